What follows belongs to an exercise in optimizing a design on an open flow for small area and a short achievable clock period; a production flow would make more cautious choices.
Function was checked by simulation only, so behaviour that the tests miss may differ from the original.
Order is by start time. A run may have started before the one above it ended, and the first run may already hold edits.
Some runs may be left out. An edit can pass the tests and still lose a function that they never use.

## flow/config.mk

```make
export PLATFORM = sky130hd
export DESIGN_NAME = md5_core
export DESIGN_NICKNAME = md5_core
export VERILOG_FILES = /design/flow/design.v
export SDC_FILE = /design/flow/constraint.sdc
export NUM_CORES = 4
export LEC_CHECK = 0
export CAP_MARGIN = 20
export CORE_MARGIN = 2
export CORE_UTILIZATION = 40
export SLEW_MARGIN = 20
```

## flow/constraint.sdc

```tcl
create_clock -name core_clock -period 11.0 [get_ports {clk}]
set_input_delay 2.2000 -clock core_clock [delete_from_list [all_inputs] [get_ports {clk}]]
set_output_delay 2.2000 -clock core_clock [all_outputs]
set_load 0.01 [all_outputs]
```

## flow/design.v

```verilog
`timescale 1ns/1ps
package md5_pkg;
	typedef logic [31:0]  word_t;
	typedef logic [5:0]   step_t;
	typedef logic [3:0]   rstep_t;
	typedef logic [4:0]   shift_t;
	typedef logic [3:0]   widx_t;
	typedef logic [511:0] block_t;
	typedef logic [127:0] digest_t;
	localparam int WORDS_PER_BLOCK = 16;
	localparam int STEPS_PER_ROUND = 16;
	localparam int NUM_ROUNDS      = 4;
	localparam word_t IV_A = 32'h67452301;
	localparam word_t IV_B = 32'hefcdab89;
	localparam word_t IV_C = 32'h98badcfe;
	localparam word_t IV_D = 32'h10325476;
	function automatic word_t t_const(input step_t step);
		case (step)
			6'd0: t_const = 32'hd76aa478;
			6'd1: t_const = 32'he8c7b756;
			6'd2: t_const = 32'h242070db;
			6'd3: t_const = 32'hc1bdceee;
			6'd4: t_const = 32'hf57c0faf;
			6'd5: t_const = 32'h4787c62a;
			6'd6: t_const = 32'ha8304613;
			6'd7: t_const = 32'hfd469501;
			6'd8: t_const = 32'h698098d8;
			6'd9: t_const = 32'h8b44f7af;
			6'd10: t_const = 32'hffff5bb1;
			6'd11: t_const = 32'h895cd7be;
			6'd12: t_const = 32'h6b901122;
			6'd13: t_const = 32'hfd987193;
			6'd14: t_const = 32'ha679438e;
			6'd15: t_const = 32'h49b40821;
			6'd16: t_const = 32'hf61e2562;
			6'd17: t_const = 32'hc040b340;
			6'd18: t_const = 32'h265e5a51;
			6'd19: t_const = 32'he9b6c7aa;
			6'd20: t_const = 32'hd62f105d;
			6'd21: t_const = 32'h02441453;
			6'd22: t_const = 32'hd8a1e681;
			6'd23: t_const = 32'he7d3fbc8;
			6'd24: t_const = 32'h21e1cde6;
			6'd25: t_const = 32'hc33707d6;
			6'd26: t_const = 32'hf4d50d87;
			6'd27: t_const = 32'h455a14ed;
			6'd28: t_const = 32'ha9e3e905;
			6'd29: t_const = 32'hfcefa3f8;
			6'd30: t_const = 32'h676f02d9;
			6'd31: t_const = 32'h8d2a4c8a;
			6'd32: t_const = 32'hfffa3942;
			6'd33: t_const = 32'h8771f681;
			6'd34: t_const = 32'h6d9d6122;
			6'd35: t_const = 32'hfde5380c;
			6'd36: t_const = 32'ha4beea44;
			6'd37: t_const = 32'h4bdecfa9;
			6'd38: t_const = 32'hf6bb4b60;
			6'd39: t_const = 32'hbebfbc70;
			6'd40: t_const = 32'h289b7ec6;
			6'd41: t_const = 32'heaa127fa;
			6'd42: t_const = 32'hd4ef3085;
			6'd43: t_const = 32'h04881d05;
			6'd44: t_const = 32'hd9d4d039;
			6'd45: t_const = 32'he6db99e5;
			6'd46: t_const = 32'h1fa27cf8;
			6'd47: t_const = 32'hc4ac5665;
			6'd48: t_const = 32'hf4292244;
			6'd49: t_const = 32'h432aff97;
			6'd50: t_const = 32'hab9423a7;
			6'd51: t_const = 32'hfc93a039;
			6'd52: t_const = 32'h655b59c3;
			6'd53: t_const = 32'h8f0ccc92;
			6'd54: t_const = 32'hffeff47d;
			6'd55: t_const = 32'h85845dd1;
			6'd56: t_const = 32'h6fa87e4f;
			6'd57: t_const = 32'hfe2ce6e0;
			6'd58: t_const = 32'ha3014314;
			6'd59: t_const = 32'h4e0811a1;
			6'd60: t_const = 32'hf7537e82;
			6'd61: t_const = 32'hbd3af235;
			6'd62: t_const = 32'h2ad7d2bb;
			6'd63: t_const = 32'heb86d391;
			default: t_const = '0;
		endcase
	endfunction
	function automatic shift_t s_const(input step_t step);
		case (step)
			6'd0: s_const = 5'd7;
			6'd1: s_const = 5'd12;
			6'd2: s_const = 5'd17;
			6'd3: s_const = 5'd22;
			6'd4: s_const = 5'd7;
			6'd5: s_const = 5'd12;
			6'd6: s_const = 5'd17;
			6'd7: s_const = 5'd22;
			6'd8: s_const = 5'd7;
			6'd9: s_const = 5'd12;
			6'd10: s_const = 5'd17;
			6'd11: s_const = 5'd22;
			6'd12: s_const = 5'd7;
			6'd13: s_const = 5'd12;
			6'd14: s_const = 5'd17;
			6'd15: s_const = 5'd22;
			6'd16: s_const = 5'd5;
			6'd17: s_const = 5'd9;
			6'd18: s_const = 5'd14;
			6'd19: s_const = 5'd20;
			6'd20: s_const = 5'd5;
			6'd21: s_const = 5'd9;
			6'd22: s_const = 5'd14;
			6'd23: s_const = 5'd20;
			6'd24: s_const = 5'd5;
			6'd25: s_const = 5'd9;
			6'd26: s_const = 5'd14;
			6'd27: s_const = 5'd20;
			6'd28: s_const = 5'd5;
			6'd29: s_const = 5'd9;
			6'd30: s_const = 5'd14;
			6'd31: s_const = 5'd20;
			6'd32: s_const = 5'd4;
			6'd33: s_const = 5'd11;
			6'd34: s_const = 5'd16;
			6'd35: s_const = 5'd23;
			6'd36: s_const = 5'd4;
			6'd37: s_const = 5'd11;
			6'd38: s_const = 5'd16;
			6'd39: s_const = 5'd23;
			6'd40: s_const = 5'd4;
			6'd41: s_const = 5'd11;
			6'd42: s_const = 5'd16;
			6'd43: s_const = 5'd23;
			6'd44: s_const = 5'd4;
			6'd45: s_const = 5'd11;
			6'd46: s_const = 5'd16;
			6'd47: s_const = 5'd23;
			6'd48: s_const = 5'd6;
			6'd49: s_const = 5'd10;
			6'd50: s_const = 5'd15;
			6'd51: s_const = 5'd21;
			6'd52: s_const = 5'd6;
			6'd53: s_const = 5'd10;
			6'd54: s_const = 5'd15;
			6'd55: s_const = 5'd21;
			6'd56: s_const = 5'd6;
			6'd57: s_const = 5'd10;
			6'd58: s_const = 5'd15;
			6'd59: s_const = 5'd21;
			6'd60: s_const = 5'd6;
			6'd61: s_const = 5'd10;
			6'd62: s_const = 5'd15;
			6'd63: s_const = 5'd21;
			default: s_const = '0;
		endcase
	endfunction
	function automatic word_t md5_func(input logic [1:0] rnd, input word_t b,
			input word_t c, input word_t d);
		case (rnd)
			2'd0:    md5_func = (b & c) | (~b & d);
			2'd1:    md5_func = (b & d) | (c & ~d);
			2'd2:    md5_func = b ^ c ^ d;
			default: md5_func = c ^ (b | ~d);
		endcase
	endfunction
	function automatic word_t rot4(input logic [1:0] rnd, input logic [1:0] sel,
			input word_t x);
		word_t r0, r1, r2, r3;
		r0 = (x << s_const({rnd, 4'd0})) | (x >> (6'd32 - {1'b0, s_const({rnd, 4'd0})}));
		r1 = (x << s_const({rnd, 4'd1})) | (x >> (6'd32 - {1'b0, s_const({rnd, 4'd1})}));
		r2 = (x << s_const({rnd, 4'd2})) | (x >> (6'd32 - {1'b0, s_const({rnd, 4'd2})}));
		r3 = (x << s_const({rnd, 4'd3})) | (x >> (6'd32 - {1'b0, s_const({rnd, 4'd3})}));
		case (sel)
			2'd0:    rot4 = r0;
			2'd1:    rot4 = r1;
			2'd2:    rot4 = r2;
			default: rot4 = r3;
		endcase
	endfunction
endpackage
`timescale 1ns/1ps
module md5_block_loader (
	input  logic            clk,
	input  logic            rstb,
	input  logic            word_valid_i,
	input  md5_pkg::word_t  word_i,
	output logic            ld_o,       
	output logic            go_o,       
	output md5_pkg::block_t blk_o,      
	output md5_pkg::word_t  nb_o,       
	output md5_pkg::word_t  b_o,
	output md5_pkg::word_t  c_o,
	output md5_pkg::word_t  d_o
);
	logic            valid_q;
	md5_pkg::word_t  word_q;
	md5_pkg::widx_t  cnt;               
	md5_pkg::word_t  ld_q [0:14];
	md5_pkg::word_t  b_q, c_q, d_q, x_q;
	md5_pkg::word_t  nb;
	logic [1:0]      rsel;
	logic            first;
	always_ff @(posedge clk or negedge rstb) begin
		if (!rstb) begin
			valid_q <= 1'b0;
			cnt     <= '0;
			go_o    <= 1'b0;
		end else begin
			valid_q <= word_valid_i;
			go_o    <= ld_o;
			if (valid_q)
				cnt <= cnt + 1'b1;
		end
	end
	always_ff @(posedge clk)
		word_q <= word_i;
	always_ff @(posedge clk) begin
		if (valid_q) begin
			for (int k = 0; k < 14; k++)
				ld_q[k] <= ld_q[k+1];
			ld_q[14] <= word_q;
		end
	end
	assign ld_o  = valid_q && (cnt == 4'd15);
	assign first = (cnt == 4'd0);
	assign rsel = go_o ? 2'd3 : 2'(cnt - 1'b1);
	assign nb   = b_q + md5_pkg::rot4(2'd0, rsel,
		md5_pkg::md5_func(2'd0, b_q, c_q, d_q) + x_q);
	always_ff @(posedge clk) begin
		if (valid_q) begin
			if (first) begin
				b_q <= md5_pkg::IV_B;
				c_q <= md5_pkg::IV_C;
				d_q <= md5_pkg::IV_D;
			end else begin
				b_q <= nb;
				c_q <= b_q;
				d_q <= c_q;
			end
			x_q <= (first ? md5_pkg::IV_A : d_q) + word_q +
				md5_pkg::t_const({2'd0, cnt});
		end
	end
	for (genvar w = 0; w < 15; w++) begin : g_blk
		assign blk_o[32*w +: 32] = ld_q[w];
	end
	assign blk_o[511:480] = word_q;
	assign nb_o = nb;
	assign b_o  = b_q;
	assign c_o  = c_q;
	assign d_o  = d_q;
endmodule
`timescale 1ns/1ps
module md5_round #(
	parameter int ROUND_IDX = 1
) (
	input  logic            clk,
	input  logic            rstb,
	input  logic            ld_i,       
	input  logic            go_i,       
	input  md5_pkg::block_t blk_i,
	input  md5_pkg::word_t  nb_i,
	input  md5_pkg::word_t  b_i,
	input  md5_pkg::word_t  c_i,
	input  md5_pkg::word_t  d_i,
	output logic            ld_o,
	output logic            go_o,
	output md5_pkg::block_t blk_o,
	output md5_pkg::word_t  nb_o,
	output md5_pkg::word_t  b_o,
	output md5_pkg::word_t  c_o,
	output md5_pkg::word_t  d_o
);
	localparam int ROT      = (ROUND_IDX == 1) ? 5 : (ROUND_IDX == 2) ? 3 : 7;
	localparam int LOAD_SRC = (ROUND_IDX == 1) ? 1 : (ROUND_IDX == 2) ? 9 : 14;
	logic            active;
	md5_pkg::widx_t  cnt;
	md5_pkg::word_t  ring_q [0:15];
	md5_pkg::word_t  b_q, c_q, d_q, x_q;
	md5_pkg::word_t  nb, badd;
	logic [1:0]      rsel;
	always_ff @(posedge clk or negedge rstb) begin
		if (!rstb) begin
			active <= 1'b0;
			go_o   <= 1'b0;
		end else begin
			go_o <= ld_o;
			if (ld_i)
				active <= 1'b1;
			else if (cnt == 4'd15)
				active <= 1'b0;
		end
	end
	always_ff @(posedge clk)
		cnt <= ld_i ? 4'd0 : cnt + 1'b1;
	assign ld_o = active && (cnt == 4'd15);
	always_ff @(posedge clk) begin
		for (int q = 0; q < 16; q++) begin
			if (ld_i)
				ring_q[q] <= blk_i[32*((q + LOAD_SRC) % 16) +: 32];
			else
				ring_q[q] <= ring_q[(q + ROT) % 16];
		end
	end
	assign rsel = 2'(cnt - 1'b1);
	generate
		if (ROUND_IDX == 3) begin : g_iv
			assign badd = go_o ? b_q + md5_pkg::IV_B : b_q;
		end else begin : g_noiv
			assign badd = b_q;
		end
	endgenerate
	assign nb = badd + md5_pkg::rot4(2'(ROUND_IDX), rsel,
		md5_pkg::md5_func(2'(ROUND_IDX), b_q, c_q, d_q) + x_q);
	always_ff @(posedge clk) begin
		if (go_i) begin
			b_q <= nb_i;
			c_q <= b_i;
			d_q <= c_i;
		end else begin
			b_q <= nb;
			c_q <= b_q;
			d_q <= c_q;
		end
		x_q <= (go_i ? d_i : d_q) + ring_q[0] +
			md5_pkg::t_const(md5_pkg::step_t'(ROUND_IDX * 16) + md5_pkg::step_t'(cnt));
	end
	for (genvar q = 0; q < 16; q++) begin : g_blk
		assign blk_o[32*q +: 32] = ring_q[q];
	end
	assign nb_o = nb;
	assign b_o  = b_q;
	assign c_o  = c_q;
	assign d_o  = d_q;
endmodule
`timescale 1ns/1ps
module md5_digest_adder (
	input  logic              clk,
	input  logic              rstb,
	input  logic              go_i,       
	input  md5_pkg::word_t    nb_i,
	input  md5_pkg::word_t    b_i,
	input  md5_pkg::word_t    c_i,
	input  md5_pkg::word_t    d_i,
	output logic              digest_valid_o,
	output md5_pkg::digest_t  digest_o
);
	logic             valid_q;
	md5_pkg::digest_t digest_q;
	always_ff @(posedge clk or negedge rstb) begin
		if (!rstb)
			valid_q <= 1'b0;
		else
			valid_q <= go_i;
	end
	always_ff @(posedge clk)
		digest_q <= {d_i + md5_pkg::IV_A, nb_i, b_i + md5_pkg::IV_C,
			c_i + md5_pkg::IV_D};
	assign digest_valid_o = valid_q;
	assign digest_o       = digest_q;
endmodule
`timescale 1ns/1ps
module md5_core (
	input  logic              clk,
	input  logic              rstb,
	input  logic              word_valid_i,
	input  md5_pkg::word_t    word_i,
	output logic              digest_valid_o,
	output md5_pkg::digest_t  digest_o
);
	logic            link_ld  [0:md5_pkg::NUM_ROUNDS-1];
	logic            link_go  [0:md5_pkg::NUM_ROUNDS-1];
	md5_pkg::block_t link_blk [0:md5_pkg::NUM_ROUNDS-1];
	md5_pkg::word_t  link_nb  [0:md5_pkg::NUM_ROUNDS-1];
	md5_pkg::word_t  link_b   [0:md5_pkg::NUM_ROUNDS-1];
	md5_pkg::word_t  link_c   [0:md5_pkg::NUM_ROUNDS-1];
	md5_pkg::word_t  link_d   [0:md5_pkg::NUM_ROUNDS-1];
	md5_block_loader u_loader (
		.clk          (clk),
		.rstb         (rstb),
		.word_valid_i (word_valid_i),
		.word_i       (word_i),
		.ld_o         (link_ld[0]),
		.go_o         (link_go[0]),
		.blk_o        (link_blk[0]),
		.nb_o         (link_nb[0]),
		.b_o          (link_b[0]),
		.c_o          (link_c[0]),
		.d_o          (link_d[0])
	);
	for (genvar n = 1; n < md5_pkg::NUM_ROUNDS; n++) begin : g_round
		md5_round #(
			.ROUND_IDX (n)
		) u_round (
			.clk   (clk),
			.rstb  (rstb),
			.ld_i  (link_ld[n-1]),
			.go_i  (link_go[n-1]),
			.blk_i (link_blk[n-1]),
			.nb_i  (link_nb[n-1]),
			.b_i   (link_b[n-1]),
			.c_i   (link_c[n-1]),
			.d_i   (link_d[n-1]),
			.ld_o  (link_ld[n]),
			.go_o  (link_go[n]),
			.blk_o (link_blk[n]),
			.nb_o  (link_nb[n]),
			.b_o   (link_b[n]),
			.c_o   (link_c[n]),
			.d_o   (link_d[n])
		);
	end
	md5_digest_adder u_adder (
		.clk            (clk),
		.rstb           (rstb),
		.go_i           (link_go[md5_pkg::NUM_ROUNDS-1]),
		.nb_i           (link_nb[md5_pkg::NUM_ROUNDS-1]),
		.b_i            (link_b[md5_pkg::NUM_ROUNDS-1]),
		.c_i            (link_c[md5_pkg::NUM_ROUNDS-1]),
		.d_i            (link_d[md5_pkg::NUM_ROUNDS-1]),
		.digest_valid_o (digest_valid_o),
		.digest_o       (digest_o)
	);
endmodule
```

## flow/run.sh

```bash
#!/bin/bash
# synth_recipe.tcl (not shown) runs the flow's synth.tcl, then flattens the netlist and writes it again
# the make line also repeats each setting of config.mk as NAME=value (left out here)
make -C /OpenROAD-flow-scripts/flow DESIGN_CONFIG=/design/flow/config.mk WORK_HOME=/design/flow/orfs CLKGATE_MAP_FILE= SYNTH_SCRIPT=/design/flow/synth_recipe.tcl finish
```

==> flow_summary.toml, run 1 <==
[worst_hold_path]
worstHoldPathType = "reg -> reg"

[clock_tree]
cts_sinks = 2713
clockRootBuffer = "clkbuf_16"
cts_tree = "built"
path_clk_slew_ns = 0.06
cts_resized = 0
post_cts_buffers = 0
htreeDepth = 5
cts-buffers-inserted = 294
cts-hold-fix-buffers = 0
cts_buffer_depth = 4
clk_latency_ns = 0.90

[place]
gp_congestion = 0.9903
io_buffers = 163
post-place-ws_ns = 3.893
dp_hpwl_um = 263400

[logic_synthesis]
yosysSeqAreaShare_pct = 52.41
avgSynthCellArea_um2 = 9.159
ys_types = 102
netlist_area_um2 = 115400
synthSimpleGateAreaFrac_pct = 20.16
synth_xor_xnor_area_share_pct = 4.221
synth-edff-count = 608
synth_flop_cell = "dfxtp_1"
synth_cells = 12600
synth_nets = 13190
synthArstFlopShare_pct = 0.4792
ys_ff_latch = 2713
yosys_warnings = 17
synthAdderAreaFrac_pct = 6.980
muxShareOfSynthArea_pct = 4.298
synth_comb_area_leader = "simple AND/OR/NAND/NOR gates"
synth_compound_area_share_pct = 9.063

[timing]
setup-violations-final = 0
finalMaxSlewViolations = 0
tightest_slew_ns = 1.187
finalHoldViolations = 0
fin_ws_ns = 3.722
relSlewSlack_pct = 20.05
fin_skew_ns = 0.05440
grt_setup_unrepaired = "no"
fmax_mhz = 137.4
tns_ns = 0
finalCritPeriodShare_pct = 66.17
min_period_ns = 7.278

[floorplanning]
pin_count = 164
die_h_um = 541.1
die_area_um2 = 292700
die_x_um = 541.1
initial_core_util_pct = 40.14
rows = 197
placeableCoreArea_um2 = 287400

[finish]
num-fill-cells = 27840
multi_input_area_um2 = 51610
final_nets = 13180
syn_to_final_growth_pct = 12.79
drive_gt1_share_pct = 7.888
regArea_um2 = 60480

[worst_setup_path]
reg2reg_setup_slack_ns = 3.72
path_class = "reg -> reg"
cp-startpoint = "g_round[1].u_round.d_q[2]"
critPathMaxStageDelay_ns = 0.60
path_common_cell = "o21ai_1"
rr_worst_depth = 25
cp_max_fo = 6
crit_path_top_delay_cell = "xnor2_1"
crit_required_ns = 11.72
arrival_ns = 8.00
setup.worst_path.start_class = "register"
r2r-start = "g_round[1].u_round.d_q[2]"
cp-end-kind = "register"
r2r-end = "g_round[1].u_round.b_q[28]"
cp-endpoint = "g_round[1].u_round.b_q[28]"

[routing]
route.detailed.drc = 0
drtIter0Drc = 8515
wl_um = 353400
antenna_left = 0
wl_per_cell_um = 21.26
avgViaCountPerCell = 5.159
num_vias = 85770
first_pass_iters = 9

[status]
status = "complete, no violations"

[global_routing]
grt_pass1_vias = 81620
globalRoute.totalOverflow = 0
grt_pass1_wl_um = 523900
grt_use_total_pct = 23.58
antenna_found_initial = 24
grt_max_degree = 175

[run]
drv_cap = 0
==> cell type report <==
cell class / count / area share [%]
inverter: 307 / 0.9029
multi-input combinational: 9002 / 39.66
tap: 3781 / 3.635
antenna: 17 / 0.03269
timing repair buffer: 266 / 1.886
clock inverter: 111 / 0.9077
sequential: 2713 / 46.48
clock buffer: 430 / 6.493
==> routing by layer <==
metal | global-route usage [%] | routed length [um]
met2 | 35.86 | 151900
met1 | 33.25 | 161700
met3 | 3.539 | 23230
met5 | 0 | 40
met4 | 10.06 | 16520
==> metrics by stage <==
stage	instances	hold slack (ns)	utilization (%)	area, um^2
finish	16630	0.3963	45.28	130100
global route	16610	0.4122	45.26	130100
CTS	16610	0.3963	45.26	130100
detailed placement	16070	0.4035	41.91	120500
global placement	16070	0.3996	41.91	120500
floorplan	12600	0.3519	-	115400
==> worst min path at each step <==
| stage | cells past startpoint | from | endpoint | slack, ns |
|---|---|---|---|---|
| floorplan | 0 | g_round[3].u_round.go_o | u_adder.valid_q | 0.35 |
| global placement | 2 | g_round[3].u_round.ring_q[11][27] | g_round[3].u_round.ring_q[4][27] | 0.40 |
| detailed placement | 2 | g_round[3].u_round.ring_q[5][22] | g_round[3].u_round.ring_q[14][22] | 0.40 |
| CTS | 2 | g_round[3].u_round.ring_q[3][2] | g_round[3].u_round.ring_q[12][2] | 0.40 |
| global route | 2 | g_round[3].u_round.ring_q[6][2] | g_round[3].u_round.ring_q[15][2] | 0.41 |
| finish | 2 | g_round[3].u_round.ring_q[3][2] | g_round[3].u_round.ring_q[12][2] | 0.40 |
==> state kept, by name (all words and copies together) (netlist names), 12 cells and up <==
name	count
g_round.u_round.b_q	96
g_round.u_round.c_q	96
g_round.u_round.cnt	12
g_round.u_round.d_q	96
g_round.u_round.ring_q	1536
g_round.u_round.x_q	96
u_adder.digest_q	128
u_loader.b_q	32
u_loader.c_q	32
u_loader.d_q	32
u_loader.ld_q	480
u_loader.word_q	32
u_loader.x_q	32
==> placed cells by master, fill, tap and decap left out, types with 80 or more instances in the layout <==
cell,n
edfxtp_1,608
clkbuf_16,303
nor2b_1,80
fa_1,136
nand3_1,80
nand2_1,4900
a21o_1,176
a221oi_1,89
xor2_1,143
buf_4,99
a21oi_1,472
xnor2_1,413
dfxtp_1,2090
nor2_1,375
o21ai_0,306
ha_1,423
nand2b_1,114
clkdlybuf4s50_1,163
clkbuf_1,88
inv_1,297
mux2_2,383
==> logic make-up (layout without fill, tap and decap cells) <==
kind of cell | count (synthesis) | count (layout)
multiplexers | 447 | 447
adder cells (fa/ha/maj) | 562 | 562
buffers and inverters | 882 | 1114
AND/OR/NAND/NOR | 5844 | 5844
XOR/XNOR | 556 | 556
flip-flops | 2713 | 2713
AO/OA/AOI/OAI | 1593 | 1593
other | 0 | 17
==> critical path: cells and delay by family (launching register included) <==
kind	cells	cell delay (ns)
AO/OA/AOI/OAI	19	4.07
XOR/XNOR	2	0.99
adder cells (fa/ha/maj)	2	0.79
flip-flops	1	0.45
AND/OR/NAND/NOR	1	0.38
multiplexers	1	0.37
==> synth_stat cells, types with 176 or more instances <==
library cell  number  area (um^2)
xnor2_1          413         3617
edfxtp_1         608        18260
dfxtp_1         2092        41880
mux2_2           383         4313
clkbuf_1         528         1982
a21o_1           176         1321
inv_1            299         1122
nor2_1           375         1408
nand2_1         4901        18400
ha_1             426         5330
a21oi_1          472         2362
o21ai_0          306         1531
Power of run 1 is left out: the tool's default activity adds up to more than one toggle a clock period on the data nets, which glitch-free logic cannot reach.
==> run 2: changes to the inputs <==
--- a/flow/design.v
+++ b/flow/design.v
@@ -198,4 +198,4 @@
 	md5_pkg::word_t  nb;
-	logic [1:0]      rsel;
-	logic            first;
+	logic [1:0]      rsel;              
+	logic            first;             
 	always_ff @(posedge clk or negedge rstb) begin
@@ -204,2 +204,3 @@
 			cnt     <= '0;
+			first   <= 1'b1;
 			go_o    <= 1'b0;
@@ -208,4 +209,6 @@
 			go_o    <= ld_o;
-			if (valid_q)
-				cnt <= cnt + 1'b1;
+			if (valid_q) begin
+				cnt   <= cnt + 1'b1;
+				first <= (cnt == 4'd15);
+			end
 		end
@@ -213,2 +216,4 @@
 	always_ff @(posedge clk)
+		rsel <= ld_o ? 2'd3 : (valid_q ? cnt[1:0] : cnt[1:0] - 1'b1);
+	always_ff @(posedge clk)
 		word_q <= word_i;
@@ -222,4 +227,2 @@
 	assign ld_o  = valid_q && (cnt == 4'd15);
-	assign first = (cnt == 4'd0);
-	assign rsel = go_o ? 2'd3 : 2'(cnt - 1'b1);
 	assign nb   = b_q + md5_pkg::rot4(2'd0, rsel,
@@ -291,4 +294,6 @@
 	end
-	always_ff @(posedge clk)
-		cnt <= ld_i ? 4'd0 : cnt + 1'b1;
+	always_ff @(posedge clk) begin
+		cnt  <= ld_i ? 4'd0 : cnt + 1'b1;
+		rsel <= ld_i ? 2'd3 : cnt[1:0];
+	end
 	assign ld_o = active && (cnt == 4'd15);
@@ -302,3 +307,2 @@
 	end
-	assign rsel = 2'(cnt - 1'b1);
 	generate
==> flow/flow/run.sh (new file) <==
#!/bin/bash
# The standard layout, except that synthesis leaves the adders to ABC
# instead of mapping them onto the library's full- and half-adder cells
# (ADDER_MAP_FILE empty). Registers come out exactly as in the standard
# synthesis; only the combinational mapping differs. Timing repair
# aims 7 ns below the period, so it keeps working past zero slack.
set -euo pipefail
bash standard.sh ADDER_MAP_FILE= SETUP_SLACK_MARGIN=7 finish > make_standard.log 2>&1
==> flow/standard.sh (new file) <==
#!/bin/bash
# synth_recipe.tcl (not shown) runs the flow's synth.tcl, then flattens the netlist and writes it again
# the make line also repeats each setting of config.mk as NAME=value (left out here)
make -C /OpenROAD-flow-scripts/flow DESIGN_CONFIG=/design/flow/config.mk WORK_HOME=/design/flow/orfs CLKGATE_MAP_FILE= SYNTH_SCRIPT=/design/flow/synth_recipe.tcl "${@:-finish}"
--- a/flow/config.mk
+++ b/flow/config.mk
@@ -7,2 +7,3 @@
 export LEC_CHECK = 0
+export ABC_AREA = 1
 export CAP_MARGIN = 20
removed: flow/run.sh
==> run 2 against run 1 <==
Non-clock buffer count up 189. Still clean. Sequential share of layout area decreased by 5.5 points. Global-route usage is 7.1 points higher. Fmax grew 84%. Highest routed layer unchanged. Critical path depth shrank 3. Sequential cell count increased by 9. Wire length up 42%. Via count rose by 34%. Register-to-register slack better by 3.3 ns. Critical endpoint is now g_round[2].u_round.b_q[22].
==> flow_summary.toml, run 2 <==
[global_routing]
antenna_found_initial = 54
grt_use_total_pct = 30.65
globalRoute.totalOverflow = 0
grt_max_degree = 197
grt_pass1_wl_um = 713900
grt_pass1_vias = 106300

[routing]
antenna_left = 0
wl_per_cell_um = 22.44
wl_um = 501500
num_vias = 114700
first_pass_iters = 6
drtIter0Drc = 11660
route.detailed.drc = 0
avgViaCountPerCell = 5.136

[timing]
min_period_ns = 3.962
relSlewSlack_pct = 16.07
setup-violations-final = 0
tns_ns = 0
fmax_mhz = 252.4
finalHoldViolations = 0
tightest_slew_ns = 1.248
finalCritPeriodShare_pct = 36.01
fin_skew_ns = 0.05749
grt_setup_unrepaired = "yes"
finalMaxSlewViolations = 0

[floorplanning]
die_h_um = 561.6
initial_core_util_pct = 40.23
pin_count = 164
die_area_um2 = 315400
rows = 204
die_x_um = 561.6
placeableCoreArea_um2 = 309100

[finish]
drive_gt1_share_pct = 14.55
mostFrequentLayoutCells = "7945 x nand2_1, 1896 x dfxtp_1, 1554 x inv_1, 767 x o21ai_0, 750 x nand3_1"
syn_to_final_growth_pct = 19.94
largest_reg_flops = 1536
num-fill-cells = 31260
reg.largest.list = "g_round.u_round.ring_q x1536, u_loader.ld_q x480, u_adder.digest_q x128"
final_nets = 17990
top_register = "g_round.u_round.ring_q"
layout_commonest_cell = "nand2_1"

[worst_hold_path]
hp-start = "g_round[3].u_round.ring_q[15][23]"
min_to = "g_round[3].u_round.ring_q[8][23]"
whs_path_depth = 2
worstHoldPathType = "reg -> reg"

[logic_synthesis]
synth_commonest_cells = "8420 x nand2_1, 2100 x dfxtp_1, 1635 x inv_1"
ys_ff_latch = 2722
yosysTopAreaCellShare_pct = 33.81
synth_flop_cell = "dfxtp_1"
synth_nets = 17750
netlist_area_um2 = 124400
synth-edff-count = 608
yosysTopAreaCell = "dfxtp_1"
yosysMostFrequentCell = "nand2_1"
avgSynthCellArea_um2 = 7.020
synth_area_leaders = "dfxtp_1 34%, nand2_1 25%, edfxtp_1 15%, inv_1 4.9%, nand3_1 3.9%"
yosys_warnings = 17
synthArstFlopShare_pct = 0.5143
synth_cells = 17720
yosysSeqAreaShare_pct = 48.77
ys_types = 70

[worst_setup_path]
crit_path_top_delay_cell = "inv_1"
critPathMaxStageDelay_ns = 0.34
reg2reg_setup_slack_ns = 7.04
setup.worst_path.start_class = "register"
cp-end-kind = "register"
crit_required_ns = 11.79
cp_max_fo = 4
path_cells = "inv_1 > nand2_1 > nand3_2 > nand2_1 > nand2_1 > nor2_1 > nor2_2 > nand2_4 > nand2_1 > nand3_1 > nand3_1 > o21ai_0 > inv_1 > nand4_1 > nand2_4 > o21ai_1 > a21oi_2 > nand2_1 > inv_1 > nand4_1 > nand3_2 > nand2_2"
rr_worst_depth = 22
path_common_cell = "nand2_1"
r2r-end = "g_round[2].u_round.b_q[22]"
arrival_ns = 4.75
path_class = "reg -> reg"
r2r-start = "g_round[2].u_round.d_q[2]"

[clock_tree]
cts-buffers-inserted = 297
clockRootBuffer = "clkbuf_16"
cts_sinks = 2722
htreeDepth = 5
cts-hold-fix-buffers = 0
clk_latency_ns = 0.94
path_clk_slew_ns = 0.06
cts_tree = "built"
cts_buffer_depth = 4

[place]
gp_congestion = 1.041
dp_hpwl_um = 387800
io_buffers = 163

[status]
status = "complete, no violations"

[run]
drv_cap = 0
==> run 2: cell families (layout without fill, tap and decap cells) <==
kind of cell | Yosys count | count (layout) | share of synthesized area [%]
and+or+nand+nor | 10790 | 10790 | 34.72
AOI/OAI and AO/OA | 1535 | 1535 | 6.623
adders and majority gates | 3 | 3 | 0.02415
buffers and inverters | 2253 | 2746 | 6.880
xor gates and xnor gates | 416 | 416 | 2.978
DFF | 2722 | 2722 | 48.77
muxes | 1 | 1 | 0.008049
other | 0 | 15 | 0
==> run 2: final cells by class <==
cell class / count / area, um^2 / share of cell area, %
clock buffer: 424 / 8687 / 5.824
sequential: 2722 / 61130 / 40.99
timing repair buffer: 455 / 4299 / 2.882
inverter: 1737 / 6656 / 4.463
tap: 4120 / 5155 / 3.456
antenna: 15 / 37.54 / 0.02517
multi-input combinational: 12740 / 61370 / 41.14
clock inverter: 129 / 1808 / 1.212
timing repair inverter: 1 / 7.507 / 0.005033
==> run 2: how the worst max path moves through the flow <==
stage,start,end,slack [ns]
2_1_floorplan,u_loader.valid_q,g_round[1].u_round.ring_q[11][9],5.16
3_3_place_gp,g_round[2].u_round.b_q[3],g_round[2].u_round.b_q[17],5.90
3_5_place_dp,g_round[2].u_round.b_q[6],g_round[2].u_round.b_q[17],5.95
4_1_cts,g_round[2].u_round.b_q[12],g_round[2].u_round.b_q[17],6.88
5_1_grt,g_round[3].u_round.b_q[1],g_round[3].u_round.b_q[29],6.83
6_report,g_round[2].u_round.d_q[2],g_round[2].u_round.b_q[22],7.04
==> run 2: repair_timing <==
action / 4_1_cts / 5_1_grt
pin swaps: 28 / 244
endpoints found under the setup margin: 654 / 407
setup buffers: 71 / 137
gates cloned: 5 / 3
gates resized for setup: 694 / 1466
==> run 2: metal layers <==
metal | wire length, um | global-route usage, % | up-vias | share of wire [%]
met5 | 161 | 0 | - | 0.032
met4 | 31610 | 15.84 | 22 | 6.3
met3 | 34080 | 4.155 | 1089 | 6.8
met2 | 217400 | 47.84 | 4193 | 43
met1 | 218200 | 41.36 | 53800 | 44
li1 | - | - | 55650 | -
==> run 2: per-stage QoR <==
| stage | hold WS [ns] | utilization, % | worst slack, ns | cell area (um^2) | std cells |
|---|---|---|---|---|---|
| after global routing | 0.3920 | 48.24 | 6.834 | 149100 | 22330 |
| after CTS | 0.3786 | 46.26 | 6.882 | 143000 | 22190 |
| final | 0.3761 | 48.25 | 7.038 | 149200 | 22340 |
| after detailed placement | 0.4074 | 42.02 | 5.949 | 129900 | 21560 |
| after global placement | 0.4053 | 42.02 | 5.899 | 129900 | 21560 |
| after floorplan | 0.3478 | - | 5.159 | 125000 | 17720 |
==> run 2: worst max-delay path: cells and delay by family, from the launching register on <==
kind | cells | cell delay (ns)
and+or+nand+nor | 16 | 2.56
buffers and inverters | 3 | 0.55
AOI/OAI and AO/OA | 3 | 0.41
DFF | 1 | 0.31
Power of run 2 is left out for the same reason.
==> run 3: changes to the inputs <==
--- a/flow/config.mk
+++ b/flow/config.mk
@@ -11,2 +11,5 @@
 export CORE_UTILIZATION = 40
+export CTS_CLUSTER_DIAMETER = 120
+export CTS_CLUSTER_SIZE = 24
 export SLEW_MARGIN = 20
+export TNS_END_PERCENT = 0
==> run 3 against run 2 <==
Setup slack got worse by 0.23 ns. Die area unchanged. Final cell count decreased by 1.8%. Design area decreased by 6.9%. Global-route usage decreased by 0.66 points. Critical path depth decreased by 2. Synthesized cell count unchanged. Worst hold slack improved by 0.029 ns. Highest routed layer unchanged.
==> flow_summary.toml, run 3 <==
[status]
status = "complete, no violations"

[timing]
finalMaxSlewViolations = 0
grt_setup_unrepaired = "yes"
tns_ns = 0
fmax_mhz = 238.8
finalHoldViolations = 0
setup-violations-final = 0
min_period_ns = 4.188
finalCritPeriodShare_pct = 38.07
relSlewSlack_pct = 28.05
fin_skew_ns = 0.05760
tightest_slew_ns = 1.073

[run]
drv_cap = 0

[worst_setup_path]
rr_worst_depth = 20
cp.depth = 20
cp_max_fo = 15
cp_top_family = "simple AND/OR/NAND/NOR gates"
crit_path_top_delay_cell = "nor2_1"
crit_required_ns = 11.76
critPathMaxStageDelay_ns = 0.60
cp-endpoint = "g_round[2].u_round.b_q[25]"
crit_buf_inv = 5
cp-startpoint = "g_round[2].u_round.rsel[1]"
arrival_ns = 4.95
path_cells = "buf_4 > inv_1 > nor2_1 > buf_4 > inv_1 > o22ai_1 > nand3b_1 > nand2_1 > nand2_2 > nand2_1 > nor2_2 > inv_1 > nor2_1 > nand2_1 > nor2_1 > nand2_1 > nand2_1 > nand2_1 > nand3_2 > nand2_1"
setup.worst_path.start_class = "register"
path_common_cell = "nand2_1"
path_class = "reg -> reg"
r2r-start = "g_round[2].u_round.rsel[1]"
cp-end-kind = "register"
reg2reg_setup_slack_ns = 6.81
r2r-end = "g_round[2].u_round.b_q[25]"

[finish]
reg.largest.list = "g_round.u_round.ring_q x1536, u_loader.ld_q x480, u_adder.digest_q x128"
largest_reg_flops = 1536
syn_to_final_growth_pct = 11.68
mostFrequentLayoutCells = "8217 x nand2_1, 1938 x dfxtp_1, 1590 x inv_1, 871 x nand3_1, 842 x o21ai_0"
design_area_um2 = 138900
drive_gt1_share_pct = 8.920
layout_commonest_cell = "nand2_1"
final_nets = 17740
top_register = "g_round.u_round.ring_q"

[logic_synthesis]
synth-edff-count = 608
avgSynthCellArea_um2 = 7.020
ys_types = 70
netlist_area_um2 = 124400
yosysMostFrequentCell = "nand2_1"
synth_cells = 17720
synth_flop_cell = "dfxtp_1"
synth_commonest_cells = "8420 x nand2_1, 2100 x dfxtp_1, 1635 x inv_1"
synth_area_leaders = "dfxtp_1 34%, nand2_1 25%, edfxtp_1 15%, inv_1 4.9%, nand3_1 3.9%"
yosysTopAreaCellShare_pct = 33.81
yosysTopAreaCell = "dfxtp_1"
synthArstFlopShare_pct = 0.5143
ys_ff_latch = 2722
synth_nets = 17750
yosys_warnings = 17
yosysSeqAreaShare_pct = 48.77

[clock_tree]
cts-buffers-inserted = 142
clockRootBuffer = "clkbuf_16"
cts_tree = "built"
cts-hold-fix-buffers = 0
clk_latency_ns = 0.90
htreeDepth = 4
path_clk_slew_ns = 0.10
cts_buffer_depth = 4
cts_sinks = 2722

[floorplanning]
die_h_um = 561.6
initial_core_util_pct = 40.23
die_x_um = 561.6
die_area_um2 = 315400
placeableCoreArea_um2 = 309100
rows = 204
pin_count = 164

[routing]
route.detailed.drc = 0
first_pass_iters = 9
avgViaCountPerCell = 5.131
antenna_left = 0
wl_um = 488900
drtIter0Drc = 11060
num_vias = 112500
wl_per_cell_um = 22.29

[place]
place_area_um2 = 129900
io_buffers = 163
dp_hpwl_um = 386000
gp_congestion = 1.055

[global_routing]
grt_max_degree = 204
globalRoute.totalOverflow = 0
antenna_found_initial = 53
grt_pass1_vias = 103800
grt_use_total_pct = 29.99
grt_pass1_wl_um = 699800

[worst_hold_path]
worstHoldPathType = "reg -> reg"
run 3: logic make-up after synthesis:
kind of cell,Yosys count,share of synthesized area [%]
adders and majority gates,3,0.02415
muxes,1,0.008049
DFF,2722,48.77
xor gates and xnor gates,416,2.978
buffers and inverters,2253,6.880
AOI/OAI and AO/OA,1535,6.623
and+or+nand+nor,10790,34.72
run 3: worst register-to-register path, stage by stage, from the launching register on:
cell and delay [ns]:
dfxtp_1 0.32, buf_4 0.31, inv_1 0.38, nor2_1 0.60, buf_4 0.33, inv_1 0.15, o22ai_1 0.17, nand3b_1 0.19
nand2_1 0.15, nand2_2 0.17, nand2_1 0.18, nor2_2 0.20, inv_1 0.06, nor2_1 0.17, nand2_1 0.13, nor2_1 0.12
nand2_1 0.10, nand2_1 0.09, nand2_1 0.07, nand3_2 0.15, nand2_1 0.07
run 3: routing by layer:
layer  global-route usage, %  part of all wire, %  vias up
met4                   14.82                  5.9       16
met2                   46.73                   43     4052
met5                       0                0.023        -
met1                   41.10                   44    52650
met3                   3.589                  6.8      909
li1                        -                    -    54900
run 3: cell type report:
class | instances | area, um^2
Antenna cell | 8 | 20.02
Clock buffer | 219 | 3916
Clock inverter | 27 | 420.4
Fill cell | 32220 | 170200
Inverter | 1737 | 6623
Multi-Input combinational cell | 12740 | 58300
Sequential cell | 2722 | 61000
Tap cell | 4120 | 5155
Timing Repair Buffer | 357 | 3443
Timing Repair inverter | 1 | 5.005
run 3: worst min path at each step:
stage | cells past startpoint | to | startpoint
2_1_floorplan | 0 | u_adder.digest_q[0] | g_round[3].u_round.c_q[0]
3_3_place_gp | 2 | g_round[3].u_round.ring_q[6][18] | g_round[3].u_round.ring_q[13][18]
3_5_place_dp | 2 | g_round[3].u_round.ring_q[5][30] | g_round[3].u_round.ring_q[12][30]
4_1_cts | 2 | g_round[3].u_round.ring_q[12][15] | g_round[3].u_round.ring_q[3][15]
5_1_grt | 0 | u_adder.digest_q[0] | g_round[3].u_round.c_q[0]
6_report | 2 | g_round[3].u_round.ring_q[10][11] | g_round[3].u_round.ring_q[1][11]
run 3: per-stage QoR:
stage	util (%)	cells	worst slack, ns	hold WS (ns)
finish	44.93	21930	6.812	0.4055
global route	44.93	21930	6.739	0.4228
CTS	43.87	21840	6.788	0.4067
detailed placement	42.02	21560	5.962	0.4074
global placement	42.02	21560	5.993	0.4050
floorplan	-	17720	5.159	0.3478
run 3: timing repair:
item,in CTS,in global routing
gates resized for setup,326,806
setup buffers,33,77
pin swaps,4,66
gates cloned,4,2
setup endpoints to repair,843,781
Power of run 3 is left out for the same reason.
==> run 4: changes to the inputs <==
==> flow/flow/run.sh (replaced) <==
#!/bin/bash
# The standard layout, with three changes to how it is made:
# - synthesis leaves the adders to ABC instead of mapping them onto the
#   library's full- and half-adder cells (ADDER_MAP_FILE empty); registers
#   come out exactly as in the standard synthesis;
# - timing repair aims 7.3 ns below the period, so it keeps working past
#   zero slack;
# - every port still gets its own buffer, a buf_4.
set -euo pipefail
bash standard.sh ADDER_MAP_FILE= SETUP_SLACK_MARGIN=7.3 \
	"BUFFER_PORTS_ARGS=-buffer_cell sky130_fd_sc_hd__buf_4" finish > make_standard.log 2>&1
==> run 4 against run 3 <==
Synthesized area did not move. Sequential share of layout area fell by 1.2 points. Critical path type unchanged. Sequential cell count did not move. Still clean on timing, DRC and antenna. Worst hold slack got worse by 0.015 ns. Highest routed layer unchanged. Setup slack improved by 0.27 ns. Die area did not move. Register-to-register slack improved by 0.27 ns. Via count rose by 1.2%. Critical path depth rose by 3. Count of clock-buffer cells in the layout rose by 1. Clock skew rose by 0.015 ns. Largest cell class is now multi-input combinational cells.
==> flow_summary.toml, run 4 <==
[status]
status = "complete, no violations"

[logic_synthesis]
synth_area_leaders = "dfxtp_1 34%, nand2_1 25%, edfxtp_1 15%, inv_1 4.9%, nand3_1 3.9%"
synth-edff-count = 608
yosysSeqAreaShare_pct = 48.77
synth_flop_cell = "dfxtp_1"
synth_commonest_cells = "8420 x nand2_1, 2100 x dfxtp_1, 1635 x inv_1"
avgSynthCellArea_um2 = 7.020
synth_nets = 17750
yosysTopAreaCellShare_pct = 33.81
ys_ff_latch = 2722
synth_cells = 17720
yosysMostFrequentCell = "nand2_1"
yosys_warnings = 17
netlist_area_um2 = 124400
synthArstFlopShare_pct = 0.5143
ys_types = 70
yosysTopAreaCell = "dfxtp_1"

[timing]
relSlewSlack_pct = 21.92
grt_setup_unrepaired = "yes"
finalHoldViolations = 0
fmax_mhz = 255.2
min_period_ns = 3.919
setup-violations-final = 0
finalMaxSlewViolations = 0
fin_ws_ns = 7.081
fin_skew_ns = 0.07267
tightest_slew_ns = 1.171
tns_ns = 0
finalCritPeriodShare_pct = 35.62
timing.hold.ws_ns = 0.3909

[routing]
wl_per_cell_um = 22.09
route.detailed.drc = 0
avgViaCountPerCell = 5.160
drtIter0Drc = 11430
wl_um = 487300
first_pass_iters = 6
antenna_left = 0
num_vias = 113800

[floorplanning]
rows = 204
placeableCoreArea_um2 = 309100
initial_core_util_pct = 40.23
die_h_um = 561.6
die_x_um = 561.6
pin_count = 164
die_area_um2 = 315400

[worst_setup_path]
cp_max_fo = 4
setup.worst_path.start_class = "register"
path_common_cell = "nand2_4"
crit_path_top_delay_cell = "edfxtp_1"
r2r-start = "u_loader.b_q[5]"
critPathMaxStageDelay_ns = 0.53
cp-end-kind = "register"
r2r-end = "u_loader.b_q[14]"
path_class = "reg -> reg"
crit_required_ns = 11.64
arrival_ns = 4.56
path_cells = "o21ai_2 > nand2_2 > nand2_4 > nor2_4 > buf_4 > a21oi_4 > o21ai_4 > buf_6 > nand3_4 > nand4_1 > nand3_1 > nand4_1 > nor2_2 > inv_1 > nand2_4 > nor2_4 > nand2_1 > nand2_2 > a21oi_2 > nand2_4 > buf_12 > xor2_4 > nor2_1"
rr_worst_depth = 23
reg2reg_setup_slack_ns = 7.08

[finish]
syn_to_final_growth_pct = 15.19
reg.largest.list = "g_round.u_round.ring_q x1536, u_loader.ld_q x480, u_adder.digest_q x128"
top_register = "g_round.u_round.ring_q"
layout_commonest_cell = "nand2_1"
largest_reg_flops = 1536
stdcell_count = 22060
num-fill-cells = 31740
mostFrequentLayoutCells = "7904 x nand2_1, 1893 x dfxtp_1, 1540 x inv_1, 797 x o21ai_0, 749 x nand3_1"
regArea_um2 = 61180
final_nets = 17860
drive_gt1_share_pct = 14.61
multi_input_area_um2 = 61830

[worst_hold_path]
whs_path_depth = 2
worstHoldPathType = "reg -> reg"
hp-start = "g_round[3].u_round.ring_q[8][16]"
min_to = "g_round[3].u_round.ring_q[1][16]"

[clock_tree]
cts_sinks = 2722
cts-buffers-inserted = 142
path_clk_slew_ns = 0.10
clockRootBuffer = "clkbuf_16"
cts-hold-fix-buffers = 0
cts_tree = "built"
clk_latency_ns = 0.91
cts_buffer_depth = 4
htreeDepth = 4

[global_routing]
antenna_found_initial = 48
grt_pass1_wl_um = 693800
globalRoute.totalOverflow = 0
grt_max_degree = 187
grt_pass1_vias = 104100
grt_use_total_pct = 29.74

[run]
drv_cap = 0

[place]
gp_congestion = 1.077
io_buffers = 163
dp_hpwl_um = 379800
post-place-ws_ns = 6.173
dp.cells = 21560
-- run 4: cell counts after synthesis --
No cell type changed its count.
-- run 4: kinds of logic (layout without fill, tap and decap cells) --
| group | Yosys count | in the layout | share of synthesized area, % |
|---|---|---|---|
| flip-flops | 2722 | 2722 | 48.77 |
| XOR/XNOR | 416 | 416 | 2.978 |
| multiplexers | 1 | 1 | 0.008049 |
| AO/OA/AOI/OAI | 1535 | 1535 | 6.623 |
| adder cells (fa/ha/maj) | 3 | 3 | 0.02415 |
| buffers and inverters | 2253 | 2464 | 6.880 |
| other | 0 | 14 | 0 |
| AND/OR/NAND/NOR | 10790 | 10790 | 34.72 |
-- run 4: per-layer routing --
metal	part of all wire, %	global-route usage [%]
met5	0.029	0
met4	6.5	16.22
met3	7.9	4.694
met2	42	45.33
met1	43	40.32
-- run 4: repair_timing --
item                       4_1_cts  5_1_grt
gates resized for setup        933     1304
gates cloned                     2        3
setup buffers                  111      124
pin swaps                       74      296
setup endpoints to repair     1019      773
-- run 4: worst max-delay path, delay by kind of cell, from the launching register on --
family / cells / cell delay, ns
and+or+nand+nor: 14 / 1.71
AOI/OAI and AO/OA: 4 / 0.70
DFF: 1 / 0.53
buffers and inverters: 4 / 0.50
xor gates and xnor gates: 1 / 0.23
-- run 4: worst max path at each step --
stage | from | end | slack, ns | depth (start not counted)
after floorplan | u_loader.valid_q | g_round[1].u_round.ring_q[11][9] | 5.16 | 7
after global placement | g_round[2].u_round.b_q[4] | g_round[2].u_round.b_q[18] | 6.08 | 29
after detailed placement | g_round[3].u_round.b_q[15] | g_round[3].u_round.b_q[14] | 6.17 | 22
after CTS | u_loader.b_q[11] | u_loader.b_q[19] | 7.16 | 28
after global routing | u_loader.b_q[6] | u_loader.b_q[19] | 6.90 | 25
final | u_loader.b_q[5] | u_loader.b_q[14] | 7.08 | 23
-- run 4: metrics by stage --
stage / cell area (um^2) / util, %
global route: 143200 / 46.33
detailed placement: 129500 / 41.88
global placement: 129500 / 41.88
floorplan: 124900 / -
finish: 143200 / 46.34
CTS: 137700 / 44.56
-- run 4: final cells by class --
type,instances,share of cell area [%]
Multi-Input combinational cell,12740,43.16
Antenna cell,14,0.02446
Tap cell,4120,3.599
Timing Repair Buffer,475,2.782
Timing Repair inverter,2,0.01048
Sequential cell,2722,42.71
Clock inverter,30,0.3048
Clock buffer,220,2.758
Inverter,1737,4.650
Power of run 4 is left out for the same reason.
==> run 5: changes to the inputs <==
--- a/flow/config.mk
+++ b/flow/config.mk
@@ -11,4 +11,4 @@
 export CORE_UTILIZATION = 40
-export CTS_CLUSTER_DIAMETER = 120
-export CTS_CLUSTER_SIZE = 24
+export CTS_CLUSTER_DIAMETER = 100
+export CTS_CLUSTER_SIZE = 20
 export SLEW_MARGIN = 20
==> run 5 against run 4 <==
Final cell count hardly changed. Count of clock-buffer cells in the layout rose by 46. Sequential cell count stayed put. Critical path type unchanged. First-iteration DRC count grew 1.2%. Still clean on timing, DRC and antenna. Fmax shrank 0.97%. Setup slack got worse by 0.038 ns.
==> flow_summary.toml, run 5 <==
[status]
status = "complete, no violations"

[worst_setup_path]
r2r-end = "g_round[2].u_round.b_q[18]"
crit_path_top_delay_cell = "dfxtp_2"
reg2reg_setup_slack_ns = 7.04
r2r-start = "g_round[1].u_round.c_q[18]"
setup.worst_path.start_class = "register"
path_common_cell = "nand2_1"
path_class = "reg -> reg"
arrival_ns = 4.75
cp-end-kind = "register"
rr_worst_depth = 26
cp_max_fo = 4
critPathMaxStageDelay_ns = 0.47
crit_required_ns = 11.80

[floorplanning]
placeableCoreArea_um2 = 309100
pin_count = 164
rows = 204
die_h_um = 561.6
die_area_um2 = 315400
die_x_um = 561.6
initial_core_util_pct = 40.23

[place]
gp_congestion = 1.077
dp_hpwl_um = 379800
io_buffers = 163

[clock_tree]
path_clk_slew_ns = 0.09
clk_latency_ns = 0.92
cts_buffer_depth = 4
clockRootBuffer = "clkbuf_16"
htreeDepth = 4
cts_tree = "built"
cts_sinks = 2722
cts-buffers-inserted = 169

[logic_synthesis]
synth_comb_area_leader = "simple AND/OR/NAND/NOR gates"
yosysSeqAreaShare_pct = 48.77
yosysMostFrequentCell = "nand2_1"
yosys_warnings = 17
synth_commonest_cells = "8420 x nand2_1, 2100 x dfxtp_1, 1635 x inv_1"
yosysTopAreaCellShare_pct = 33.81
synthArstFlopShare_pct = 0.5143
synth_xor_xnor_area_share_pct = 2.978
ys_types = 70
synth_flop_cell = "dfxtp_1"
avgSynthCellArea_um2 = 7.020
synthAdderAreaFrac_pct = 0.02415
muxShareOfSynthArea_pct = 0.008049
synth_area_leaders = "dfxtp_1 34%, nand2_1 25%, edfxtp_1 15%, inv_1 4.9%, nand3_1 3.9%"
synthSimpleGateAreaFrac_pct = 34.72
netlist_area_um2 = 124400
ys_ff_latch = 2722
synth-edff-count = 608
yosysTopAreaCell = "dfxtp_1"
synth_cells = 17720
synth_nets = 17750
synth_compound_area_share_pct = 6.623

[finish]
layout_commonest_cell = "nand2_1"
top_register = "g_round.u_round.ring_q"
final_nets = 17820
largest_reg_flops = 1536
drive_gt1_share_pct = 12.29
mostFrequentLayoutCells = "8055 x nand2_1, 1919 x dfxtp_1, 1576 x inv_1, 815 x o21ai_0, 801 x nand3_1"
num-fill-cells = 31910
syn_to_final_growth_pct = 13.76
reg.largest.list = "g_round.u_round.ring_q x1536, u_loader.ld_q x480, u_adder.digest_q x128"

[global_routing]
grt_pass1_wl_um = 694800
globalRoute.totalOverflow = 0
antenna_found_initial = 53
grt_use_total_pct = 29.79
grt_max_degree = 187
grt_pass1_vias = 104300

[timing]
fmax_mhz = 252.7
finalCritPeriodShare_pct = 35.97
fin_skew_ns = 0.06220
finalHoldViolations = 0
min_period_ns = 3.957
grt_setup_unrepaired = "yes"
finalMaxSlewViolations = 0
tightest_slew_ns = 1.177
setup-violations-final = 0
relSlewSlack_pct = 21.50
timing.hold.ws_ns = 0.3872
tns_ns = 0

[run]
drv_cap = 0

[routing]
route.detailed.drc = 0
wl_um = 485600
avgViaCountPerCell = 5.143
wl_per_cell_um = 22.02
antenna_left = 0
drtIter0Drc = 11560
first_pass_iters = 8
num_vias = 113400

[worst_hold_path]
whs_path_depth = 2
hp-start = "g_round[3].u_round.ring_q[14][26]"
worstHoldPathType = "reg -> reg"
min_to = "g_round[3].u_round.ring_q[7][26]"
-- run 5: changes by cell type in the layout (fill, tap and decap cells not counted), sizes merged --
cell / previous run / this run
buf: 471 / 409
bufinv: 2 / 1
clkbuf: 223 / 268
clkinv: 18 / 20
clkinvlp: 18 / 16
diode: 14 / 16
inv: 1731 / 1736
-- run 5: metrics by stage --
step	utilization (%)	instances	setup slack [ns]	instance area (um^2)
CTS	44.76	21960	7.154	138400
global placement	41.88	21560	6.077	129500
global route	45.76	22040	6.860	141400
detailed placement	41.88	21560	6.173	129500
floorplan	-	17720	5.159	124900
finish	45.77	22050	7.043	141500
-- run 5: how the worst max path moves through the flow --
stage | startpoint | slack, ns | to
2_1_floorplan | u_loader.valid_q | 5.16 | g_round[1].u_round.ring_q[11][9]
3_3_place_gp | g_round[2].u_round.b_q[4] | 6.08 | g_round[2].u_round.b_q[18]
3_5_place_dp | g_round[3].u_round.b_q[15] | 6.17 | g_round[3].u_round.b_q[14]
4_1_cts | g_round[3].u_round.b_q[2] | 7.15 | u_adder.digest_q[63]
5_1_grt | g_round[2].u_round.b_q[6] | 6.86 | g_round[2].u_round.b_q[20]
6_report | g_round[1].u_round.c_q[18] | 7.04 | g_round[2].u_round.b_q[18]
-- run 5: final cells by class --
cell class	count	area, um^2	area share [%]
Timing Repair Buffer	412	3450	2.438
Tap cell	4120	5155	3.644
Sequential cell	2722	61070	43.17
Inverter	1737	6640	4.694
Timing Repair inverter	2	12.51	0.008845
Clock inverter	34	506.7	0.3582
Antenna cell	16	40.04	0.02830
Clock buffer	266	4656	3.291
Multi-Input combinational cell	12740	59930	42.36
-- run 5: worst max-delay path, delay by kind of cell, from the launching register on --
family,cells,cell delay (ns)
AO/OA/AOI/OAI,1,0.23
buffers and inverters,2,0.20
flip-flops,1,0.47
AND/OR/NAND/NOR,23,2.93
-- run 5: what timing repair did --
| item | CTS | global route |
|---|---|---|
| gates cloned | 2 | 2 |
| pin swaps | 62 | 151 |
| setup buffers | 105 | 68 |
| setup endpoints to repair | 992 | 814 |
| resized for setup | 910 | 742 |
| hold buffers | 0 | 0 |
-- run 5: kinds of logic (layout without fill, tap and decap cells) --
kind of cell,after synthesis,in the layout
fa+ha+maj,3,3
compound gates,1535,1535
mux,1,1
buf+inv,2253,2451
other cells,0,16
flops,2722,2722
xor+xnor,416,416
simple gates,10790,10790
-- run 5: layer usage --
metal	wire length (um)	GRT usage, %	part of all wire [%]	vias up
li1	-	-	-	55140
met1	210000	40.35	43	52910
met2	205300	45.37	42	4275
met3	38730	4.838	8.0	1063
met4	31330	16.17	6.5	24
met5	192	0	0.040	-
Power of run 5 is left out for the same reason.
==> run 6: changes to the inputs <==
--- a/flow/config.mk
+++ b/flow/config.mk
@@ -11,4 +11,5 @@
 export CORE_UTILIZATION = 40
-export CTS_CLUSTER_DIAMETER = 100
-export CTS_CLUSTER_SIZE = 20
+export CTS_CLUSTER_DIAMETER = 110
+export CTS_CLUSTER_SIZE = 22
+export PLACE_DENSITY = 0.55
 export SLEW_MARGIN = 20
==> run 6 against run 5 <==
Final cell count increased by 0.39%. Setup slack better by 0.063 ns. Global-route usage increased by 0.81 points. Sequential share of layout area down 0.96 points. Critical path type unchanged. Design area is 2.5% higher. Die area did not move. Still clean. Clock skew fell by 0.0081 ns. Via count grew 0.41%.
==> flow_summary.toml, run 6 <==
[worst_setup_path]
crit_path_top_delay_cell = "edfxtp_1"
setup.worst_path.start_class = "register"
crit_buf_inv = 2
cp-end-kind = "register"
cp_max_fo = 4
critPathMaxStageDelay_ns = 0.57
cp_top_family = "simple AND/OR/NAND/NOR gates"
crit_required_ns = 11.62
path_common_cell = "nand2_1"
arrival_ns = 4.52
path_class = "reg -> reg"

[global_routing]
grt_use_total_pct = 30.60
globalRoute.totalOverflow = 0
antenna_found_initial = 42
grt_pass1_vias = 104200
grt_pass1_wl_um = 711100
grt_max_degree = 188

[logic_synthesis]
yosysTopAreaCellShare_pct = 33.81
synth_compound_area_share_pct = 6.623
synthArstFlopShare_pct = 0.5143
synth_area_leaders = "dfxtp_1 34%, nand2_1 25%, edfxtp_1 15%, inv_1 4.9%, nand3_1 3.9%"
netlist_area_um2 = 124400
ys_types = 70
synth_flop_cell = "dfxtp_1"
yosysMostFrequentCell = "nand2_1"
muxShareOfSynthArea_pct = 0.008049
synthSimpleGateAreaFrac_pct = 34.72
yosysTopAreaCell = "dfxtp_1"
synth_comb_area_leader = "simple AND/OR/NAND/NOR gates"
ys_ff_latch = 2722
synth_nets = 17750
synth-edff-count = 608
yosysSeqAreaShare_pct = 48.77
synth_xor_xnor_area_share_pct = 2.978
yosys_warnings = 17
avgSynthCellArea_um2 = 7.020
synth_cells = 17720
synthAdderAreaFrac_pct = 0.02415
synth_commonest_cells = "8420 x nand2_1, 2100 x dfxtp_1, 1635 x inv_1"

[routing]
avgViaCountPerCell = 5.144
drtIter0Drc = 11560
route.detailed.drc = 0
num_vias = 113900
wl_per_cell_um = 22.67
antenna_left = 0
wl_um = 501800
first_pass_iters = 7

[floorplanning]
die_area_um2 = 315400
pin_count = 164
placeableCoreArea_um2 = 309100
initial_core_util_pct = 40.23
die_h_um = 561.6
rows = 204
die_x_um = 561.6

[clock_tree]
clockRootBuffer = "clkbuf_16"
cts-hold-fix-buffers = 0
cts_buffer_depth = 4
cts_tree = "built"
clk_latency_ns = 0.91
htreeDepth = 4
cts-buffers-inserted = 158
cts_sinks = 2722
path_clk_slew_ns = 0.10

[timing]
finalHoldViolations = 0
fin_skew_ns = 0.05414
grt_setup_unrepaired = "yes"
min_period_ns = 3.894
finalCritPeriodShare_pct = 35.40
finalMaxSlewViolations = 0
setup-violations-final = 0
relSlewSlack_pct = 14.53
fmax_mhz = 256.8
tightest_slew_ns = 1.282
tns_ns = 0

[finish]
syn_to_final_growth_pct = 16.56
final_nets = 17910
drive_gt1_share_pct = 15.84
mostFrequentLayoutCells = "7843 x nand2_1, 1882 x dfxtp_1, 1528 x inv_1, 791 x o21ai_0, 717 x nand3_1"
top_register = "g_round.u_round.ring_q"
largest_reg_flops = 1536
reg.largest.list = "g_round.u_round.ring_q x1536, u_loader.ld_q x480, u_adder.digest_q x128"
layout_commonest_cell = "nand2_1"

[run]
drv_cap = 0

[place]
dp_hpwl_um = 385800
io_buffers = 163
gp_congestion = 1.029

[status]
status = "complete, no violations"

[worst_hold_path]
worstHoldPathType = "reg -> reg"
==> run 6: layout make-up <==
cell class	instances	area (um^2)
well taps	4120	5155
diodes	13	32.53
fillers	31780	164100
clock buffers	246	4347
flip-flops and latches	2722	61190
multi-input cells	12740	62480
inverters	1737	6686
repair buffers	517	4512
clock inverters	37	526.8
repair inverters	3	22.52
==> run 6: final timing paths <==
path                                            startpoint                               end  slack [ns]  cells after the start
min in group asynchronous                             rstb                  u_loader.valid_q        1.21                      1
max in group asynchronous                             rstb                   u_loader.cnt[0]        9.41                      1
setup / recovery                          u_loader.b_q[15]                  u_loader.b_q[27]        7.11                     26
hold / removal             g_round[3].u_round.ring_q[1][3]  g_round[3].u_round.ring_q[10][3]        0.39                      2
setup reg to reg                          u_loader.b_q[15]                  u_loader.b_q[27]        7.11                     26
hold reg to reg            g_round[3].u_round.ring_q[1][3]  g_round[3].u_round.ring_q[10][3]        0.39                      2
==> run 6: worst reg2reg max path, cell delays in order, from the launching register on <==
cell      delay, ns
edfxtp_1       0.57
o21ai_4        0.32
inv_2          0.07
nand2_4        0.10
nand2_8        0.07
nor2_4         0.12
inv_2          0.07
nor2_4         0.11
nand2_1        0.08
nor2_1         0.14
nand2_2        0.09
nand2_2        0.08
nand2_1        0.06
nand3_2        0.07
nand4_1        0.23
nand3_2        0.24
nand3_2        0.13
a21boi_2       0.23
nand2_1        0.12
nand2_2        0.15
nand2_2        0.09
nand2_4        0.13
nand2_2        0.07
nand2_1        0.06
nand2_1        0.06
nand2_1        0.08
nand2_1        0.05
==> run 6: logic make-up after synthesis <==
logic type	Yosys count
buffers and inverters	2253
AND/OR/NAND/NOR	10790
multiplexers	1
adder cells (fa/ha/maj)	3
AO/OA/AOI/OAI	1535
XOR/XNOR	416
flip-flops	2722
==> run 6: metal layers <==
| metal | wire length [um] | up-vias | share of wire [%] | global-route usage [%] |
|---|---|---|---|---|
| met4 | 29090 | 14 | 5.8 | 14.44 |
| met2 | 215200 | 4010 | 43 | 47.13 |
| li1 | - | 55380 | - | - |
| met3 | 35500 | 949 | 7.1 | 3.897 |
| met1 | 222000 | 53510 | 44 | 42.51 |
| met5 | 91 | - | 0.018 | 0 |
==> run 6: timing repair <==
| item | 4_1_cts | 5_1_grt |
|---|---|---|
| hold endpoints to repair | 0 | 0 |
| endpoints found under the setup margin | 1339 | 954 |
| cloned | 6 | 4 |
| pin swaps | 69 | 327 |
| resized for setup | 902 | 1544 |
| setup buffers | 101 | 175 |
==> run 6: metrics by stage <==
stage | util [%] | setup WS [ns] | hold slack (ns) | instances | area, um^2
final | 46.90 | 7.106 | 0.3947 | 22140 | 145000
after global routing | 46.89 | 6.942 | 0.4104 | 22130 | 144900
after CTS | 44.71 | 7.133 | 0.3875 | 21940 | 138200
after detailed placement | 41.89 | 5.846 | 0.4080 | 21550 | 129500
after global placement | 41.89 | 5.843 | 0.4053 | 21550 | 129500
after floorplan | - | 5.159 | 0.3478 | 17720 | 124900
Power of run 6 is left out for the same reason.
==> run 7: changes to the inputs <==
--- a/flow/flow/run.sh
+++ b/flow/flow/run.sh
@@ -5,3 +5,3 @@
 #   come out exactly as in the standard synthesis;
-# - timing repair aims 7.3 ns below the period, so it keeps working past
+# - timing repair aims 7.6 ns below the period, so it keeps working past
 #   zero slack;
@@ -9,3 +9,3 @@
 set -euo pipefail
-bash standard.sh ADDER_MAP_FILE= SETUP_SLACK_MARGIN=7.3 \
+bash standard.sh ADDER_MAP_FILE= SETUP_SLACK_MARGIN=7.6 \
 	"BUFFER_PORTS_ARGS=-buffer_cell sky130_fd_sc_hd__buf_4" finish > make_standard.log 2>&1
--- a/flow/config.mk
+++ b/flow/config.mk
@@ -11,5 +11,4 @@
 export CORE_UTILIZATION = 40
-export CTS_CLUSTER_DIAMETER = 110
-export CTS_CLUSTER_SIZE = 22
-export PLACE_DENSITY = 0.55
+export CTS_CLUSTER_DIAMETER = 120
+export CTS_CLUSTER_SIZE = 24
 export SLEW_MARGIN = 20
==> run 7 against run 6 <==
Still clean on timing, DRC and antenna. Synthesized area is the same. Worst hold slack lost 0.0024 ns. Wire length decreased by 2.7%. Count of clock-buffer cells in the layout down 26. Design area fell by 0.90%. Register-to-register slack worse by 0.02 ns. Clock skew up 0.023 ns. Via count barely moved. Critical endpoint is now g_round[3].u_round.b_q[30].
==> flow_summary.toml, run 7 <==
[logic_synthesis]
synth_nets = 17750
ys_ff_latch = 2722
ys_types = 70
synth_cells = 17720
yosysSeqAreaShare_pct = 48.77
avgSynthCellArea_um2 = 7.020
yosys_warnings = 17
synth_flop_cell = "dfxtp_1"
yosysTopAreaCellShare_pct = 33.81
synth_area_leaders = "dfxtp_1 34%, nand2_1 25%, edfxtp_1 15%, inv_1 4.9%, nand3_1 3.9%"
yosysMostFrequentCell = "nand2_1"
synth_commonest_cells = "8420 x nand2_1, 2100 x dfxtp_1, 1635 x inv_1"
synth-edff-count = 608
synthArstFlopShare_pct = 0.5143
netlist_area_um2 = 124400
yosysTopAreaCell = "dfxtp_1"

[floorplanning]
initial_core_util_pct = 40.23
die_h_um = 561.6
die_x_um = 561.6
placeableCoreArea_um2 = 309100
die_area_um2 = 315400
rows = 204
pin_count = 164

[place]
gp_congestion = 1.077
dp_hpwl_um = 379800
io_buffers = 163
post-place-ws_ns = 6.173

[global_routing]
grt_pass1_wl_um = 699700
grt_max_degree = 187
grt_use_total_pct = 29.98
globalRoute.totalOverflow = 0
antenna_found_initial = 51
grt_pass1_vias = 105200

[clock_tree]
clockRootBuffer = "clkbuf_16"
cts-buffers-inserted = 142
cts-hold-fix-buffers = 0
cts_sinks = 2722
htreeDepth = 4
cts_tree = "built"
path_clk_slew_ns = 0.10
cts_buffer_depth = 4
clk_latency_ns = 0.91

[run]
drv_cap = 0

[worst_setup_path]
reg2reg_setup_slack_ns = 7.09
arrival_ns = 4.68
critPathMaxStageDelay_ns = 0.38
cp_max_fo = 5
cp.depth = 27
path_common_cell = "nand2_1"
path_class = "reg -> reg"
cp-end-kind = "register"
cp_top_family = "simple AND/OR/NAND/NOR gates"
rr_worst_depth = 27
crit_required_ns = 11.77
crit_buf_inv = 2
setup.worst_path.start_class = "register"
crit_path_top_delay_cell = "dfxtp_2"
r2r-end = "g_round[3].u_round.b_q[30]"
r2r-start = "g_round[2].u_round.b_q[0]"

[status]
status = "complete, no violations"

[finish]
syn_to_final_growth_pct = 15.52
largest_reg_flops = 1536
reg.largest.list = "g_round.u_round.ring_q x1536, u_loader.ld_q x480, u_adder.digest_q x128"
top_register = "g_round.u_round.ring_q"
drive_gt1_share_pct = 14.95
mostFrequentLayoutCells = "7892 x nand2_1, 1886 x dfxtp_1, 1538 x inv_1, 799 x o21ai_0, 739 x nand3_1"
layout_commonest_cell = "nand2_1"
final_nets = 17890

[worst_hold_path]
whs_path_depth = 2
worstHoldPathType = "reg -> reg"
min_to = "g_round[3].u_round.ring_q[1][16]"
hp-start = "g_round[3].u_round.ring_q[8][16]"

[routing]
first_pass_iters = 8
route.detailed.drc = 0
drtIter0Drc = 11300
num_vias = 113900
wl_per_cell_um = 22.09
wl_um = 488200
antenna_left = 0
avgViaCountPerCell = 5.153

[timing]
tns_ns = 0
tightest_slew_ns = 1.221
setup-violations-final = 0
fmax_mhz = 255.5
min_period_ns = 3.914
grt_setup_unrepaired = "yes"
relSlewSlack_pct = 18.59
fin_skew_ns = 0.07755
fin_ws_ns = 7.086
finalCritPeriodShare_pct = 35.59
finalMaxSlewViolations = 0
finalHoldViolations = 0
-- run 7: through the flow --
step	util, %	std cells	hold slack, ns	instance area (um^2)
CTS	45.40	22000	0.3826	140300
detailed placement	41.88	21560	0.3892	129500
global placement	41.88	21560	0.3687	129500
floorplan	-	17720	0.3478	124900
finish	46.47	22100	0.3923	143700
global route	46.47	22090	0.3998	143600
-- run 7: worst max-delay path by stage --
stage | from | to | slack (ns)
6_report | g_round[2].u_round.b_q[0] | g_round[3].u_round.b_q[30] | 7.09
5_1_grt | u_loader.b_q[1] | u_loader.b_q[19] | 6.92
4_1_cts | u_loader.b_q[24] | u_loader.b_q[19] | 7.30
3_5_place_dp | g_round[3].u_round.b_q[15] | g_round[3].u_round.b_q[14] | 6.17
3_3_place_gp | g_round[2].u_round.b_q[4] | g_round[2].u_round.b_q[18] | 6.08
2_1_floorplan | u_loader.valid_q | g_round[1].u_round.ring_q[11][9] | 5.16
-- run 7: worst min-delay path, delay by kind of cell, from the launching register on --
kind	cells	cell delay [ns]
flip-flops	1	0.31
AND/OR/NAND/NOR	2	0.10
-- run 7: timing repair --
action | in CTS | in global routing
pin swaps | 194 | 231
setup buffers | 187 | 87
cloned | 4 | 0
gates resized for setup | 1505 | 744
setup endpoints to repair | 1463 | 1164
-- run 7: logic make-up after synthesis --
logic type	share of synthesized area, %
compound gates	6.623
flops	48.77
fa+ha+maj	0.02415
simple gates	34.72
xor+xnor	2.978
buf+inv	6.880
mux	0.008049
-- run 7: metal layers --
layer  track usage [%]  vias to the layer above  share of wire (%)
met5                 0                        -              0.033
met4             16.38                       24                6.6
met3             4.765                     1043                7.9
met2             45.91                     4223                 42
met1             40.42                    53290                 43
li1                  -                    55290                  -
-- run 7: final cells by class --
cell class | count | area (um^2)
Antenna cell | 14 | 35.03
Clock buffer | 220 | 3950
Clock inverter | 30 | 436.7
Fill cell | 31710 | 165400
Inverter | 1737 | 6659
Multi-Input combinational cell | 12740 | 61930
Sequential cell | 2722 | 61170
Tap cell | 4120 | 5155
Timing Repair Buffer | 514 | 4313
Timing Repair inverter | 1 | 7.507
Power of run 7 is left out for the same reason.

afterwards: timing with drivers on the ports:
No port has a modelled driver above. Below, the same layouts with a new extraction and two added sets of constraints.
Step 1, drivers: a clkbuf_16 drives clk and a buf_2 each remaining input, both assumed.
Step 2 moves the port delays by t, midway between the first and last clock arrival at a register: inputs arrive t later, outputs are due t later. That takes back most of the time a late clock gives input paths.
Slacks: ideal / step 1 / step 2; pairs: ideal / step 1.
run	shift t [ns]	setup slack, ns	worst setup path after step 2	worst slew at a driven data input, ns	cell pins on the clock port's net
run 1	0.985	3.722 / 3.722 / 3.722	register to register	0.12	1
run 2	1.018	7.038 / 6.937 / 7.038	register to register	0.23	1
run 3	0.978	6.812 / 6.739 / 6.812	register to register	0.10	1
run 4	0.973	7.081 / 7.081 / 7.081	register to register	0.10	1
run 5	0.990	7.043 / 7.043 / 7.043	register to register	0.09	1
run 6	0.978	7.106 / 7.106 / 7.106	register to register	0.11	1
run 7	0.974	7.086 / 7.086 / 7.086	register to register	0.10	1
After both steps setup and hold are still met in every run listed.
